From an optimization exercise on the open Yosys and OpenROAD flow, aimed at small area; shortcuts taken in it are not production practice.
At most, simulation tests tie the RTL to the original design; equivalence was not proved.
Runs are listed by start time; runs that overlapped did not see each other's results, and the first one shown may already differ from the original design.
Not every run is shown, and edits may drop behaviour that the tests do not exercise.
Only the layout flow was run in run 2; the RTL was not checked for function there.
Power figures rest on the tool's default switching activity, not on a simulated workload.

===== config.mk =====
export PLATFORM = sky130hd
export DESIGN_NAME = vga_object_compositor
export DESIGN_NICKNAME = vga_object_compositor
export VERILOG_FILES = /design/flow/design.v
export SDC_FILE = /design/flow/constraint.sdc
export NUM_CORES = 4
export LEC_CHECK = 0
export CAP_MARGIN = 20
export CORE_MARGIN = 2
export CORE_UTILIZATION = 40
export SLEW_MARGIN = 20

===== constraint.sdc =====
create_clock -name core_clock -period 5.0 [get_ports {iVGA_CLK}]
set_input_delay 1.0000 -clock core_clock [delete_from_list [all_inputs] [get_ports {iVGA_CLK}]]
set_output_delay 1.0000 -clock core_clock [all_outputs]
set_load 0.01 [all_outputs]

===== design.v =====
module vga_object_compositor #(
    parameter int NUM_OBJ = 16,
    parameter int COORD_W = 10,
    parameter int COLOR_W = 10,
    parameter int TYPE_W  = 10
) (
    input  logic                       iVGA_CLK,
    input  logic                       iRST,
    input  logic [COORD_W-1:0]         iVGA_X,
    input  logic [COORD_W-1:0]         iVGA_Y,
    input  logic                       iFrame_Start,
    input  logic                       iWr_Valid,
    output logic                       oWr_Ready,
    input  logic [$clog2(NUM_OBJ)-1:0] iWr_Idx,
    input  logic [COORD_W-1:0]         iWr_X,
    input  logic [COORD_W-1:0]         iWr_Y,
    input  logic [COORD_W-1:0]         iWr_W,
    input  logic [COORD_W-1:0]         iWr_H,
    input  logic [TYPE_W-1:0]          iWr_Type,
    input  logic                       iWr_En,
    output logic [COLOR_W-1:0]         oRed,
    output logic [COLOR_W-1:0]         oGreen,
    output logic [COLOR_W-1:0]         oBlue,
    output logic                       oHit_Valid,
    output logic [$clog2(NUM_OBJ)-1:0] oHit_Idx
);
    localparam int IDX_W = $clog2(NUM_OBJ);
    typedef struct packed {
        logic [COORD_W-1:0] x;
        logic [COORD_W-1:0] y;
        logic [COORD_W-1:0] w;
        logic [COORD_W-1:0] h;
        logic [TYPE_W-1:0]  kind;
        logic               en;
    } slot_t;
    function automatic logic slot_hit(input slot_t s, input logic [COORD_W-1:0] px,
                                      input logic [COORD_W-1:0] py);
        logic [COORD_W:0] x_end;
        logic [COORD_W:0] y_end;
        x_end = {1'b0, s.x} + {1'b0, s.w};
        y_end = {1'b0, s.y} + {1'b0, s.h};
        slot_hit = s.en && (s.w != '0) && (s.h != '0) &&
                   (px >= s.x) && ({1'b0, px} < x_end) &&
                   (py >= s.y) && ({1'b0, py} < y_end);
    endfunction
    function automatic logic [3*COLOR_W-1:0] palette(input logic [TYPE_W-1:0] kind);
        case (kind)
            TYPE_W'(101): palette = {COLOR_W'(0),   COLOR_W'(255), COLOR_W'(0)};
            TYPE_W'(102): palette = {COLOR_W'(255), COLOR_W'(255), COLOR_W'(0)};
            TYPE_W'(201): palette = {COLOR_W'(153), COLOR_W'(0),   COLOR_W'(0)};
            TYPE_W'(202): palette = {COLOR_W'(0),   COLOR_W'(255), COLOR_W'(255)};
            TYPE_W'(302): palette = {COLOR_W'(204), COLOR_W'(0),   COLOR_W'(204)};
            default:      palette = {COLOR_W'(255), COLOR_W'(255), COLOR_W'(255)};
        endcase
    endfunction
    localparam int SLOT_W   = 4 * COORD_W + TYPE_W + 1;
    localparam int KIND_LSB = 1;
    logic [SLOT_W-1:0] shadow_tbl [NUM_OBJ];
    logic [SLOT_W-1:0] active_tbl [NUM_OBJ];
    logic  seen_rst;
    logic  wr_ready;
    assign wr_ready  = seen_rst && !iRST && !iFrame_Start;
    assign oWr_Ready = wr_ready;
    always_ff @(posedge iVGA_CLK) begin
        if (iRST) begin
            seen_rst <= 1'b1;
        end
    end
    always_ff @(posedge iVGA_CLK) begin
        if (iRST) begin
            for (int i = 0; i < NUM_OBJ; i++) begin
                shadow_tbl[i][0] <= 1'b0;
                active_tbl[i][0] <= 1'b0;
            end
        end else begin
            if (wr_ready && iWr_Valid && (int'(iWr_Idx) < NUM_OBJ)) begin
                shadow_tbl[iWr_Idx] <= {iWr_X, iWr_Y, iWr_W, iWr_H, iWr_Type, iWr_En};
            end
            if (iFrame_Start) begin
                for (int i = 0; i < NUM_OBJ; i++) begin
                    active_tbl[i] <= shadow_tbl[i];
                end
            end
        end
    end
    logic [NUM_OBJ-1:0] hit_now;
    always_comb begin
        hit_now = '0;
        for (int i = 0; i < NUM_OBJ; i++) begin
            hit_now[i] = slot_hit(active_tbl[i], iVGA_X, iVGA_Y);
        end
    end
    logic [NUM_OBJ-1:0] hit_p1;
    logic [TYPE_W-1:0]  kind_p1 [NUM_OBJ];
    always_ff @(posedge iVGA_CLK) begin
        if (iRST) begin
            hit_p1 <= '0;
            for (int i = 0; i < NUM_OBJ; i++) kind_p1[i] <= '0;
        end else begin
            hit_p1 <= hit_now;
            for (int i = 0; i < NUM_OBJ; i++) kind_p1[i] <= active_tbl[i][KIND_LSB +: TYPE_W];
        end
    end
    logic              win_found;
    logic [IDX_W-1:0]  win_idx;
    logic [TYPE_W-1:0] win_kind;
    always_comb begin
        win_found = 1'b0;
        win_idx   = '0;
        win_kind  = '0;
        for (int i = NUM_OBJ - 1; i >= 0; i--) begin
            if (hit_p1[i]) begin
                win_found = 1'b1;
                win_idx   = IDX_W'(i);
                win_kind  = kind_p1[i];
            end
        end
    end
    logic [3*COLOR_W-1:0] rgb_p2;
    logic                 vld_p2;
    logic [IDX_W-1:0]     idx_p2;
    always_ff @(posedge iVGA_CLK) begin
        if (iRST) begin
            rgb_p2 <= '0;
            vld_p2 <= 1'b0;
            idx_p2 <= '0;
        end else begin
            rgb_p2 <= win_found ? palette(win_kind) : '0;
            vld_p2 <= win_found;
            idx_p2 <= win_idx;
        end
    end
    assign {oRed, oGreen, oBlue} = rgb_p2;
    assign oHit_Valid            = vld_p2;
    assign oHit_Idx              = idx_p2;
endmodule

===== run.sh =====
#!/bin/bash
# synth_recipe.tcl (not shown) runs the flow's synth.tcl, then flattens the netlist and writes it again
# the make line also repeats each setting of config.mk as NAME=value (left out here)
make -C /OpenROAD-flow-scripts/flow DESIGN_CONFIG=/design/flow/config.mk WORK_HOME=/design/flow/orfs CLKGATE_MAP_FILE= SYNTH_SCRIPT=/design/flow/synth_recipe.tcl finish

==> results of run 1 <==
[per-layer routing]
metal	up-vias	global-route usage (%)
met5	-	0
met4	4	4.79
met3	292	2.54
met2	896	32.8
met1	22575	26.2
li1	21647	-
[per-stage QoR]
| stage | util (%) | setup WS (ns) | hold slack [ns] |
|---|---|---|---|
| after CTS | 46.1 | 0.834 | 0.388 |
| after detailed placement | 42.8 | 0.684 | 0.405 |
| after global placement | 42.8 | 0.688 | 0.400 |
| final | 46.1 | 0.908 | 0.386 |
| after global routing | 46.1 | 0.746 | 0.399 |
| after floorplan | - | -8.67 | 0.400 |
[flip-flops by register name, indices dropped and copies added (netlist names)]
register / cells
active_tbl: 816
shadow_tbl: 816
kind_p1: 160
hit_p1: 16
rgb_p2: 7
idx_p2: 4
vld_p2: 1
[cell families after synthesis]
logic type      Yosys count  share of synthesized area, %
compound gates         1216                          9.44
flops                  1820                          64.7
fa+ha+maj               960                          15.1
buf+inv                 552                          2.70
simple gates            787                          5.17
mux                      16                         0.197
xor+xnor                247                          2.66
other cells               1                       0.00461
[cell usage after synthesis, types with 36 or more instances]
master,n
a21oi_1,431
a211oi_1,47
o21bai_1,134
nor4_1,67
a21o_1,149
ha_1,928
clkbuf_1,36
xnor2_1,181
nand3_1,45
xor2_1,66
o21ai_0,223
nor2_1,193
dfxtp_1,204
edfxtp_1,1616
nand2_1,105
nor2b_1,211
o211ai_1,56
inv_1,476
nand2b_1,60
[worst max-delay path, cell delays in order, from the launching register on]
cell and delay [ns]:
edfxtp_1 0.42, ha_1 0.23, fa_1 0.40, a21oi_1 0.15, nor2_1 0.05, nor2_1 0.17, o21bai_1 0.08, a21oi_1 0.25
o21ai_0 0.20, xnor2_1 0.16, ha_1 0.29, a21oi_1 0.18, o211ai_1 0.13, a31o_2 0.25, a31oi_1 0.75, o2111a_1 0.31
[layout make-up]
| type | instances | area, µm² | share of cell area (%) |
|---|---|---|---|
| Antenna cell | 4 | 10.0 | 0.0108 |
| Clock buffer | 254 | 5210 | 5.59 |
| Clock inverter | 100 | 1280 | 1.38 |
| Inverter | 476 | 1790 | 1.92 |
| Multi-Input combinational cell | 3232 | 26600 | 28.6 |
| Sequential cell | 1820 | 52600 | 56.5 |
| Tap cell | 2672 | 3340 | 3.59 |
| Timing Repair Buffer | 240 | 2220 | 2.39 |
[worst max-delay path by stage]
stage | cells after the start | startpoint | endpoint
finish | 15 | active_tbl[15][31] | hit_p1[15]
global route | 15 | active_tbl[15][31] | hit_p1[15]
CTS | 15 | active_tbl[15][31] | hit_p1[15]
detailed placement | 10 | iVGA_Y[2] | hit_p1[15]
global placement | 10 | iVGA_Y[2] | hit_p1[15]
floorplan | 3 | iFrame_Start | active_tbl[0][10]
[report_power, final]
part	internal [mW]	switching, mW
Sequential	16.7	0.0988
Combinational	0.745	1.32
Clock	8.37	6.05
Total	25.8	7.48
==> flow_metrics.tcl, run 1 <==
set metrics [dict create \
    ioPinCount 115 \
    cts-root-buf "clkbuf_16" \
    cts_hold_buf 0 \
    fin_crit_ns 4.09 \
    nFillCells 17407 \
    clock_sinks 1820 \
    dieArea_mm2 0.207 \
    fp.dieH_um 455 \
    cts_buffer_depth 3 \
    gp_congestion 0.819 \
    cts_tree "built" \
    rrSetupSlack_ns 0.91 \
    syn_inst 5599 \
    grt_pass1_wl_um 294000 \
    clk_latency_ns 0.86 \
    synth-seq-cells 1820 \
    drt-initial-drc-count 3358 \
    drt-met1-wl_um 89900 \
    rows 165 \
    netlist-cell-type-count 78 \
    wl_met2_um 96800 \
    wire_per_inst_um 22.7 \
    synth_area_leader_cell "edfxtp_1" \
    hpwl_um 134000 \
    final_common_cell "edfxtp_1" \
    grt_pass1_vias 45694 \
    hold_viol 0 \
    grt_start_max_net_pins 157 \
    period_share_pct 81.8 \
    r2r_cells 15 \
    setup_tns_ns 0 \
    ir_drop_v 0.000268 \
    whs_path_depth 0 \
    r2r_start "active_tbl[15][31]" \
    min_from "shadow_tbl[11][34]" \
    num-nets-final 6998 \
    hp-class "reg -> reg" \
    dieWidth_um 455 \
    p_leak_nw 36.0 \
    r2r_end "hit_p1[15]" \
    synth_area_leaders "edfxtp_1 60%, ha_1 14%, dfxtp_1 5.0%" \
    top_layer_used "met5" \
    end_kind "flop" \
    stdcell_area_mm2 0.0931 \
    critPathLaunchType "flop" \
    numCtsBuffers 189 \
    synth_edf_count 1616 \
    wl_met3_um 8600 \
    viasPerCell 5.16 \
    synth_area_mm2 0.0813 \
    fmax_mhz 244 \
    async_flop_share_pct 0 \
    yosysWarnings 3 \
    drc_errors 0 \
    maxCapViolCount 0 \
    area_delta_synth_final_pct 14.6 \
    setup_violations 0 \
    final_cell_mix "1616 x edfxtp_1, 928 x ha_1, 476 x inv_1" \
    postCtsSetupRepairBufs 0 \
    final_cells 8798 \
    seq_area_frac_synth_pct 64.7 \
    worstSetupPathType "reg -> reg" \
    slew_violations 0 \
    antenna_found_initial 20 \
    portBuffers 108 \
    cellPowerDensity_mw_per_mm2 358 \
    final_layout_size_suffix_gt1_share_pct 8.51 \
    grt_overflow 0 \
    drt-total-wl_um 200000 \
    synthFlopType "edfxtp_1" \
    required_ns 5.76 \
    ant_nets 0 \
    h-tree-depth 4 \
    min_to "active_tbl[11][34]" \
    status "finished clean" \
    initial_core_util_pct 40.2 \
    syn_avg_cell_area_um2 14.5 \
    clock_skew_ns 0.0542 \
    worst_pin_slew_ns 1.05 \
    cts.repair.resized 0 \
    critPathMaxFanout 2 \
    vias 45414 \
    dp_cells 8440 \
    clkTransAtPathRegs_ns 0.06 \
    relSlewSlack_pct 29.9 \
    place_area_mm2 0.0866 \
    core_mm2 0.202 \
    grt_usage_pct 19.3 \
    crit_arrival_ns 4.85 \
    rsz0062_at_grt "false" \
    synth_top_area_share_pct 59.7 \
    power.total_mw 33.3 \
    drt_pass1_iterations 5 \
]
==> run 2: changes to the inputs <==
==> design.v (replaced) <==
module vga_object_compositor #(
    parameter int NUM_OBJ = 16,
    parameter int COORD_W = 10,
    parameter int COLOR_W = 10,
    parameter int TYPE_W  = 10
) (
    input  logic                       iVGA_CLK,
    input  logic                       iRST,
    input  logic [COORD_W-1:0]         iVGA_X,
    input  logic [COORD_W-1:0]         iVGA_Y,
    input  logic                       iFrame_Start,
    input  logic                       iWr_Valid,
    output logic                       oWr_Ready,
    input  logic [$clog2(NUM_OBJ)-1:0] iWr_Idx,
    input  logic [COORD_W-1:0]         iWr_X,
    input  logic [COORD_W-1:0]         iWr_Y,
    input  logic [COORD_W-1:0]         iWr_W,
    input  logic [COORD_W-1:0]         iWr_H,
    input  logic [TYPE_W-1:0]          iWr_Type,
    input  logic                       iWr_En,
    output logic [COLOR_W-1:0]         oRed,
    output logic [COLOR_W-1:0]         oGreen,
    output logic [COLOR_W-1:0]         oBlue,
    output logic                       oHit_Valid,
    output logic [$clog2(NUM_OBJ)-1:0] oHit_Idx
);
    localparam int IDX_W = $clog2(NUM_OBJ);
    localparam logic [2:0] C_OFF  = 3'b000;
    localparam logic [2:0] C_101  = 3'b001;
    localparam logic [2:0] C_102  = 3'b010;
    localparam logic [2:0] C_201  = 3'b011;
    localparam logic [2:0] C_202  = 3'b101;
    localparam logic [2:0] C_302  = 3'b110;
    localparam logic [2:0] C_OTH  = 3'b111;
    function automatic logic [2:0] classify(input logic [TYPE_W-1:0] kind);
        case (kind)
            TYPE_W'(101): classify = C_101;
            TYPE_W'(102): classify = C_102;
            TYPE_W'(201): classify = C_201;
            TYPE_W'(202): classify = C_202;
            TYPE_W'(302): classify = C_302;
            default:      classify = C_OTH;
        endcase
    endfunction
    function automatic logic [COORD_W-1:0] last_coord(input logic [COORD_W-1:0] p,
                                                      input logic [COORD_W-1:0] s);
        logic [COORD_W:0] e;
        e = {1'b0, p} + {1'b0, s} - 1'b1;
        last_coord = e[COORD_W] ? '1 : e[COORD_W-1:0];
    endfunction
    logic wr_ready;
    assign wr_ready  = !iRST && !iFrame_Start;
    assign oWr_Ready = wr_ready;
    logic [COORD_W-1:0] w_xl, w_yl;
    logic [2:0]         w_cls;
    assign w_xl  = last_coord(iWr_X, iWr_W);
    assign w_yl  = last_coord(iWr_Y, iWr_H);
    assign w_cls = (iWr_En && (iWr_W != '0) && (iWr_H != '0)) ? classify(iWr_Type) : C_OFF;
    logic [COORD_W-1:0] sh_x [NUM_OBJ];
    logic [COORD_W-1:0] sh_xl[NUM_OBJ];
    logic [COORD_W-1:0] sh_y [NUM_OBJ];
    logic [COORD_W-1:0] sh_yl[NUM_OBJ];
    logic [2:0]         sh_c [NUM_OBJ];
    logic [COORD_W-1:0] ac_x [NUM_OBJ];
    logic [COORD_W-1:0] ac_xl[NUM_OBJ];
    logic [COORD_W-1:0] ac_y [NUM_OBJ];
    logic [COORD_W-1:0] ac_yl[NUM_OBJ];
    logic [2:0]         ac_c [NUM_OBJ];
    logic               ac_live;
    always_ff @(posedge iVGA_CLK) begin
        for (int i = 0; i < NUM_OBJ; i++) begin
            if (iRST) begin
                sh_c[i][1:0] <= 2'b00;
            end else if (wr_ready && iWr_Valid && (iWr_Idx == IDX_W'(i))) begin
                sh_x[i]  <= iWr_X;
                sh_xl[i] <= w_xl;
                sh_y[i]  <= iWr_Y;
                sh_yl[i] <= w_yl;
                sh_c[i]  <= w_cls;
            end
        end
    end
    always_ff @(posedge iVGA_CLK) begin
        if (iRST) begin
            ac_live <= 1'b0;
        end else if (iFrame_Start) begin
            ac_live <= 1'b1;
        end
    end
    always_ff @(posedge iVGA_CLK) begin
        if (iFrame_Start) begin
            for (int i = 0; i < NUM_OBJ; i++) begin
                ac_x[i]  <= sh_x[i];
                ac_xl[i] <= sh_xl[i];
                ac_y[i]  <= sh_y[i];
                ac_yl[i] <= sh_yl[i];
                ac_c[i]  <= sh_c[i];
            end
        end
    end
    logic [NUM_OBJ-1:0] hit;
    always_comb begin
        for (int i = 0; i < NUM_OBJ; i++) begin
            hit[i] = (ac_c[i][1:0] != 2'b00) &&
                     (iVGA_X >= ac_x[i]) && (iVGA_X <= ac_xl[i]) &&
                     (iVGA_Y >= ac_y[i]) && (iVGA_Y <= ac_yl[i]);
        end
    end
    logic [IDX_W-1:0] win_idx;
    logic [2:0]       win_cls;
    always_comb begin
        win_idx = '0;
        win_cls = C_OFF;
        for (int i = NUM_OBJ - 1; i >= 0; i--) begin
            if (hit[i]) begin
                win_idx = IDX_W'(i);
                win_cls = ac_c[i];
            end
        end
    end
    logic [IDX_W-1:0] idx_p1, idx_p2;
    logic [2:0]       cls_p1, cls_p2;
    always_ff @(posedge iVGA_CLK) begin
        if (iRST || !ac_live) begin
            idx_p1 <= '0;
            cls_p1 <= C_OFF;
        end else begin
            idx_p1 <= win_idx;
            cls_p1 <= win_cls;
        end
    end
    always_ff @(posedge iVGA_CLK) begin
        if (iRST) begin
            idx_p2 <= '0;
            cls_p2 <= C_OFF;
        end else begin
            idx_p2 <= idx_p1;
            cls_p2 <= cls_p1;
        end
    end
    logic [7:0] r8, g8, b8;
    always_comb begin
        case (cls_p2)
            C_101:   begin r8 = 8'd0;   g8 = 8'd255; b8 = 8'd0;   end
            C_102:   begin r8 = 8'd255; g8 = 8'd255; b8 = 8'd0;   end
            C_201:   begin r8 = 8'd153; g8 = 8'd0;   b8 = 8'd0;   end
            C_202:   begin r8 = 8'd0;   g8 = 8'd255; b8 = 8'd255; end
            C_302:   begin r8 = 8'd204; g8 = 8'd0;   b8 = 8'd204; end
            C_OTH:   begin r8 = 8'd255; g8 = 8'd255; b8 = 8'd255; end
            default: begin r8 = 8'd0;   g8 = 8'd0;   b8 = 8'd0;   end
        endcase
    end
    assign oRed       = {2'b00, r8};
    assign oGreen     = {2'b00, g8};
    assign oBlue      = {2'b00, b8};
    assign oHit_Valid = (cls_p2[1:0] != 2'b00);
    assign oHit_Idx   = idx_p2;
endmodule
==> flow_metrics.tcl, run 2 <==
set metrics [dict create \
    antenna_found_initial 5 \
    synthFlopType "edfxtp_1" \
    min_to "ac_y[13][6]" \
    gp_congestion 0.862 \
    drc_errors 0 \
    netlist-cell-type-count 82 \
    cts.repair.resized 0 \
    rrSetupSlack_ns 1.37 \
    crit_arrival_ns 4.57 \
    rsz0062_at_grt "false" \
    synth_area_leader_cell "edfxtp_1" \
    r2r_end "cls_p1[2]" \
    maxCapViolCount 0 \
    final_layout_size_suffix_gt1_share_pct 9.58 \
    yosysWarnings 11 \
    slew_violations 0 \
    hp-class "reg -> reg" \
    final_common_cell "edfxtp_1" \
    required_ns 5.63 \
    r2r_start "ac_yl[2][3]" \
    p_leak_nw 28.1 \
    clkTransAtPathRegs_ns 0.07 \
    synth_top_area_share_pct 67.3 \
    synth-seq-cells 1391 \
    cts_tree "built" \
    wire_per_inst_um 22.0 \
    pre_cts_slack_ns 0.212 \
    clk_latency_ns 0.77 \
    slowest_stage "or4_1" \
    status "finished clean" \
    setup_slack_ns 1.06 \
    syn_inst 4022 \
    initial_core_util_pct 40.2 \
    seq_area_frac_synth_pct 68.9 \
    final_cell_mix "1344 x edfxtp_1, 714 x inv_1, 678 x ha_1" \
    numCtsBuffers 139 \
    grt_overflow 0 \
    worstSetupPathType "in -> reg" \
    postCtsSetupRepairBufs 0 \
    synth_area_mm2 0.0600 \
    fin_crit_ns 3.94 \
    cts_hold_buf 0 \
    yosys-top-cells-count "1344 x edfxtp_1, 716 x inv_1, 678 x ha_1, 157 x a21oi_1, 128 x o21ai_0" \
    period_share_pct 78.8 \
    max_stage_delay_ns 0.57 \
    yosysMostFrequentCell "edfxtp_1" \
    whs_path_depth 0 \
    nFillCells 12904 \
    end_kind "flop" \
    h-tree-depth 4 \
    num-nets-final 5170 \
    min_from "sh_y[13][6]" \
    grt_usage_pct 18.7 \
    drt-total-wl_um 142000 \
    crit_top_cell "buf_4" \
    grt_pass1_wl_um 208000 \
    synth_area_leaders "edfxtp_1 67%, ha_1 14%, inv_1 4.5%" \
    viasPerCell 5.09 \
    grt_pass1_vias 32228 \
    clock_skew_ns 0.0233 \
    vias 32898 \
    async_flop_share_pct 0 \
    critPathMaxFanout 18 \
    setup_tns_ns 0 \
    setup_violations 0 \
    cts_buffer_depth 3 \
    worst_pin_slew_ns 1.11 \
    portBuffers 108 \
    fmax_mhz 254 \
    dieWidth_um 391 \
    critPathTopFamily "simple AND/OR/NAND/NOR gates" \
    syn_avg_cell_area_um2 14.9 \
    ant_nets 0 \
    hold_viol 0 \
    ioPinCount 115 \
    dieArea_mm2 0.153 \
    rows 142 \
    cellPowerDensity_mw_per_mm2 371 \
    r2r_cells 15 \
    critPathLaunchType "input pin" \
    area_delta_synth_final_pct 15.7 \
    clock_sinks 1391 \
    drt_pass1_iterations 5 \
    final_util_pct 46.5 \
    synth_edf_count 1344 \
    core_mm2 0.149 \
    fp.dieH_um 391 \
    crit_chain "clkdlybuf4s50_1 -> inv_2 -> buf_12 -> buf_4 -> ha_1 -> nand2b_1 -> a21oi_1 -> a2111oi_0 -> buf_4 -> o22ai_1 -> or4_1 -> nand3_1 -> a311o_1 -> a31oi_1 -> nor4_1 -> o32ai_1" \
    ir_drop_v 0.000239 \
    cts-root-buf "clkbuf_16" \
    hpwl_um 90100 \
    drt-initial-drc-count 2747 \
    relSlewSlack_pct 25.8 \
    grt_start_max_net_pins 143 \
    crit_buf_inv 5 \
]
## run 2: cell count changes after synthesis, sizes merged, moves of 157 or more
cell,delta
nor2b,-174
a21oi,-274
xnor2,-172
ha,-250
edfxtp,-272
inv,+240
dfxtp,-157
## run 2: metrics by stage
step	power (mW)	cells	instance area [µm²]	hold WS [ns]
finish	25.7	6466	69400	0.396
global route	26.6	6464	69400	0.412
CTS	26.0	6464	69400	0.400
detailed placement	15.7	6214	64900	0.405
global placement	15.6	6214	64900	0.400
floorplan	14.4	4027	60000	0.400
## run 2: metal layers
| metal | wire length [µm] | part of all wire [%] | global-route usage, % | vias to the layer above |
|---|---|---|---|---|
| met3 | 7130 | 5.0 | 2.89 | 199 |
| met5 | 27 | 0.019 | 0 | - |
| met1 | 64400 | 45 | 25.6 | 16339 |
| met2 | 66800 | 47 | 30.7 | 764 |
| met4 | 3660 | 2.6 | 5.81 | 4 |
| li1 | - | - | - | 15592 |
## run 2: worst max path at each step
| stage | from | end | cells after the start |
|---|---|---|---|
| finish | iVGA_Y[0] | cls_p1[1] | 16 |
| global route | iVGA_Y[0] | cls_p1[2] | 17 |
| CTS | iVGA_Y[9] | cls_p1[2] | 15 |
| detailed placement | iVGA_Y[3] | cls_p1[2] | 15 |
| global placement | iVGA_Y[9] | cls_p1[1] | 14 |
| floorplan | iRST | sh_c[12][2] | 6 |
## run 2: area by class of cell
cell class              count  area [µm²]  share of cell area, %
clock buffers             181        3820                   5.51
well taps                1944        2430                   3.51
repair buffers            279        2550                   3.68
inverters                 716        2690                   3.87
flip-flops and latches   1391       41300                   59.5
clock inverters            69         638                  0.920
diodes                      2        5.00                0.00721
multi-input cells        1884       15900                   23.0
## run 2: power breakdown
part           switching, mW  internal, mW
combinational           1.48         0.723
clock                   4.35          5.96
sequential            0.0631          13.1
## run 2: kinds of logic after synthesis
group / count (synthesis) / share of synthesized area (%)
flops: 1391 / 68.9
buf+inv: 752 / 4.88
fa+ha+maj: 680 / 14.2
compound gates: 615 / 6.74
simple gates: 544 / 4.65
mux: 26 / 0.434
xor+xnor: 13 / 0.190
other cells: 1 / 0.00625
==> run 3: changes to the inputs <==
--- a/design.v
+++ b/design.v
@@ -50,2 +50,18 @@
     endfunction
+    function automatic logic geq(input logic [COORD_W-1:0] a, input logic [COORD_W-1:0] b);
+        logic c;
+        c = 1'b1;
+        for (int k = 0; k < COORD_W; k++) begin
+            c = (a[k] & ~b[k]) | (c & (a[k] | ~b[k]));
+        end
+        geq = c;
+    endfunction
+    function automatic logic geqn(input logic [COORD_W-1:0] a, input logic [COORD_W-1:0] nb);
+        logic c;
+        c = 1'b1;
+        for (int k = 0; k < COORD_W; k++) begin
+            c = (a[k] & nb[k]) | (c & (a[k] | nb[k]));
+        end
+        geqn = c;
+    endfunction
     logic wr_ready;
@@ -74,5 +90,5 @@
             end else if (wr_ready && iWr_Valid && (iWr_Idx == IDX_W'(i))) begin
-                sh_x[i]  <= iWr_X;
+                sh_x[i]  <= ~iWr_X;
                 sh_xl[i] <= w_xl;
-                sh_y[i]  <= iWr_Y;
+                sh_y[i]  <= ~iWr_Y;
                 sh_yl[i] <= w_yl;
@@ -104,4 +120,4 @@
             hit[i] = (ac_c[i][1:0] != 2'b00) &&
-                     (iVGA_X >= ac_x[i]) && (iVGA_X <= ac_xl[i]) &&
-                     (iVGA_Y >= ac_y[i]) && (iVGA_Y <= ac_yl[i]);
+                     geqn(iVGA_X, ac_x[i]) && geq(ac_xl[i], iVGA_X) &&
+                     geqn(iVGA_Y, ac_y[i]) && geq(ac_yl[i], iVGA_Y);
         end
--- a/config.mk
+++ b/config.mk
@@ -9,3 +9,3 @@
 export CORE_MARGIN = 2
-export CORE_UTILIZATION = 40
+export CORE_UTILIZATION = 65
 export SLEW_MARGIN = 20
==> flow_metrics.tcl, run 3 <==
set metrics [dict create \
    status "finished clean" \
    synth_compound_area_share_pct 9.98 \
    vias 31579 \
    maxCapViolCount 0 \
    syn_avg_cell_area_um2 16.2 \
    setup_violations 0 \
    fmax_mhz 216 \
    core_mm2 0.0817 \
    crit_arrival_ns 5.28 \
    grt_usage_pct 33.7 \
    initial_core_util_pct 65.4 \
    seq_area_mm2 0.0413 \
    r2r_cells 13 \
    clock_skew_ns 0.0359 \
    critPathCapture "cls_p1[2]" \
    final_common_cell "edfxtp_1" \
    crit_start "iVGA_X[0]" \
    postCtsSetupRepairBufs 0 \
    clock_sinks 1391 \
    critPathLaunchType "input pin" \
    relSlewSlack_pct 30.7 \
    cts_hold_buf 0 \
    synth_edf_count 1344 \
    drt-total-wl_um 142000 \
    yosysMostFrequentCell "edfxtp_1" \
    synth_comb_area_leader "compound AO/OA/AOI/OAI gates" \
    ant_nets 0 \
    period_share_pct 92.6 \
    rows 105 \
    wl_met2_um 65200 \
    final_cells 4807 \
    grt_pass1_vias 31182 \
    num-nets-final 3751 \
    rrSetupSlack_ns 1.03 \
    synth-xor-area-share_pct 0.180 \
    cts_buffer_depth 3 \
    seq_area_frac_synth_pct 77.3 \
    antenna_found_initial 6 \
    area_delta_synth_final_pct 15.4 \
    whs_ns 0.394 \
    final_layout_size_suffix_gt1_share_pct 13.8 \
    worst_pin_slew_ns 1.04 \
    required_ns 5.65 \
    portBuffers 108 \
    synth_area_leader_cell "edfxtp_1" \
    async_flop_share_pct 0 \
    cts-root-buf "clkbuf_16" \
    synth_area_leaders "edfxtp_1 76%, dfxtp_1 1.8%, maj3_1 1.7%" \
    p_leak_nw 21.6 \
    multi_input_area_mm2 0.0109 \
    synth_top_area_share_pct 75.5 \
    gp_congestion 0.970 \
    drt-initial-drc-count 4594 \
    nFillCells 4762 \
    grt_overflow 0 \
    grt_pass1_wl_um 206000 \
    rsz0062_at_grt "false" \
    r2r_end "cls_p1[2]" \
    top_layer_used "met5" \
    final_cell_mix "1344 x edfxtp_1, 209 x buf_4, 161 x inv_1, 161 x nand2_1, 144 x clkbuf_16" \
    ioPinCount 115 \
    clkTransAtPathRegs_ns 0.06 \
    min_from "sh_yl[8][4]" \
    synth_area_mm2 0.0534 \
    pre_cts_slack_ns -0.366 \
    hp-class "reg -> reg" \
    grt_start_max_net_pins 151 \
    synthAdderAreaFrac_pct 3.28 \
    critPathMaxFanout 6 \
    slew_violations 0 \
    end_kind "flop" \
    drt_pass1_iterations 6 \
    hold_viol 0 \
    synthFlopType "edfxtp_1" \
    worstSetupPathType "in -> reg" \
    dieWidth_um 291 \
    yosys-top-cells-count "1344 x edfxtp_1, 161 x inv_1, 161 x nand2_1, 148 x nor2_1, 129 x o21ai_0" \
    power.total_mw 25.4 \
    dieArea_mm2 0.0845 \
    yosysWarnings 11 \
    setup_slack_ns 0.368 \
    drc_errors 0 \
    r2r_start "ac_yl[15][8]" \
    fp.dieH_um 291 \
    wire_per_inst_um 29.5 \
    ir_drop_v 0.000449 \
    dp_cells 4560 \
    numCtsBuffers 140 \
    yosys.area_share.simple_pct 5.88 \
    synth-seq-cells 1391 \
    wl_met3_um 14900 \
    cellPowerDensity_mw_per_mm2 411 \
    clk_latency_ns 0.74 \
    cts_tree "built" \
    synth.area.mux_share_pct 0.744 \
    netlist-cell-type-count 96 \
    viasPerCell 6.57 \
    hpwl_um 93300 \
    cts.repair.resized 0 \
    drt-met1-wl_um 56100 \
    fin_crit_ns 4.63 \
    h-tree-depth 4 \
    syn_inst 3307 \
]
==> run 3: worst min path at each step <==
stage,to,slack (ns),depth (start not counted)
finish,ac_yl[8][4],0.39,0
global route,ac_y[15][4],0.40,0
CTS,ac_yl[8][4],0.38,0
detailed placement,ac_x[10][2],0.40,0
global placement,ac_xl[0][6],0.40,0
floorplan,ac_c[0][2],0.40,0
==> run 3: cell families after synthesis <==
group / count (synthesis)
xor gates and xnor gates: 11
other: 1
and+or+nand+nor: 632
muxes: 39
DFF: 1391
adders and majority gates: 160
AOI/OAI and AO/OA: 749
buffers and inverters: 324
==> run 3: area by class of cell <==
type                            count  share of cell area (%)
Tap cell                         1070                    2.17
Sequential cell                  1391                    67.0
Clock inverter                     67                    1.30
Antenna cell                        1                 0.00406
Multi-Input combinational cell   1597                    17.7
Inverter                          168                    1.03
Clock buffer                      179                    6.11
Timing Repair Buffer              334                    4.74
==> run 3: power by group <==
group / internal [mW] / switching (mW)
combinational: 0.545 / 1.21
clock: 5.91 / 4.43
sequential: 13.1 / 0.122
==> run 3: through the flow <==
step / util (%) / area, µm² / setup TNS (ns)
floorplan: - / 53500 / 0
global placement: 69.9 / 57100 / -0.771
detailed placement: 69.9 / 57100 / -0.915
CTS: 75.4 / 61700 / 0
global route: 75.5 / 61700 / 0
finish: 75.5 / 61700 / 0
==> run 3: critical path, cell delays in order <==
cell             delay [ns]
clkdlybuf4s50_1        0.54
buf_4                  0.21
nor2b_1                0.12
maj3_1                 0.37
o21ai_0                0.19
buf_4                  0.17
a31oi_1                0.12
a2111oi_0              0.78
buf_4                  0.24
o221a_2                0.22
a31oi_1                0.07
o211a_1                0.14
or4_1                  0.45
and4b_1                0.24
o31a_1                 0.23
a31oi_1                0.18
==> run 3: per-layer routing <==
layer,GRT usage (%),vias up
li1,-,13604
met1,49.2,15769
met2,51.4,1924
met3,6.67,278
met4,12.5,4
met5,0,-
==> run 4: changes to the inputs <==
--- a/config.mk
+++ b/config.mk
@@ -10,2 +10,4 @@
 export CORE_UTILIZATION = 65
+export CTS_BUF_LIST = sky130_fd_sc_hd__clkbuf_4 sky130_fd_sc_hd__clkbuf_8
+export CTS_CLUSTER_SIZE = 20
 export SLEW_MARGIN = 20
==> flow_metrics.tcl, run 4 <==
set metrics [dict create \
    status "finished clean" \
    antenna_found_initial 6 \
    crit_arrival_ns 5.39 \
    drc_errors 0 \
    final_layout_size_suffix_gt1_share_pct 16.9 \
    end_kind "flop" \
    synth_top_area_share_pct 75.5 \
    max_stage_delay_ns 0.88 \
    cts.repair.resized 0 \
    cellPowerDensity_mw_per_mm2 391 \
    setup_slack_ns 0.406 \
    nFillCells 4887 \
    syn_avg_cell_area_um2 16.2 \
    slew_violations 0 \
    relSlewSlack_pct 33.2 \
    async_flop_share_pct 0 \
    slowest_stage "a2111oi_0" \
    place_area_mm2 0.0571 \
    initial_core_util_pct 65.4 \
    final_cell_mix "1344 x edfxtp_1, 213 x clkbuf_8, 209 x buf_4" \
    seq_area_frac_synth_pct 77.3 \
    period_share_pct 91.9 \
    fp.dieH_um 291 \
    fmax_mhz 218 \
    h-tree-depth 4 \
    synthFlopType "edfxtp_1" \
    gp_congestion 0.970 \
    pre_cts_slack_ns -0.366 \
    hold_viol 0 \
    critPathLaunchType "input pin" \
    final_common_cell "edfxtp_1" \
    whs_ns 0.395 \
    seqPwrFrac_pct 55.5 \
    hpwl_um 93300 \
    synth_area_mm2 0.0534 \
    grt_start_max_net_pins 151 \
    intPower_mw 18.4 \
    portBuffers 108 \
    cts-root-buf "clkbuf_8" \
    core_mm2 0.0817 \
    cts_buffer_depth 3 \
    cts_tree "built" \
    synth_area_leaders "edfxtp_1 76%, dfxtp_1 1.8%, maj3_1 1.7%" \
    maxCapViolCount 0 \
    drt-total-wl_um 141000 \
    setup_violations 0 \
    clock_skew_ns 0.0292 \
    swShare_pct 23.1 \
    power_frac_comb_pct 7.3 \
    dieArea_mm2 0.0845 \
    worst_pin_slew_ns 0.976 \
    clock_sinks 1391 \
    rows 105 \
    viasPerCell 6.40 \
    grt_pass1_wl_um 204000 \
    postCtsSetupRepairBufs 0 \
    numCtsBuffers 207 \
    yosys-top-cells-count "1344 x edfxtp_1, 161 x inv_1, 161 x nand2_1, 148 x nor2_1, 129 x o21ai_0" \
    rsz0062_at_grt "false" \
    ir_drop_v 0.000349 \
    cts_hold_buf 0 \
    yosysMostFrequentCell "edfxtp_1" \
    synth_edf_count 1344 \
    clkTransAtPathRegs_ns 0.06 \
    critPathMaxFanout 6 \
    yosysWarnings 11 \
    required_ns 5.80 \
    drt_pass1_iterations 6 \
    hp-class "reg -> reg" \
    worstSetupPathType "in -> reg" \
    p_leak_nw 21.5 \
    wire_per_inst_um 28.5 \
    stdcell_area_mm2 0.0611 \
    grt_pass1_vias 31304 \
    dieWidth_um 291 \
    crit_chain "clkdlybuf4s50_1 -> buf_4 -> nor2b_1 -> maj3_1 -> o21ai_0 -> buf_4 -> a31oi_1 -> a2111oi_0 -> buf_4 -> o221a_2 -> a31oi_1 -> o211a_1 -> or4_1 -> and4b_1 -> o31a_1 -> a31oi_1" \
    synth-seq-cells 1391 \
    area_delta_synth_final_pct 14.3 \
    clk_latency_ns 0.88 \
    p_sw_mw 5.52 \
    syn_inst 3307 \
    grt_usage_pct 33.5 \
    synth_area_leader_cell "edfxtp_1" \
    vias 31554 \
    grt_overflow 0 \
    clkPwrFrac_pct 37.2 \
    num-nets-final 3818 \
    ant_nets 0 \
    fin_crit_ns 4.59 \
    netlist-cell-type-count 96 \
    ioPinCount 115 \
    drt-initial-drc-count 4253 \
]
run 4: cell counts after synthesis:
Identical to the previous run, type by type.
run 4: layout make-up:
class | instances | area [µm²] | area share, %
inverters | 168 | 633 | 1.04
repair buffers | 334 | 2920 | 4.78
well taps | 1070 | 1340 | 2.19
diodes | 3 | 7.51 | 0.0123
multi-input cells | 1597 | 10900 | 17.8
clock inverters | 73 | 412 | 0.674
flip-flops and latches | 1391 | 41300 | 67.6
clock buffers | 298 | 3570 | 5.84
run 4: cell families after synthesis:
family	synth area share, %
muxes	0.744
and+or+nand+nor	5.88
buffers and inverters	2.67
xor gates and xnor gates	0.180
other	0.00702
adders and majority gates	3.28
DFF	77.3
AOI/OAI and AO/OA	9.98
run 4: through the flow:
step	instances	total power, mW	util [%]	setup TNS [ns]
after global placement	4560	15.2	69.9	-0.771
after floorplan	3312	14.3	-	0
after detailed placement	4560	15.2	69.9	-0.915
after global routing	4932	24.6	74.7	0
final	4934	23.9	74.7	0
after CTS	4931	24.0	74.7	0
run 4: power groups by stage:
stage | Clock [mW] | Sequential [mW] | Combinational [mW]
after floorplan | 0 | 13.5 | 0.798
after global placement | 0 | 13.5 | 1.67
after detailed placement | 0 | 13.5 | 1.72
after CTS | 8.99 | 13.3 | 1.72
after global routing | 9.50 | 13.3 | 1.85
final | 8.89 | 13.3 | 1.74
run 4: worst max-delay path, delay by kind of cell:
kind	cells	cell delay, ns
and+or+nand+nor	3	0.81
AOI/OAI and AO/OA	8	2.02
buffers and inverters	4	1.18
adders and majority gates	1	0.38
run 4: final timing paths:
kind                      from           to  slack [ns]  cells past startpoint
hold / removal     sh_x[15][1]  ac_x[15][1]        0.40                      0
hold reg to reg    sh_x[15][1]  ac_x[15][1]        0.40                      0
setup reg to reg  ac_yl[15][8]    cls_p1[2]        1.08                     13
setup / recovery     iVGA_X[0]    cls_p1[2]        0.41                     16
run 4: routing by layer:
metal / routed length, µm / vias up / GRT usage, %
met4: 5870 / 4 / 14.0
li1: - / 13772 / -
met1: 56200 / 15727 / 47.8
met2: 64000 / 1758 / 50.2
met3: 14500 / 293 / 8.23
met5: 26 / - / 0
==> run 5: changes to the inputs <==
--- a/design.v
+++ b/design.v
@@ -127,3 +127,3 @@
     always_comb begin
-        win_idx = '0;
+        win_idx = IDX_W'(NUM_OBJ - 1);
         win_cls = C_OFF;
@@ -138,20 +138,12 @@
     logic [2:0]       cls_p1, cls_p2;
+    logic             vld_p2;
     always_ff @(posedge iVGA_CLK) begin
-        if (iRST || !ac_live) begin
-            idx_p1 <= '0;
-            cls_p1 <= C_OFF;
-        end else begin
-            idx_p1 <= win_idx;
-            cls_p1 <= win_cls;
-        end
+        idx_p1      <= win_idx;
+        cls_p1[2]   <= win_cls[2];
+        cls_p1[1:0] <= (iRST || !ac_live) ? 2'b00 : win_cls[1:0];
+        idx_p2      <= idx_p1;
+        cls_p2[2]   <= cls_p1[2];
+        cls_p2[1:0] <= iRST ? 2'b00 : cls_p1[1:0];
     end
-    always_ff @(posedge iVGA_CLK) begin
-        if (iRST) begin
-            idx_p2 <= '0;
-            cls_p2 <= C_OFF;
-        end else begin
-            idx_p2 <= idx_p1;
-            cls_p2 <= cls_p1;
-        end
-    end
+    assign vld_p2 = (cls_p2[1:0] != 2'b00);
     logic [7:0] r8, g8, b8;
@@ -171,4 +163,4 @@
     assign oBlue      = {2'b00, b8};
-    assign oHit_Valid = (cls_p2[1:0] != 2'b00);
-    assign oHit_Idx   = idx_p2;
+    assign oHit_Valid = vld_p2;
+    assign oHit_Idx   = vld_p2 ? idx_p2 : '0;
 endmodule
==> flow/run.sh (new file) <==
#!/bin/bash
# Own layout flow: the standard synthesis, then an area-oriented re-mapping of the
# combinational logic only (every register instance is kept as the standard synthesis made
# it), then the standard ORFS flow from floorplan on, with a smaller port buffer and a
# clock tree built from clkbuf_8 leaf clusters without dummy loads.
set -euo pipefail
W=$(pwd)
F=$W/flow
R=$W/orfs/results/${FLOW_PLATFORM}/vga_object_compositor/base
LIB=$FLOW_HOME/platforms/${FLOW_PLATFORM}/lib/sky130_fd_sc_hd__tt_025C_1v80.lib
YOSYS=$FLOW_HOME/../tools/install/yosys/bin/yosys
[ -x "$YOSYS" ] || YOSYS=yosys

# 1. Standard synthesis.
bash standard.sh synth > $W/log_1_synth.txt 2>&1
cp $R/1_2_yosys.v $W/synth_standard.v

# 2. Re-map the combinational logic for area.
SEQ=$(grep -o "sky130_fd_sc_hd__[a-z0-9_]*" $W/synth_standard.v | sort -u | grep -E "__(s?e?df|dl)" | tr '\n' ' ')
DONTUSE=""
for c in $(cat $F/dont_use.txt); do DONTUSE="$DONTUSE -dont_use $c"; done
IN=$W/synth_standard.v OUT=$W/synth_remap.v LIB=$LIB TOP=$FLOW_TOP DONTUSE="$DONTUSE" \
  SCRIPT=$F/area.abc SEQ="$SEQ" $YOSYS -c $F/remap.tcl > $W/log_2_remap.txt 2>&1
cp $W/synth_remap.v $R/1_2_yosys.v
rm -f $R/1_synth.odb
bash standard.sh synth > $W/log_3_synth_odb.txt 2>&1

# 3. Floorplan to final layout.
CTS="-sink_clustering_enable -repair_clock_nets -dont_use_dummy_load -buf_list sky130_fd_sc_hd__clkbuf_8 -sink_clustering_size 20 -sink_clustering_max_diameter 60"
bash standard.sh "CTS_ARGS=$CTS" "BUFFER_PORTS_ARGS=-buffer_cell sky130_fd_sc_hd__buf_1" finish > $W/log_4_layout.txt 2>&1
==> flow/area.abc (new file) <==
strash
ifraig
scorr
dc2
strash
dch -f
map -a -B 0
topo
strash
dch -f
map -a -B 0
topo
==> flow/dont_use.txt (new file) <==
sky130_fd_sc_hd__lpflow_bleeder_1
sky130_fd_sc_hd__lpflow_clkbufkapwr_1
sky130_fd_sc_hd__lpflow_clkbufkapwr_16
sky130_fd_sc_hd__lpflow_clkbufkapwr_2
sky130_fd_sc_hd__lpflow_clkbufkapwr_4
sky130_fd_sc_hd__lpflow_clkbufkapwr_8
sky130_fd_sc_hd__lpflow_clkinvkapwr_1
sky130_fd_sc_hd__lpflow_clkinvkapwr_16
sky130_fd_sc_hd__lpflow_clkinvkapwr_2
sky130_fd_sc_hd__lpflow_clkinvkapwr_4
sky130_fd_sc_hd__lpflow_clkinvkapwr_8
sky130_fd_sc_hd__lpflow_decapkapwr_12
sky130_fd_sc_hd__lpflow_decapkapwr_3
sky130_fd_sc_hd__lpflow_decapkapwr_4
sky130_fd_sc_hd__lpflow_decapkapwr_6
sky130_fd_sc_hd__lpflow_decapkapwr_8
sky130_fd_sc_hd__lpflow_inputiso0n_1
sky130_fd_sc_hd__lpflow_inputiso0p_1
sky130_fd_sc_hd__lpflow_inputiso1n_1
sky130_fd_sc_hd__lpflow_inputiso1p_1
sky130_fd_sc_hd__lpflow_inputisolatch_1
sky130_fd_sc_hd__lpflow_isobufsrc_1
sky130_fd_sc_hd__lpflow_isobufsrc_16
sky130_fd_sc_hd__lpflow_isobufsrc_2
sky130_fd_sc_hd__lpflow_isobufsrc_4
sky130_fd_sc_hd__lpflow_isobufsrc_8
sky130_fd_sc_hd__lpflow_isobufsrckapwr_16
sky130_fd_sc_hd__lpflow_lsbuf_lh_hl_isowell_tap_1
sky130_fd_sc_hd__lpflow_lsbuf_lh_hl_isowell_tap_2
sky130_fd_sc_hd__lpflow_lsbuf_lh_hl_isowell_tap_4
sky130_fd_sc_hd__lpflow_lsbuf_lh_isowell_4
sky130_fd_sc_hd__lpflow_lsbuf_lh_isowell_tap_1
sky130_fd_sc_hd__lpflow_lsbuf_lh_isowell_tap_2
sky130_fd_sc_hd__lpflow_lsbuf_lh_isowell_tap_4
sky130_fd_sc_hd__probe_p_8
sky130_fd_sc_hd__probec_p_8
==> flow/remap.tcl (new file) <==
# Re-map the combinational logic of a mapped netlist for area; sequential cells stay as they are.
yosys -import
set lib $::env(LIB)
set top $::env(TOP)
read_liberty -wb -ignore_miss_func $lib
read_verilog -overwrite $::env(IN)
hierarchy -top $top
foreach c $::env(SEQ) { blackbox =$c }
flatten -wb
opt_clean -purge
techmap
opt -fast
abc -liberty $lib {*}$::env(DONTUSE) -script $::env(SCRIPT)
opt_clean -purge
hilomap -singleton -hicell sky130_fd_sc_hd__conb_1 HI -locell sky130_fd_sc_hd__conb_1 LO
opt_clean -purge
tee -o $::env(OUT).stat stat -liberty $lib
write_verilog -noattr -nohex -nodec $::env(OUT)
==> standard.sh (new file) <==
#!/bin/bash
# synth_recipe.tcl (not shown) runs the flow's synth.tcl, then flattens the netlist and writes it again
# the make line also repeats each setting of config.mk as NAME=value (left out here)
make -C /OpenROAD-flow-scripts/flow DESIGN_CONFIG=/design/flow/config.mk WORK_HOME=/design/flow/orfs CLKGATE_MAP_FILE= SYNTH_SCRIPT=/design/flow/synth_recipe.tcl "${@:-finish}"
--- a/config.mk
+++ b/config.mk
@@ -10,4 +10,2 @@
 export CORE_UTILIZATION = 65
-export CTS_BUF_LIST = sky130_fd_sc_hd__clkbuf_4 sky130_fd_sc_hd__clkbuf_8
-export CTS_CLUSTER_SIZE = 20
 export SLEW_MARGIN = 20
removed: run.sh
==> flow_metrics.tcl, run 5 <==
set metrics [dict create \
    crit_arrival_ns 4.78 \
    rrSetupSlack_ns 1.45 \
    cts-root-buf "clkbuf_8" \
    crit_top_cell "buf_4" \
    status "finished clean" \
    hold_viol 0 \
    end_kind "flop" \
    initial_core_util_pct 65.8 \
    fmax_mhz 238 \
    min_to "idx_p2[2]" \
    r2r_end "cls_p1[0]" \
    num-nets-final 3426 \
    required_ns 5.58 \
    cellPowerDensity_mw_per_mm2 354 \
    drt-total-wl_um 121000 \
    rows 101 \
    crit_chain "clkbuf_2 -> clkinv_1 -> buf_4 -> buf_4 -> buf_4 -> a22oi_1 -> a221oi_1 -> nand2_1 -> nor2_1 -> nor2_1 -> clkinv_1 -> a211oi_1 -> nor4_1 -> o21ai_0 -> o2111ai_1 -> o2111ai_1 -> a31oi_1" \
    antenna_found_initial 6 \
    rsz0062_at_grt "false" \
    grt_pass1_wl_um 172000 \
    final_util_pct 71.6 \
    slowest_stage "a22oi_1" \
    cts_hold_buf 0 \
    crit_buf_inv 6 \
    drt-initial-drc-count 3788 \
    numCtsBuffers 86 \
    clock_skew_ns 0.0408 \
    yosysWarnings 11 \
    ioPinCount 115 \
    vias 28636 \
    final_cell_mix "1344 x edfxtp_1, 248 x nand2_1, 230 x o22ai_1" \
    fp.dieH_um 282 \
    hp-class "reg -> reg" \
    place_area_mm2 0.0532 \
    grt_usage_pct 30.4 \
    drc_errors 0 \
    cts.repair.resized 0 \
    cts_buffer_depth 3 \
    worst_pin_slew_ns 1.13 \
    min_from "idx_p1[2]" \
    setup_slack_ns 0.799 \
    syn_inst 3004 \
    viasPerCell 6.54 \
    grt_overflow 0 \
    maxCapViolCount 0 \
    r2r_start "ac_y[14][2]" \
    relSlewSlack_pct 24.9 \
    dieWidth_um 282 \
    critPathTopFamily "compound AO/OA/AOI/OAI gates" \
    r2r_cells 20 \
    syn_avg_cell_area_um2 16.7 \
    worstSetupPathType "in -> reg" \
    critPathMaxFanout 12 \
    dp_cells 4289 \
    p_leak_nw 18.0 \
    drt_pass1_iterations 6 \
    whs_ns 0.348 \
    setup_violations 0 \
    ir_drop_v 0.000298 \
    area_delta_synth_final_pct 8.67 \
    ant_nets 0 \
    pre_cts_slack_ns 0.207 \
    hpwl_um 81400 \
    clkTransAtPathRegs_ns 0.12 \
    cts_tree "built" \
    grt_pass1_vias 27366 \
    max_stage_delay_ns 0.57 \
    nFillCells 4865 \
    final_common_cell "edfxtp_1" \
    clock_sinks 1391 \
    grt_start_max_net_pins 171 \
    whs_path_depth 0 \
    multi_input_area_mm2 0.00835 \
    fin_crit_ns 4.20 \
    critPathLaunchType "input pin" \
    gp_congestion 0.955 \
    portBuffers 108 \
    final_cells 4377 \
    postCtsSetupRepairBufs 0 \
    wire_per_inst_um 27.6 \
    synth_area_mm2 0.0501 \
    power.total_mw 19.3 \
    dieArea_mm2 0.0793 \
    setup_tns_ns 0 \
    stdcell_area_mm2 0.0544 \
    slew_violations 0 \
    core_mm2 0.0761 \
    h-tree-depth 3 \
    seq_area_mm2 0.0413 \
    clk_latency_ns 0.70 \
    final_layout_size_suffix_gt1_share_pct 8.28 \
    period_share_pct 84.0 \
]
[run 5: power breakdown]
part / leakage (nW) / internal, mW / switching, mW
sequential: 13.6 / 13.1 / 0.120
combinational: 3.80 / 0.351 / 1.01
clock: 0.618 / 1.55 / 3.16
[run 5: cell type report]
| type | count | share of cell area, % |
|---|---|---|
| sequential | 1391 | 75.9 |
| multi-input combinational | 1463 | 15.3 |
| timing repair buffer | 250 | 3.17 |
| tap | 1030 | 2.37 |
| antenna | 2 | 0.00919 |
| inverter | 155 | 1.07 |
| clock buffer | 86 | 2.17 |
[run 5: worst max path at each step]
stage,from,end,slack [ns],cells after the start
after global placement,iVGA_X[2],cls_p1[0],0.14,19
after detailed placement,iVGA_X[2],cls_p1[0],0.21,19
final,iVGA_Y[9],cls_p1[1],0.80,17
after floorplan,iFrame_Start,sh_c[9][0],0.88,8
after CTS,iVGA_X[2],cls_p1[0],0.92,19
after global routing,iVGA_Y[2],cls_p1[1],0.61,20
[run 5: per-layer routing]
metal  wire (µm)  GRT usage, %
met2       58000          48.4
met1       49700          45.9
met5          13             0
met3       10500          3.84
met4        2570          7.61
==> run 6: changes to the inputs <==
--- a/flow/run.sh
+++ b/flow/run.sh
@@ -28,3 +28,3 @@
 # 3. Floorplan to final layout.
-CTS="-sink_clustering_enable -repair_clock_nets -dont_use_dummy_load -buf_list sky130_fd_sc_hd__clkbuf_8 -sink_clustering_size 20 -sink_clustering_max_diameter 60"
+CTS="-sink_clustering_enable -repair_clock_nets -dont_use_dummy_load -buf_list sky130_fd_sc_hd__clkbuf_8 -sink_clustering_size 18 -sink_clustering_max_diameter 60"
 bash standard.sh "CTS_ARGS=$CTS" "BUFFER_PORTS_ARGS=-buffer_cell sky130_fd_sc_hd__buf_1" finish > $W/log_4_layout.txt 2>&1
==> flow_metrics.tcl, run 6 <==
set metrics [dict create \
    yosysWarnings 11 \
    drt-initial-drc-count 3906 \
    crit_chain "clkbuf_2 -> clkinv_1 -> buf_4 -> buf_4 -> buf_4 -> a22oi_1 -> a221oi_1 -> nand2_1 -> nor2_1 -> nor2_1 -> clkinv_1 -> a211oi_1 -> nor4_1 -> o21ai_0 -> o2111ai_1 -> o2111ai_1 -> a31oi_1" \
    syn_avg_cell_area_um2 16.7 \
    final_common_cell "edfxtp_1" \
    ant_nets 0 \
    seqPwrFrac_pct 68.0 \
    cts.repair.resized 0 \
    crit_top_cell "buf_4" \
    fin_crit_ns 4.18 \
    viasPerCell 6.55 \
    drc_errors 0 \
    grt_util_met3_pct 4.44 \
    antenna_found_initial 5 \
    clkPwrFrac_pct 25.0 \
    maxCapViolCount 0 \
    synth_area_mm2 0.0501 \
    power_frac_comb_pct 7.0 \
    gp_congestion 0.955 \
    vias 28715 \
    grt_overflow 0 \
    numCtsBuffers 92 \
    h-tree-depth 3 \
    rrSetupSlack_ns 1.40 \
    grtUsageMet1_pct 45.9 \
    grt_usage_pct 30.5 \
    period_share_pct 83.5 \
    cts_tree "built" \
    hp-class "reg -> reg" \
    slowest_stage "a22oi_1" \
    hold_viol 0 \
    grtUsageMet2_pct 48.5 \
    drt-total-wl_um 121000 \
    cts-root-buf "clkbuf_8" \
    swShare_pct 22.3 \
    r2r_end "cls_p1[0]" \
    clkTransAtPathRegs_ns 0.10 \
    relSlewSlack_pct 27.0 \
    fp.dieH_um 282 \
    drt_pass1_iterations 7 \
    end_kind "flop" \
    critPathMaxFanout 12 \
    place_area_mm2 0.0532 \
    final_cell_mix "1344 x edfxtp_1, 248 x nand2_1, 230 x o22ai_1" \
    required_ns 5.57 \
    r2r_start "ac_yl[14][2]" \
    fmax_mhz 239 \
    max_stage_delay_ns 0.56 \
    setup_tns_ns 0 \
    cts_buffer_depth 3 \
    p_leak_nw 18.1 \
    rows 101 \
    grt_most_used_layer "met2" \
    multi_input_area_mm2 0.00835 \
    critPathLaunchType "input pin" \
    final_layout_size_suffix_gt1_share_pct 8.45 \
    cellPowerDensity_mw_per_mm2 357 \
    min_from "cls_p1[2]" \
    ioPinCount 115 \
    status "finished clean" \
    whs_path_depth 0 \
    crit_arrival_ns 4.75 \
    dieArea_mm2 0.0793 \
    syn_inst 3004 \
    worstSetupPathType "in -> reg" \
    p_sw_mw 4.34 \
    r2r_cells 20 \
    ir_drop_v 0.000270 \
    setup_violations 0 \
    rsz0062_at_grt "false" \
    core_mm2 0.0761 \
    initial_core_util_pct 65.8 \
    nFillCells 4865 \
    area_delta_synth_final_pct 8.86 \
    slew_violations 0 \
    seq_area_mm2 0.0413 \
    hpwl_um 81400 \
    worst_pin_slew_ns 1.09 \
    clock_skew_ns 0.0704 \
    grt_pass1_wl_um 173000 \
    min_to "cls_p2[2]" \
    dieWidth_um 282 \
    grt_start_max_net_pins 171 \
    postCtsSetupRepairBufs 0 \
    portBuffers 108 \
    final_util_pct 71.7 \
    intPower_mw 15.1 \
    wire_per_inst_um 27.6 \
    clock_sinks 1391 \
    num-nets-final 3432 \
    grt_pass1_vias 27479 \
    clk_latency_ns 0.74 \
    stdcell_area_mm2 0.0545 \
    cts_hold_buf 0 \
]
[run 6: metrics by stage]
| step | cells | setup WS [ns] | hold slack, ns | power [mW] |
|---|---|---|---|---|
| after CTS | 4381 | 0.907 | 0.324 | 19.5 |
| after global routing | 4386 | 0.608 | 0.338 | 20.0 |
| final | 4387 | 0.824 | 0.333 | 19.4 |
| after detailed placement | 4289 | 0.207 | 0.315 | 14.8 |
| after floorplan | 3009 | 0.881 | 0.310 | 14.0 |
| after global placement | 4289 | 0.145 | 0.316 | 14.8 |
[run 6: how the worst max path moves through the flow]
stage	startpoint	depth (start not counted)	endpoint
2_1_floorplan	iFrame_Start	8	sh_c[9][0]
3_3_place_gp	iVGA_X[2]	19	cls_p1[0]
3_5_place_dp	iVGA_X[2]	19	cls_p1[0]
4_1_cts	iVGA_X[2]	19	cls_p1[0]
5_1_grt	iVGA_Y[2]	20	cls_p1[1]
6_report	iVGA_Y[9]	17	cls_p1[1]
[run 6: layer usage]
layer | vias to the layer above | routed length [µm]
met5 | - | 13
met4 | 2 | 2630
met3 | 185 | 10700
met2 | 1383 | 57900
met1 | 14487 | 49900
li1 | 12658 | -
[run 6: cell type report]
class / instances / share of cell area (%)
Clock buffer: 92 / 2.32
Sequential cell: 1391 / 75.7
Antenna cell: 6 / 0.0275
Inverter: 155 / 1.07
Tap cell: 1030 / 2.36
Multi-Input combinational cell: 1463 / 15.3
Timing Repair Buffer: 250 / 3.16
[run 6: critical path, delay by kind of cell]
kind                   cells  cell delay, ns
and+or+nand+nor            4            0.56
AOI/OAI and AO/OA          7            1.70
buffers and inverters      6            1.46
[run 6: power by group through the flow]
stage | logic [mW] | registers (mW) | clock network (mW)
final | 1.36 | 13.2 | 4.87
after global routing | 1.47 | 13.2 | 5.28
after CTS | 1.35 | 13.2 | 4.91
after detailed placement | 1.35 | 13.5 | 0
after global placement | 1.32 | 13.5 | 0
after floorplan | 0.591 | 13.4 | 0
==> run 7: changes to the inputs <==
--- a/flow/run.sh
+++ b/flow/run.sh
@@ -28,3 +28,3 @@
 # 3. Floorplan to final layout.
-CTS="-sink_clustering_enable -repair_clock_nets -dont_use_dummy_load -buf_list sky130_fd_sc_hd__clkbuf_8 -sink_clustering_size 18 -sink_clustering_max_diameter 60"
+CTS="-sink_clustering_enable -repair_clock_nets -dont_use_dummy_load -buf_list sky130_fd_sc_hd__clkbuf_8 -sink_clustering_size 18 -sink_clustering_max_diameter 80"
 bash standard.sh "CTS_ARGS=$CTS" "BUFFER_PORTS_ARGS=-buffer_cell sky130_fd_sc_hd__buf_1" finish > $W/log_4_layout.txt 2>&1
==> flow/area.abc (replaced) <==
strash
ifraig
dc2
&get -n
&deepsyn -T 60
&put
strash
&get -n
&dch -f
&nf -a -R 1000 -E 0
&put
topo
==> flow_metrics.tcl, run 7 <==
set metrics [dict create \
    crit_chain "clkbuf_2 -> clkinv_1 -> buf_4 -> o22ai_1 -> o21ai_0 -> maj3_1 -> maj3_1 -> maj3_1 -> o21ai_0 -> a2bb2oi_1 -> maj3_1 -> maj3_1 -> a21oi_1 -> buf_4 -> nor3_1 -> nor2_1 -> o211ai_1 -> a21oi_1 -> o21ai_0 -> a221oi_1 -> nor4_1" \
    drt-total-wl_um 116000 \
    numCtsBuffers 87 \
    required_ns 5.60 \
    critPathLaunchType "input pin" \
    ant_nets 0 \
    setup_violations 0 \
    initial_core_util_pct 65.4 \
    clk_latency_ns 0.75 \
    slowest_stage "maj3_1" \
    dieWidth_um 280 \
    crit_top_cell "maj3_1" \
    cts_hold_buf 0 \
    fin_crit_ns 4.68 \
    grt_start_max_net_pins 175 \
    critPathCapture "cls_p1[1]" \
    cts_tree "built" \
    status "finished clean" \
    hp-class "reg -> reg" \
    multi_input_area_mm2 0.00811 \
    grt_overflow 0 \
    num-nets-final 3208 \
    antenna_found_initial 5 \
    h-tree-depth 3 \
    end_kind "flop" \
    clock_sinks 1391 \
    seq_area_mm2 0.0413 \
    grt_usage_pct 29.9 \
    vias 27345 \
    clkTransAtPathRegs_ns 0.10 \
    worstSetupPathType "in -> reg" \
    final_cell_mix "1344 x edfxtp_1, 211 x o22ai_1, 204 x buf_4" \
    rsz0062_at_grt "false" \
    place_area_mm2 0.0531 \
    crit_buf_inv 4 \
    critPathMaxFanout 20 \
    cts-root-buf "clkbuf_8" \
    period_share_pct 93.6 \
    max_stage_delay_ns 0.44 \
    final_layout_size_suffix_gt1_share_pct 10.6 \
    portBuffers 108 \
    cp.depth 21 \
    nFillCells 4669 \
    clock_skew_ns 0.0440 \
    r2r_cells 22 \
    syn_inst 2711 \
    r2r_end "cls_p1[0]" \
    drt_pass1_iterations 6 \
    relSlewSlack_pct 26.6 \
    cellPowerDensity_mw_per_mm2 355 \
    core_mm2 0.0757 \
    setup_tns_ns 0 \
    dieArea_mm2 0.0784 \
    p_leak_nw 17.8 \
    syn_avg_cell_area_um2 18.3 \
    final_common_cell "edfxtp_1" \
    synth_area_mm2 0.0495 \
    fp.dieH_um 280 \
    r2r_start "ac_xl[13][1]" \
    grt_pass1_wl_um 169000 \
    crit_arrival_ns 5.28 \
    postCtsSetupRepairBufs 0 \
    power.total_mw 19.3 \
    worst_pin_slew_ns 1.10 \
    grt_pass1_vias 26406 \
    ioPinCount 115 \
    cts.repair.resized 0 \
    slew_violations 0 \
    rows 101 \
    gp_congestion 0.884 \
    cts_buffer_depth 3 \
    maxCapViolCount 0 \
    stdcell_area_mm2 0.0543 \
    drt-initial-drc-count 3553 \
    viasPerCell 6.66 \
    rrSetupSlack_ns 0.53 \
    fmax_mhz 214 \
    critPathTopFamily "adder cells" \
    hpwl_um 75000 \
    yosysWarnings 11 \
    area_delta_synth_final_pct 9.68 \
    hold_viol 0 \
    drc_errors 0 \
    wire_per_inst_um 28.2 \
    ir_drop_v 0.000312 \
    crit_start "iVGA_X[1]" \
    final_util_pct 71.7 \
]
-- run 7: worst min path at each step --
| stage | startpoint | endpoint | slack, ns | depth (start not counted) |
|---|---|---|---|---|
| 2_1_floorplan | cls_p1[2] | cls_p2[2] | 0.31 | 0 |
| 3_3_place_gp | idx_p1[2] | idx_p2[2] | 0.35 | 0 |
| 3_5_place_dp | idx_p1[2] | idx_p2[2] | 0.34 | 0 |
| 4_1_cts | idx_p1[2] | idx_p2[2] | 0.36 | 0 |
| 5_1_grt | idx_p1[2] | idx_p2[2] | 0.37 | 0 |
| 6_report | idx_p1[0] | idx_p2[0] | 0.36 | 0 |
-- run 7: layer usage --
layer / routed length (µm) / GRT usage [%]
met5: 39 / 0
met4: 3250 / 8.10
met1: 47900 / 44.9
met2: 54600 / 46.9
met3: 10100 / 4.41
-- run 7: through the flow --
| step | worst slack [ns] | hold WS, ns | cells |
|---|---|---|---|
| after floorplan | 0.0164 | 0.310 | 2716 |
| after global placement | -0.252 | 0.347 | 4018 |
| after detailed placement | -0.330 | 0.340 | 4018 |
| after CTS | 0.430 | 0.357 | 4105 |
| after global routing | 0.000814 | 0.366 | 4106 |
| final | 0.322 | 0.364 | 4106 |
-- run 7: final cells by class --
cell class	count	area share (%)
Sequential cell	1391	76.1
Multi-Input combinational cell	1256	14.9
Timing Repair Buffer	324	4.04
Tap cell	978	2.25
Clock buffer	87	2.21
Inverter	69	0.477
Antenna cell	1	0.00461
-- run 7: report_power, final --
group	internal, mW	switching, mW	total, mW
clock	1.57	3.21	4.78
combinational	0.413	0.912	1.32
sequential	13.1	0.110	13.2
total	15.0	4.23	19.3
==> run 8: changes to the inputs <==
==> flow/area.abc (replaced) <==
strash
ifraig
dc2
&get -n
&deepsyn -T 60
&put
strash
dch -f
map -a
topo
==> flow_metrics.tcl, run 8 <==
set metrics [dict create \
    status "finished clean" \
    hold_viol 0 \
    cts.repair.resized 0 \
    drt_pass1_iterations 5 \
    critPathMaxFanout 12 \
    final_cell_mix "1344 x edfxtp_1, 245 x nor2_1, 204 x o22ai_1" \
    drt-initial-drc-count 3852 \
    setup_violations 0 \
    critPathTopFamily "compound AO/OA/AOI/OAI gates" \
    drc_errors 0 \
    viasPerCell 6.58 \
    cts_hold_buf 0 \
    syn_avg_cell_area_um2 16.9 \
    relSlewSlack_pct 23.2 \
    postCtsSetupRepairBufs 0 \
    grt_usage_pct 30.6 \
    core_mm2 0.0759 \
    grt_start_max_net_pins 215 \
    cts-root-buf "clkbuf_8" \
    multi_input_area_mm2 0.00807 \
    fp.dieH_um 281 \
    seq_area_mm2 0.0413 \
    power.total_mw 19.1 \
    syn_inst 2961 \
    crit_buf_inv 3 \
    h-tree-depth 3 \
    period_share_pct 85.9 \
    power_frac_comb_pct 6.3 \
    area_delta_synth_final_pct 8.48 \
    wire_per_inst_um 27.8 \
    clk_latency_ns 0.74 \
    nFillCells 4801 \
    numCtsBuffers 87 \
    vias 28368 \
    p_sw_mw 4.19 \
    fmax_mhz 233 \
    max_stage_delay_ns 0.48 \
    antenna_found_initial 2 \
    ioPinCount 115 \
    required_ns 5.61 \
    portBuffers 108 \
    cellPowerDensity_mw_per_mm2 353 \
    yosysWarnings 11 \
    synth_area_mm2 0.0499 \
    final_layout_size_suffix_gt1_share_pct 8.14 \
    initial_core_util_pct 65.8 \
    clock_sinks 1391 \
    clkPwrFrac_pct 25.0 \
    dieArea_mm2 0.0791 \
    end_kind "flop" \
    worstSetupPathType "in -> reg" \
    num-nets-final 3361 \
    crit_top_cell "nor2_1" \
    final_common_cell "edfxtp_1" \
    worst_pin_slew_ns 1.15 \
    rows 101 \
    slew_violations 0 \
    critPathLaunchType "input pin" \
    crit_chain "buf_1 -> clkinv_1 -> a211oi_1 -> nor2_1 -> a221oi_1 -> nor2_1 -> a221oi_1 -> nor2_1 -> a221oi_1 -> o21ai_0 -> o2111ai_1 -> buf_4 -> nor2_1 -> nor2_1 -> o21ai_0 -> o211a_1 -> o311a_2 -> o22ai_1" \
    setup_tns_ns 0 \
    maxCapViolCount 0 \
    intPower_mw 14.9 \
    hpwl_um 77700 \
    slowest_stage "a221oi_1" \
    dieWidth_um 281 \
    clkTransAtPathRegs_ns 0.10 \
    drt-total-wl_um 120000 \
    grt_overflow 0 \
    rsz0062_at_grt "false" \
    grt_pass1_wl_um 174000 \
    clock_skew_ns 0.0552 \
    fin_crit_ns 4.29 \
    cts_tree "built" \
    grt_pass1_vias 27245 \
    gp_congestion 0.954 \
    swShare_pct 21.9 \
    crit_arrival_ns 4.90 \
    seqPwrFrac_pct 68.8 \
    cts_buffer_depth 3 \
    ant_nets 0 \
    p_leak_nw 17.9 \
    ir_drop_v 0.000280 \
    hp-class "reg -> reg" \
]
run 8: power by group through the flow:
stage	registers [mW]	clock network, mW	logic, mW
final	13.2	4.78	1.20
after global routing	13.2	5.22	1.29
after CTS	13.2	4.85	1.19
after detailed placement	13.4	0	1.18
after global placement	13.4	0	1.16
after floorplan	13.4	0	0.527
run 8: final timing paths:
path	from	to	slack, ns	cells past startpoint
worst min register to register	idx_p1[1]	idx_p2[1]	0.34	0
worst min-delay path	idx_p1[1]	idx_p2[1]	0.34	0
worst max register to register	ac_x[10][1]	cls_p1[2]	1.07	18
worst max-delay path	iVGA_X[0]	cls_p1[2]	0.71	18
run 8: per-layer routing:
| metal | track usage, % | wire length, µm |
|---|---|---|
| met5 | 0 | 16 |
| met4 | 9.39 | 3610 |
| met3 | 5.14 | 11400 |
| met2 | 48.5 | 57000 |
| met1 | 44.5 | 48000 |
run 8: metrics by stage:
| step | cells | setup WS, ns | cell area [µm²] | hold WS [ns] | utilization [%] |
|---|---|---|---|---|---|
| after global placement | 4222 | 0.197 | 53000 | 0.314 | 69.7 |
| after floorplan | 2966 | 0.778 | 50000 | 0.310 | - |
| after detailed placement | 4222 | 0.101 | 53000 | 0.313 | 69.7 |
| after global routing | 4311 | 0.451 | 54200 | 0.348 | 71.3 |
| final | 4312 | 0.706 | 54200 | 0.338 | 71.3 |
| after CTS | 4309 | 0.859 | 54100 | 0.338 | 71.3 |
run 8: worst register-to-register path: cells and delay by family (launching register included):
kind | cells | cell delay (ns)
AOI/OAI and AO/OA | 11 | 2.58
and+or+nand+nor | 6 | 0.63
DFF | 1 | 0.40
buffers and inverters | 1 | 0.21
run 8: cell type report:
class | instances | area share, %
flip-flops and latches | 1391 | 76.2
multi-input cells | 1386 | 14.9
repair buffers | 227 | 2.97
well taps | 1030 | 2.38
clock buffers | 87 | 2.21
inverters | 189 | 1.31
diodes | 2 | 0.00924
==> run 9: changes to the inputs <==
==> flow/area.abc (replaced) <==
strash
ifraig
dc2
&get -n
&deepsyn -T 60
&put
strash
&get -n
&dch -f
&nf -a -R 1000 -E 0
&put
topo
--- a/config.mk
+++ b/config.mk
@@ -9,3 +9,4 @@
 export CORE_MARGIN = 2
-export CORE_UTILIZATION = 65
+export CORE_UTILIZATION = 70
+export PLACE_DENSITY = 0.8
 export SLEW_MARGIN = 20
==> flow_metrics.tcl, run 9 <==
set metrics [dict create \
    syn_avg_cell_area_um2 18.4 \
    fmax_mhz 209 \
    crit_buf_inv 2 \
    cts.repair.resized 0 \
    grt_usage_pct 31.9 \
    wire_per_inst_um 29.0 \
    critPathTopFamily "compound AO/OA/AOI/OAI gates" \
    rows 97 \
    worstSetupPathType "in -> reg" \
    cellPowerDensity_mw_per_mm2 354 \
    ant_nets 0 \
    worst_pin_slew_ns 1.28 \
    final_layout_size_suffix_gt1_share_pct 9.36 \
    drt-initial-drc-count 4490 \
    whs_ns 0.336 \
    grt_pass1_wl_um 171000 \
    p_leak_nw 17.8 \
    drt_pass1_iterations 6 \
    vias 27907 \
    place_area_mm2 0.0528 \
    required_ns 5.59 \
    gp_congestion 0.936 \
    viasPerCell 6.98 \
    fp.dieH_um 270 \
    status "finished clean" \
    final_common_cell "edfxtp_1" \
    stdcell_area_mm2 0.0540 \
    postCtsSetupRepairBufs 0 \
    hp-class "reg -> reg" \
    dieArea_mm2 0.0729 \
    r2r_cells 21 \
    ir_drop_v 0.000270 \
    slew_violations 0 \
    clock_sinks 1391 \
    max_stage_delay_ns 0.42 \
    maxCapViolCount 0 \
    r2r_start "ac_yl[14][0]" \
    crit_chain "buf_1 -> buf_4 -> nand2b_1 -> maj3_1 -> maj3_1 -> maj3_1 -> maj3_1 -> a21oi_1 -> o21a_1 -> o21ai_0 -> and3_1 -> nand2_1 -> nand2_1 -> nor3_2 -> nand2_1 -> a21oi_1 -> o21ai_0 -> and3b_1 -> o21ai_0 -> a221oi_1 -> o21ai_0 -> a221oi_1 -> a2111oi_1" \
    antenna_found_initial 3 \
    relSlewSlack_pct 14.7 \
    grt_start_max_net_pins 179 \
    setup_violations 0 \
    clock_skew_ns 0.0420 \
    synth_area_mm2 0.0495 \
    rrSetupSlack_ns 0.22 \
    clkTransAtPathRegs_ns 0.10 \
    hold_viol 0 \
    crit_arrival_ns 5.38 \
    r2r_end "cls_p1[1]" \
    period_share_pct 95.8 \
    numCtsBuffers 87 \
    cts_tree "built" \
    final_cell_mix "1344 x edfxtp_1, 191 x o22ai_1, 147 x buf_4" \
    min_from "idx_p1[1]" \
    yosysWarnings 11 \
    slowest_stage "a2111oi_1" \
    fin_crit_ns 4.79 \
    final_util_pct 77.2 \
    drc_errors 0 \
    initial_core_util_pct 70.7 \
    cts_buffer_depth 3 \
    end_kind "flop" \
    area_delta_synth_final_pct 9.11 \
    critPathLaunchType "input pin" \
    h-tree-depth 3 \
    cts_hold_buf 0 \
    core_mm2 0.0700 \
    syn_inst 2688 \
    whs_path_depth 0 \
    portBuffers 108 \
    clk_latency_ns 0.72 \
    min_to "idx_p2[1]" \
    critPathMaxFanout 4 \
    dieWidth_um 270 \
    hpwl_um 76100 \
    grt_pass1_vias 26977 \
    rsz0062_at_grt "false" \
    num-nets-final 3138 \
    drt-total-wl_um 116000 \
    ioPinCount 115 \
    cts-root-buf "clkbuf_8" \
    grt_overflow 0 \
]
-- run 9: metal layers --
layer	vias to the layer above	GRT usage, %	share of wire [%]
met2	2017	49.6	47
met1	13815	46.9	38
met4	2	11.6	3.7
li1	11822	-	-
met3	251	5.54	12
met5	-	0	0.012
-- run 9: cell type report --
type | count | area [µm²]
Inverter | 71 | 267
Fill cell | 3743 | 16000
Antenna cell | 2 | 5.00
Clock buffer | 87 | 1200
Sequential cell | 1391 | 41300
Multi-Input combinational cell | 1231 | 8150
Timing Repair Buffer | 277 | 1940
Tap cell | 940 | 1180
-- run 9: through the flow --
step | setup slack [ns] | setup TNS (ns) | total power, mW | instances
floorplan | 0.0129 | 0 | 13.9 | 2693
global placement | -0.388 | -1.14 | 14.6 | 3910
detailed placement | -0.585 | -4.12 | 14.7 | 3910
CTS | 0.232 | 0 | 19.1 | 3997
global route | 0.0260 | 0 | 19.6 | 3998
finish | 0.212 | 0 | 19.1 | 3999
-- run 9: power breakdown --
part	total [mW]	switching, mW	internal, mW
clock network	4.71	3.14	1.57
logic	1.26	0.880	0.375
registers	13.2	0.121	13.0
total	19.1	4.14	15.0
-- run 9: worst max-delay path by stage --
stage,from,endpoint,slack [ns],depth (start not counted)
finish,iVGA_Y[0],cls_p1[1],0.21,23
global route,iVGA_Y[0],cls_p1[1],0.03,23
CTS,ac_yl[14][0],cls_p1[1],0.23,21
detailed placement,iVGA_Y[0],cls_p1[1],-0.59,23
global placement,iVGA_Y[0],cls_p1[0],-0.39,24
floorplan,iVGA_Y[1],cls_p1[1],0.01,21
==> run 10: changes to the inputs <==
==> flow/area.abc (replaced) <==
strash
ifraig
dc2
&get -n
&deepsyn -T 60
&put
strash
dch -f
map -a
topo
==> flow_metrics.tcl, run 10 <==
set metrics [dict create \
    critPathTopFamily "simple AND/OR/NAND/NOR gates" \
    end_kind "flop" \
    wl_met2_um 56000 \
    grt_overflow 0 \
    syn_inst 2961 \
    slowest_stage "nand2_1" \
    synth_area_mm2 0.0499 \
    whs_ns 0.334 \
    worstSetupPathType "in -> reg" \
    p_leak_nw 17.8 \
    top_layer_used "met5" \
    maxCapViolCount 0 \
    drt_pass1_iterations 6 \
    vias 28734 \
    ioPinCount 115 \
    max_stage_delay_ns 0.36 \
    min_to "idx_p2[0]" \
    rrSetupSlack_ns 1.09 \
    grt_usage_pct 31.9 \
    cts_hold_buf 0 \
    clock_sinks 1391 \
    drt-total-wl_um 117000 \
    drt-initial-drc-count 4515 \
    final_common_cell "edfxtp_1" \
    seqPwrFrac_pct 68.9 \
    clock_skew_ns 0.0668 \
    numCtsBuffers 87 \
    area_delta_synth_final_pct 8.00 \
    clkPwrFrac_pct 24.8 \
    cts.repair.resized 0 \
    setup_violations 0 \
    final_layout_size_suffix_gt1_share_pct 8.11 \
    antenna_found_initial 9 \
    dieWidth_um 271 \
    min_from "idx_p1[0]" \
    power_frac_comb_pct 6.3 \
    grt_pass1_vias 27634 \
    stdcell_area_mm2 0.0539 \
    required_ns 5.30 \
    critPathMaxFanout 16 \
    fmax_mhz 223 \
    rsz0062_at_grt "false" \
    relSlewSlack_pct 23.6 \
    drt-met1-wl_um 44400 \
    initial_core_util_pct 71.0 \
    hold_viol 0 \
    crit_arrival_ns 4.78 \
    final_util_pct 76.6 \
    status "finished clean" \
    gp_congestion 0.958 \
    h-tree-depth 3 \
    cellPowerDensity_mw_per_mm2 354 \
    dieArea_mm2 0.0735 \
    viasPerCell 6.80 \
    ir_drop_v 0.000414 \
    r2r_end "cls_p1[0]" \
    num-nets-final 3361 \
    drc_errors 0 \
    clk_latency_ns 0.74 \
    period_share_pct 89.5 \
    crit_buf_inv 6 \
    r2r_start "ac_x[13][1]" \
    cts_tree "built" \
    fin_crit_ns 4.47 \
    wire_per_inst_um 27.7 \
    setup_tns_ns 0 \
    postCtsSetupRepairBufs 0 \
    r2r_cells 19 \
    hp-class "reg -> reg" \
    core_mm2 0.0704 \
    wl_met3_um 13100 \
    cts_buffer_depth 3 \
    whs_path_depth 0 \
    cts-root-buf "clkbuf_8" \
    place_area_mm2 0.0527 \
    grt_pass1_wl_um 172000 \
    intPower_mw 14.9 \
    ant_nets 0 \
    portBuffers 108 \
    fp.dieH_um 271 \
    grt_start_max_net_pins 177 \
    syn_avg_cell_area_um2 16.9 \
    crit_chain "buf_1 -> nor2_1 -> clkinv_1 -> a21oi_1 -> nor3_1 -> o21ai_0 -> nand2_1 -> nor2_1 -> clkinv_1 -> a21boi_0 -> buf_4 -> nor3_1 -> nor2_1 -> nand2_1 -> o21ai_0 -> nand2_1 -> a21boi_0 -> nor2_1 -> nor2_1 -> clkinv_1 -> nand3_1 -> nand2_1 -> clkinv_1 -> nand2_1" \
    rows 97 \
    clkTransAtPathRegs_ns 0.10 \
    swShare_pct 21.8 \
    worst_pin_slew_ns 1.13 \
    critPathLaunchType "input pin" \
    hpwl_um 77100 \
    slew_violations 0 \
    yosysWarnings 11 \
    p_sw_mw 4.15 \
    final_cell_mix "1344 x edfxtp_1, 245 x nor2_1, 204 x o22ai_1" \
]
-- run 10: worst max path at each step --
stage | slack (ns) | from | cells after the start | to
after CTS | 0.68 | iWr_W[0] | 24 | sh_xl[7][7]
after detailed placement | 0.02 | iWr_W[0] | 24 | sh_xl[7][7]
final | 0.53 | iWr_W[0] | 24 | sh_xl[8][7]
after floorplan | 0.78 | iWr_Y[2] | 21 | sh_yl[0][2]
after global routing | 0.14 | iWr_W[0] | 23 | sh_xl[1][7]
after global placement | 0.18 | iVGA_Y[1] | 22 | cls_p1[1]
-- run 10: area by class of cell --
type	count	area, µm²
well taps	940	1180
clock buffers	87	1200
flip-flops and latches	1391	41300
multi-input cells	1386	8070
fillers	3898	16500
diodes	4	10.0
repair buffers	227	1470
inverters	189	709
-- run 10: worst register-to-register path, stage by stage (launching register included) --
cell      delay (ns)
edfxtp_1        0.41
a211oi_1        0.24
nor2_1          0.09
a221oi_1        0.25
nor2_1          0.08
a221oi_1        0.23
nor3_1          0.10
a221oi_1        0.38
o21ai_0         0.37
nand4_1         0.30
nor2_1          0.11
a21oi_1         0.14
nor2_1          0.06
nor2_1          0.10
o22ai_1         0.08
a21oi_1         0.14
o21ai_0         0.10
a41oi_1         0.28
o21ai_0         0.13
a311oi_1        0.21
-- run 10: layer usage --
layer  vias up  global-route usage, %
met4         6                   9.82
met5         -                      0
met2      1915                   50.6
met1     14137                   46.8
met3       237                   5.16
li1      12439                      -
-- run 10: per-stage QoR --
stage	setup WS, ns	total power [mW]	cells
final	0.526	19.1	4224
after global routing	0.139	19.6	4222
after CTS	0.681	19.1	4220
after detailed placement	0.0190	14.6	4133
after global placement	0.177	14.5	4133
after floorplan	0.778	13.9	2966
-- run 10: power by group through the flow --
stage          clock network (mW)  logic [mW]  registers, mW
6_report                     4.74        1.19           13.2
5_1_grt                      5.12        1.28           13.2
4_1_cts                      4.77        1.18           13.2
3_5_place_dp                    0        1.17           13.4
3_3_place_gp                    0        1.13           13.4
2_1_floorplan                   0       0.527           13.4
==> run 11: changes to the inputs <==
--- a/config.mk
+++ b/config.mk
@@ -9,4 +9,4 @@
 export CORE_MARGIN = 2
-export CORE_UTILIZATION = 70
-export PLACE_DENSITY = 0.8
+export CORE_UTILIZATION = 75
+export PLACE_DENSITY = 0.86
 export SLEW_MARGIN = 20
==> flow_metrics.tcl, run 11 <==
set metrics [dict create \
    status "finished clean" \
    power_frac_comb_pct 6.4 \
    cellPowerDensity_mw_per_mm2 357 \
    initial_core_util_pct 75.8 \
    setup_violations 0 \
    p_leak_nw 17.8 \
    swShare_pct 22.1 \
    core_mm2 0.0659 \
    dieArea_mm2 0.0687 \
    fp.dieH_um 262 \
    ioPinCount 115 \
    relSlewSlack_pct 24.9 \
    p_sw_mw 4.23 \
    yosysWarnings 11 \
    intPower_mw 14.9 \
    hpwl_um 79400 \
    clkTransAtPathRegs_ns 0.11 \
    area_delta_synth_final_pct 7.62 \
    cts_buffer_depth 3 \
    clock_sinks 1391 \
    nFillCells 3022 \
    crit_chain "buf_1 -> clkinv_1 -> o22ai_1 -> nand2_1 -> a22oi_1 -> o21ai_0 -> a221oi_1 -> o21ai_0 -> nand2_1 -> nor3_1 -> nand2_1 -> nand2_1 -> nor2_1 -> nand2_1 -> a21oi_1 -> nor2_1 -> nor2_1 -> o22ai_1 -> a21oi_1 -> o21ai_0 -> a41oi_1 -> o21ai_0 -> a311oi_1" \
    critPathLaunchType "input pin" \
    synth_area_mm2 0.0499 \
    grt_usage_pct 35.6 \
    worst_pin_slew_ns 1.11 \
    grt_overflow 0 \
    clock_skew_ns 0.0813 \
    final_cell_mix "1344 x edfxtp_1, 245 x nor2_1, 204 x o22ai_1" \
    multi_input_area_mm2 0.00809 \
    antenna_found_initial 2 \
    clk_latency_ns 0.76 \
    grt_pass1_wl_um 176000 \
    clkPwrFrac_pct 24.9 \
    fmax_mhz 222 \
    cts_tree "built" \
    vias 29823 \
    seq_area_mm2 0.0413 \
    drt-initial-drc-count 5823 \
    grt_start_max_net_pins 150 \
    critPathMaxFanout 13 \
    hp-class "reg -> reg" \
    crit_top_cell "nand2_1" \
    numCtsBuffers 87 \
    grt_pass1_vias 28672 \
    ant_nets 0 \
    end_kind "flop" \
    dieWidth_um 262 \
    max_stage_delay_ns 0.45 \
    fin_crit_ns 4.51 \
    cts-root-buf "clkbuf_8" \
    maxCapViolCount 0 \
    syn_avg_cell_area_um2 16.9 \
    rsz0062_at_grt "true" \
    syn_inst 2961 \
    crit_arrival_ns 5.13 \
    period_share_pct 90.2 \
    whs_ns 0.345 \
    portBuffers 108 \
    rows 94 \
    drt_pass1_iterations 6 \
    required_ns 5.62 \
    ir_drop_v 0.000261 \
    num-nets-final 3352 \
    slew_violations 0 \
    drt-total-wl_um 121000 \
    seqPwrFrac_pct 68.7 \
    setup_tns_ns 0 \
    final_layout_size_suffix_gt1_share_pct 7.92 \
    slowest_stage "clkinv_1" \
    worstSetupPathType "in -> reg" \
    wire_per_inst_um 29.3 \
    final_common_cell "edfxtp_1" \
    drc_errors 0 \
    viasPerCell 7.21 \
    h-tree-depth 3 \
    gp_congestion 1.06 \
    cts_hold_buf 0 \
    hold_viol 0 \
]
[run 11: final cells by class]
class,count,share of cell area (%)
Tap cell,864,2.01
Antenna cell,2,0.00931
Timing Repair Buffer,218,2.55
Sequential cell,1391,76.8
Multi-Input combinational cell,1386,15.0
Inverter,189,1.32
Clock buffer,87,2.23
[run 11: worst paths after layout]
path / from / endpoint / slack, ns / depth (start not counted)
max reg2reg: ac_yl[14][2] / cls_p1[0] / 1.03 / 21
min: idx_p1[1] / idx_p2[1] / 0.35 / 0
min reg2reg: idx_p1[1] / idx_p2[1] / 0.35 / 0
max: iVGA_Y[0] / cls_p1[0] / 0.49 / 23
[run 11: critical path, delay by kind of cell]
family	cells	cell delay [ns]
and+or+nand+nor	9	1.01
AOI/OAI and AO/OA	12	2.52
buffers and inverters	2	0.57
[run 11: routing by layer]
metal / GRT usage [%] / vias up / wire (µm)
met3: 8.18 / 369 / 17300
met1: 50.6 / 14348 / 41700
met4: 15.1 / 2 / 5720
li1: - / 12405 / -
met5: 0 / - / 13
met2: 54.7 / 2699 / 56400
[run 11: repair_timing]
action                                  4_1_cts  5_1_grt
setup buffers                                 0        0
gates resized for setup                       0        2
endpoints found under the setup margin        0       16
[run 11: power groups by stage]
stage          clock network [mW]  registers, mW  logic (mW)
5_1_grt                      5.11           13.2        1.29
4_1_cts                      4.74           13.2        1.19
2_1_floorplan                   0           13.4       0.527
3_5_place_dp                    0           13.4        1.18
3_3_place_gp                    0           13.4        1.12
6_report                     4.78           13.2        1.22
[run 11: through the flow]
stage               utilization [%]  worst slack [ns]  cells  power (mW)  instance area (µm²)
finish                         81.6             0.489   4137        19.2                53700
global placement               79.8             0.218   4048        14.5                52500
CTS                            81.6             0.765   4135        19.1                53700
detailed placement             79.8            0.0532   4048        14.6                52500
floorplan                         -             0.778   2966        13.9                50000
global route                   81.6          -0.00744   4136        19.6                53700
==> run 12: changes to the inputs <==
--- a/config.mk
+++ b/config.mk
@@ -7,3 +7,3 @@
 export LEC_CHECK = 0
-export CAP_MARGIN = 20
+export CAP_MARGIN = 10
 export CORE_MARGIN = 2
@@ -11,2 +11,2 @@
 export PLACE_DENSITY = 0.86
-export SLEW_MARGIN = 20
+export SLEW_MARGIN = 10
==> flow_metrics.tcl, run 12 <==
set metrics [dict create \
    grt_overflow 0 \
    yosysWarnings 11 \
    crit_chain "buf_1 -> clkinv_1 -> o22ai_1 -> nand2_1 -> a22oi_1 -> o21ai_0 -> a221oi_1 -> o21ai_0 -> nand2_1 -> nor3_1 -> nand2_1 -> nand2_1 -> nor2_1 -> nand2_1 -> a21oi_1 -> nor2_1 -> nor2_1 -> o22ai_1 -> a21oi_1 -> o21ai_0 -> a41oi_1 -> o21ai_0 -> a311oi_1" \
    area_delta_synth_final_pct 7.60 \
    ioPinCount 115 \
    fmax_mhz 223 \
    crit_top_cell "nand2_1" \
    dp_cells 4048 \
    synth_area_mm2 0.0499 \
    drt-initial-drc-count 5716 \
    initial_core_util_pct 75.8 \
    wl_met3_um 17100 \
    pre_cts_slack_ns 0.0532 \
    cts_buffer_depth 3 \
    max_stage_delay_ns 0.46 \
    cts-root-buf "clkbuf_8" \
    grt_usage_pct 35.6 \
    min_from "idx_p1[1]" \
    core_mm2 0.0659 \
    final_layout_size_suffix_gt1_share_pct 7.89 \
    setup_violations 0 \
    drc_errors 0 \
    required_ns 5.61 \
    cts_tree "built" \
    grt_pass1_vias 28672 \
    worst_pin_slew_ns 1.21 \
    r2r_start "ac_y[14][2]" \
    slew_violations 0 \
    viasPerCell 7.17 \
    grt_pass1_wl_um 176000 \
    top_layer_used "met5" \
    fp.dieH_um 262 \
    clkTransAtPathRegs_ns 0.11 \
    vias 29644 \
    rows 94 \
    critPathLaunchType "input pin" \
    final_common_cell "edfxtp_1" \
    rrSetupSlack_ns 0.97 \
    wl_met2_um 56400 \
    hp-class "reg -> reg" \
    final_util_pct 81.6 \
    critPathMaxFanout 13 \
    slowest_stage "clkinv_1" \
    maxCapViolCount 0 \
    final_cell_mix "1344 x edfxtp_1, 245 x nor2_1, 204 x o22ai_1" \
    clock_skew_ns 0.0837 \
    setup_slack_ns 0.512 \
    drt_pass1_iterations 8 \
    nFillCells 3024 \
    fin_crit_ns 4.49 \
    worstSetupPathType "in -> reg" \
    relSlewSlack_pct 18.1 \
    drt-total-wl_um 121000 \
    wire_per_inst_um 29.2 \
    syn_avg_cell_area_um2 16.9 \
    numCtsBuffers 87 \
    whs_path_depth 0 \
    portBuffers 108 \
    dieWidth_um 262 \
    crit_arrival_ns 5.10 \
    crit_buf_inv 2 \
    hpwl_um 79400 \
    ant_nets 0 \
    period_share_pct 89.8 \
    antenna_found_initial 2 \
    seq_area_mm2 0.0413 \
    r2r_end "cls_p1[0]" \
    hold_viol 0 \
    critPathTopFamily "compound AO/OA/AOI/OAI gates" \
    cellPowerDensity_mw_per_mm2 357 \
    p_leak_nw 17.7 \
    r2r_cells 21 \
    end_kind "flop" \
    drt-met1-wl_um 41700 \
    clk_latency_ns 0.76 \
    ir_drop_v 0.000267 \
    min_to "idx_p2[1]" \
    grt_start_max_net_pins 150 \
    num-nets-final 3352 \
    gp_congestion 1.06 \
    dieArea_mm2 0.0687 \
    status "finished clean" \
    rsz0062_at_grt "true" \
    h-tree-depth 3 \
    syn_inst 2961 \
    multi_input_area_mm2 0.00808 \
    clock_sinks 1391 \
    final_cells 4137 \
]
[run 12: final cells by class]
cell class | count | area share, %
Sequential cell | 1391 | 76.9
Multi-Input combinational cell | 1386 | 15.0
Timing Repair Buffer | 218 | 2.54
Clock buffer | 87 | 2.23
Tap cell | 864 | 2.01
Inverter | 189 | 1.32
Antenna cell | 2 | 0.00931
[run 12: metrics by stage]
stage	power (mW)	setup TNS, ns	instance area [µm²]	hold slack [ns]
after floorplan	13.9	0	50000	0.310
after global placement	14.5	0	52500	0.314
after detailed placement	14.6	0	52500	0.313
after CTS	19.1	0	53700	0.348
after global routing	19.6	-0.0407	53700	0.353
final	19.2	0	53700	0.346
[run 12: worst max path at each step]
| stage | cells past startpoint | slack, ns | from | endpoint |
|---|---|---|---|---|
| final | 23 | 0.51 | iVGA_Y[0] | cls_p1[0] |
| after global routing | 24 | -0.007 | iWr_X[1] | sh_xl[8][7] |
| after CTS | 23 | 0.76 | iWr_W[0] | sh_xl[10][1] |
| after detailed placement | 23 | 0.05 | iWr_W[0] | sh_xl[0][1] |
| after global placement | 23 | 0.22 | iWr_W[0] | sh_xl[7][5] |
| after floorplan | 21 | 0.78 | iWr_Y[2] | sh_yl[0][2] |
[run 12: worst reg2reg max path, cell delays in order (launching register included)]
cell and delay, ns:
edfxtp_1 0.41, a22oi_1 0.21, nand2_1 0.07, o21ai_0 0.16, a21oi_1 0.17, o21bai_1 0.19, a21oi_1 0.08, a221oi_1 0.60
nor3_1 0.21, nand2_1 0.14, nand2_1 0.10, nor2_1 0.18, nand2_1 0.09, a21oi_1 0.14, nor2_1 0.05, nor2_1 0.13
o22ai_1 0.08, a21oi_1 0.14, o21ai_0 0.12, a41oi_1 0.29, o21ai_0 0.12, a311oi_1 0.24
[run 12: metal layers]
metal  track usage [%]  vias up
li1                  -    12389
met3              8.18      357
met5                 0        -
met1              50.6    14292
met2              54.7     2604
met4              15.1        2
[run 12: power by group]
| group | leakage, nW | internal [mW] | switching [mW] | total (mW) |
|---|---|---|---|---|
| Sequential | 13.7 | 13.0 | 0.127 | 13.2 |
| Clock | 0.626 | 1.57 | 3.21 | 4.78 |
| Combinational | 3.47 | 0.324 | 0.894 | 1.22 |
| Total | 17.7 | 14.9 | 4.24 | 19.2 |
[run 12: repair_timing]
action / in CTS / in global routing
hold buffers: 0 / 0
resized for setup: 0 / 2
setup buffers: 0 / 0
endpoints found under the setup margin: 0 / 16

[static timing again, ports no longer ideal]
How much do the figures lean on ideal ports? The routed layouts below were timed once more, with nothing changed but the port constraints. Step 1: set_driving_cell puts a clkbuf_16 on iVGA_CLK and a buf_2 on each other input, an assumption about the parent block. Step 2 also shifts input and output timing later by t, the mid clock arrival at the registers, as if the neighbouring blocks saw the same clock. Slacks: no drivers / after step 1 / after step 2; pairs: no drivers / after step 1.
run	shift t [ns]	setup WS [ns]	hold slack, ns
run 1	0.921	0.908 / 0.908 / 0.752	0.386 / 0.386 / 0.386
run 2	0.836	1.060 / 1.111 / 0.275	0.396 / 0.396 / 0.396
run 3	0.799	0.368 / 0.420 / -0.379	0.394 / 0.394 / 0.394
run 4	0.945	0.406 / 0.450 / -0.495	0.395 / 0.395 / 0.395
run 5	0.754	0.799 / 0.845 / 0.091	0.348 / 0.348 / 0.348
run 6	0.768	0.824 / 0.851 / 0.083	0.333 / 0.333 / 0.333
run 7	0.791	0.322 / 0.353 / -0.438	0.364 / 0.364 / 0.364
run 8	0.772	0.706 / 0.737 / -0.035	0.338 / 0.338 / 0.338
run 9	0.775	0.212 / 0.177 / -0.598	0.336 / 0.336 / 0.336
run 10	0.772	0.526 / 0.572 / -0.200	0.334 / 0.334 / 0.334
run 11	0.780	0.489 / 0.527 / -0.253	0.345 / 0.345 / 0.345
run 12	0.784	0.512 / 0.550 / -0.234	0.346 / 0.346 / 0.346
Met with ideal ports but missed after step 2: setup timing in 8 of these runs. For run 4, which loses most, drivers alone change the setup slack by +0.044 ns; drivers and shift together by -0.901 ns.
